This design comes from an exercise in tuning for small area, a short achievable clock period and few clock cycles per item on the open sky130 flow, not from production work.
RTL that was checked went through simulation tests only; none was proved equivalent to the original.
Order is by start time. A run may have started before the one above it ended, and the first run may already hold edits.
Not every run is shown, and edits may drop behaviour that the tests do not exercise.
For run 3, only the layout was checked, not whether the RTL still works.

==> flow/design.v <==
`default_nettype none
package cpuPkg;
	typedef logic [32-1:0] wordT;  
	typedef logic [5-1:0] regAddrT;  
	typedef struct packed {
		logic [6-1:0] opcode;  
		regAddrT rs;  
		regAddrT rt;  
		regAddrT rd;  
		logic [5-1:0] shamt;  
		logic [6-1:0] funct;  
	} instrT;
	typedef enum logic [6-1:0] {
		RTYPE = 6'h00,  
		ADDI = 6'h08,
		ADDIU = 6'h09,
		SLTI = 6'h0a,
		SLTIU = 6'h0b,
		ANDI = 6'h0c,
		ORI = 6'h0d,
		XORI = 6'h0e,
		LUI = 6'h0f,
		HALT = 6'h3f  
	} opcodeT;
	typedef enum logic [6-1:0] {
		SLL = 6'h00,
		SRL = 6'h02,
		ADD = 6'h20,
		ADDU = 6'h21,
		SUB = 6'h22,
		SUBU = 6'h23,
		AND = 6'h24,
		OR = 6'h25,
		XOR = 6'h26,
		NOR = 6'h27,
		SLT = 6'h2a,
		SLTU = 6'h2b
	} functT;
	typedef enum logic [3:0] {
		ALU_ADD, ALU_SUB, ALU_AND, ALU_OR, ALU_XOR,
		ALU_NOR, ALU_SLT, ALU_SLTU, ALU_SLL, ALU_SRL
	} aluOpT;
	typedef enum logic [1:0] {
		SEL_REG,  
		SEL_SHAMT,  
		SEL_IMM  
	} operandSelT;
	typedef struct packed {
		aluOpT aluOp;
		operandSelT operandSel;  
		logic regWrite;
		logic isLui;  
		logic isHalt;
	} ctrlT;
	typedef struct packed {
		ctrlT ctrl;
		regAddrT rs;
		regAddrT rt;
		regAddrT destReg;  
		wordT immExt;  
	} decodedT;
	typedef struct packed {
		logic wen;  
		regAddrT destReg;
		wordT value;
	} resultT;
	typedef enum logic [1:0] {IDLE, EXEC, DONE} coreStateT;
endpackage
`default_nettype wire
`timescale 1ns/10ps
`default_nettype none
module instrDecoder
(
	input cpuPkg::instrT instr,  
	output cpuPkg::decodedT decoded
);
	cpuPkg::opcodeT opcode;
	cpuPkg::functT funct;
	logic [16-1:0] imm;
	logic signExt;  
	cpuPkg::wordT immExt;
	cpuPkg::regAddrT destReg;
	cpuPkg::ctrlT ctrl;
	function automatic cpuPkg::ctrlT mkCtrl(
		input cpuPkg::aluOpT op,
		input cpuPkg::operandSelT sel,
		input logic wr,
		input logic lui,
		input logic halt
	);
		mkCtrl = {op, sel, wr, lui, halt};  
	endfunction
	assign opcode = cpuPkg::opcodeT'(instr.opcode);  
	assign funct = cpuPkg::functT'(instr.funct);  
	assign imm = {instr.rd, instr.shamt, instr.funct};
	assign signExt = (opcode == cpuPkg::ADDI) || (opcode == cpuPkg::ADDIU) || (opcode == cpuPkg::SLTI) ||
		(opcode == cpuPkg::SLTIU);
	assign immExt = signExt ?
		{{(32-16){imm[16-1]}}, imm} :  
		{{(32-16){1'b0}}, imm};  
	assign destReg = (opcode == cpuPkg::RTYPE) ? instr.rd : instr.rt;  
	always_comb
	begin
		ctrl = mkCtrl(cpuPkg::ALU_ADD, cpuPkg::SEL_REG, 1'b0, 1'b0, 1'b0);
		casez ({opcode, funct})
			{cpuPkg::RTYPE, cpuPkg::SLL}:
				ctrl = mkCtrl(cpuPkg::ALU_SLL, cpuPkg::SEL_SHAMT, 1'b1, 1'b0, 1'b0);  
			{cpuPkg::RTYPE, cpuPkg::SRL}:
				ctrl = mkCtrl(cpuPkg::ALU_SRL, cpuPkg::SEL_SHAMT, 1'b1, 1'b0, 1'b0);  
			{cpuPkg::RTYPE, cpuPkg::ADD}:
				ctrl = mkCtrl(cpuPkg::ALU_ADD, cpuPkg::SEL_REG, 1'b1, 1'b0, 1'b0);  
			{cpuPkg::RTYPE, cpuPkg::ADDU}:
				ctrl = mkCtrl(cpuPkg::ALU_ADD, cpuPkg::SEL_REG, 1'b1, 1'b0, 1'b0);
			{cpuPkg::RTYPE, cpuPkg::SUB}:
				ctrl = mkCtrl(cpuPkg::ALU_SUB, cpuPkg::SEL_REG, 1'b1, 1'b0, 1'b0);  
			{cpuPkg::RTYPE, cpuPkg::SUBU}:
				ctrl = mkCtrl(cpuPkg::ALU_SUB, cpuPkg::SEL_REG, 1'b1, 1'b0, 1'b0);
			{cpuPkg::RTYPE, cpuPkg::AND}:
				ctrl = mkCtrl(cpuPkg::ALU_AND, cpuPkg::SEL_REG, 1'b1, 1'b0, 1'b0);
			{cpuPkg::RTYPE, cpuPkg::OR}:
				ctrl = mkCtrl(cpuPkg::ALU_OR, cpuPkg::SEL_REG, 1'b1, 1'b0, 1'b0);
			{cpuPkg::RTYPE, cpuPkg::XOR}:
				ctrl = mkCtrl(cpuPkg::ALU_XOR, cpuPkg::SEL_REG, 1'b1, 1'b0, 1'b0);
			{cpuPkg::RTYPE, cpuPkg::NOR}:
				ctrl = mkCtrl(cpuPkg::ALU_NOR, cpuPkg::SEL_REG, 1'b1, 1'b0, 1'b0);
			{cpuPkg::RTYPE, cpuPkg::SLT}:
				ctrl = mkCtrl(cpuPkg::ALU_SLT, cpuPkg::SEL_REG, 1'b1, 1'b0, 1'b0);  
			{cpuPkg::RTYPE, cpuPkg::SLTU}:
				ctrl = mkCtrl(cpuPkg::ALU_SLTU, cpuPkg::SEL_REG, 1'b1, 1'b0, 1'b0);
			{cpuPkg::ADDI, 6'b??????}:
				ctrl = mkCtrl(cpuPkg::ALU_ADD, cpuPkg::SEL_IMM, 1'b1, 1'b0, 1'b0);
			{cpuPkg::ADDIU, 6'b??????}:
				ctrl = mkCtrl(cpuPkg::ALU_ADD, cpuPkg::SEL_IMM, 1'b1, 1'b0, 1'b0);
			{cpuPkg::SLTI, 6'b??????}:
				ctrl = mkCtrl(cpuPkg::ALU_SLT, cpuPkg::SEL_IMM, 1'b1, 1'b0, 1'b0);
			{cpuPkg::SLTIU, 6'b??????}:
				ctrl = mkCtrl(cpuPkg::ALU_SLTU, cpuPkg::SEL_IMM, 1'b1, 1'b0, 1'b0);  
			{cpuPkg::ANDI, 6'b??????}:
				ctrl = mkCtrl(cpuPkg::ALU_AND, cpuPkg::SEL_IMM, 1'b1, 1'b0, 1'b0);
			{cpuPkg::ORI, 6'b??????}:
				ctrl = mkCtrl(cpuPkg::ALU_OR, cpuPkg::SEL_IMM, 1'b1, 1'b0, 1'b0);
			{cpuPkg::XORI, 6'b??????}:
				ctrl = mkCtrl(cpuPkg::ALU_XOR, cpuPkg::SEL_IMM, 1'b1, 1'b0, 1'b0);
			{cpuPkg::LUI, 6'b??????}:
				ctrl = mkCtrl(cpuPkg::ALU_OR, cpuPkg::SEL_IMM, 1'b1, 1'b1, 1'b0);  
			{cpuPkg::HALT, 6'b??????}:
				ctrl = mkCtrl(cpuPkg::ALU_ADD, cpuPkg::SEL_REG, 1'b0, 1'b0, 1'b1);  
			default:
				ctrl = mkCtrl(cpuPkg::ALU_ADD, cpuPkg::SEL_REG, 1'b0, 1'b0, 1'b0);
		endcase
	end
	assign decoded = {ctrl, instr.rs, instr.rt, destReg, immExt};  
endmodule
`default_nettype wire
`timescale 1ns/10ps
`default_nettype none
module aluUnit
(
	input cpuPkg::aluOpT aluOp,
	input cpuPkg::wordT a,  
	input cpuPkg::wordT b,  
	output cpuPkg::wordT y
);
	logic [5-1:0] shiftAmt;
	logic lessSigned;
	logic lessUnsigned;
	assign shiftAmt = b[5-1:0];  
	assign lessSigned = $signed(a) < $signed(b);
	assign lessUnsigned = a < b;
	always_comb
	begin
		case (aluOp)
			cpuPkg::ALU_ADD:
				y = a + b;  
			cpuPkg::ALU_SUB:
				y = a - b;
			cpuPkg::ALU_AND:
				y = a & b;
			cpuPkg::ALU_OR:
				y = a | b;
			cpuPkg::ALU_XOR:
				y = a ^ b;
			cpuPkg::ALU_NOR:
				y = ~(a | b);
			cpuPkg::ALU_SLT:
				y = {{(32-1){1'b0}}, lessSigned};  
			cpuPkg::ALU_SLTU:
				y = {{(32-1){1'b0}}, lessUnsigned};
			cpuPkg::ALU_SLL:
				y = a << shiftAmt;
			cpuPkg::ALU_SRL:
				y = a >> shiftAmt;  
			default:
				y = '0;  
		endcase
	end
endmodule
`default_nettype wire
`timescale 1ns/10ps
`default_nettype none
module registerFile
(
	input logic CLK,
	input logic rstN,
	input cpuPkg::regAddrT rdAddrA,
	input cpuPkg::regAddrT rdAddrB,
	output cpuPkg::wordT rdDataA,
	output cpuPkg::wordT rdDataB,
	input logic wrEn,
	input cpuPkg::regAddrT wrAddr,
	input cpuPkg::wordT wrData
);
	cpuPkg::wordT regs [0:(1 << 5)-1];
	always_ff @(posedge CLK)
	begin
		if (!rstN)
		begin
			for (int i = 0; i < (1 << 5); i++)
				regs[i] <= '0;  
		end
		else if (wrEn && (wrAddr != '0))
			regs[wrAddr] <= wrData;  
	end
	assign rdDataA = (rdAddrA == '0) ? '0 : regs[rdAddrA];
	assign rdDataB = (rdAddrB == '0) ? '0 : regs[rdAddrB];
endmodule
`default_nettype wire
`timescale 1ns/10ps
`default_nettype none
module execCore
(
	input logic CLK,
	input logic rstN,
	input logic req,  
	input cpuPkg::instrT instr,  
	output logic ack,
	output cpuPkg::resultT result,  
	output logic halted  
);
	cpuPkg::coreStateT state;
	cpuPkg::instrT instrReg;  
	cpuPkg::decodedT decoded;
	cpuPkg::wordT rsValue;
	cpuPkg::wordT rtValue;
	cpuPkg::wordT aluA;
	cpuPkg::wordT aluB;
	cpuPkg::wordT aluY;
	cpuPkg::wordT wbValue;
	logic wbEn;
	logic wbFire;  
	cpuPkg::resultT resultNext;
	instrDecoder decoder0 (
		.instr(instrReg),
		.decoded(decoded)
	);
	registerFile regs0 (
		.CLK(CLK),
		.rstN(rstN),
		.rdAddrA(decoded.rs),
		.rdAddrB(decoded.rt),
		.rdDataA(rsValue),
		.rdDataB(rtValue),
		.wrEn(wbFire && wbEn),
		.wrAddr(decoded.destReg),
		.wrData(wbValue)
	);
	aluUnit alu0 (
		.aluOp(decoded.ctrl.aluOp),
		.a(aluA),
		.b(aluB),
		.y(aluY)
	);
	assign aluA = (decoded.ctrl.operandSel == cpuPkg::SEL_SHAMT) ? rtValue : rsValue;
	always_comb
	begin
		case (decoded.ctrl.operandSel)
			cpuPkg::SEL_SHAMT:
				aluB = {{(32-5){1'b0}}, instrReg.shamt};
			cpuPkg::SEL_IMM:
				aluB = decoded.immExt;
			default:
				aluB = rtValue;  
		endcase
	end
	assign wbValue = decoded.ctrl.isLui ?
		{decoded.immExt[16-1:0], {(32-16){1'b0}}} : aluY;
	assign wbEn = decoded.ctrl.regWrite && (decoded.destReg != '0) && !halted;
	assign wbFire = (state == cpuPkg::DONE) && !ack;
	assign resultNext = {wbEn, decoded.destReg, wbValue};  
	always_ff @(posedge CLK)
	begin
		if (!rstN)
		begin
			state <= cpuPkg::IDLE;
			ack <= 1'b0;
			halted <= 1'b0;
			result <= '0;
		end
		else
		begin
			case (state)
				cpuPkg::IDLE:
				begin
					if (req)
						state <= cpuPkg::EXEC;  
				end
				cpuPkg::EXEC:
					state <= cpuPkg::DONE;  
				cpuPkg::DONE:
				begin
					if (!ack)
					begin
						ack <= 1'b1;  
						result <= resultNext;
						if (decoded.ctrl.isHalt)
							halted <= 1'b1;
					end
					else if (!req)
					begin
						ack <= 1'b0;  
						state <= cpuPkg::IDLE;
					end
				end
				default:
					state <= cpuPkg::IDLE;
			endcase
		end
	end
	always_ff @(posedge CLK)
	begin
		if ((state == cpuPkg::IDLE) && req)
			instrReg <= instr;  
	end
endmodule
`default_nettype wire
==> flow/run.sh <==
#!/bin/bash
# synth_recipe.tcl (not shown) runs the flow's synth.tcl, then flattens the netlist and writes it again
# the make line also repeats each setting of config.mk as NAME=value (left out here)
make -C /OpenROAD-flow-scripts/flow DESIGN_CONFIG=/design/flow/config.mk WORK_HOME=/design/flow/orfs CLKGATE_MAP_FILE= SYNTH_SCRIPT=/design/flow/synth_recipe.tcl finish
==> flow/config.mk <==
export PLATFORM = sky130hd
export DESIGN_NAME = execCore
export DESIGN_NICKNAME = execCore
export VERILOG_FILES = /design/flow/design.v
export SDC_FILE = /design/flow/constraint.sdc
export NUM_CORES = 4
export LEC_CHECK = 0
export CAP_MARGIN = 20
export CORE_MARGIN = 2
export CORE_UTILIZATION = 40
export SLEW_MARGIN = 20
==> flow/constraint.sdc <==
create_clock -name core_clock -period 8.0 [get_ports {CLK}]
set_input_delay 1.6000 -clock core_clock [delete_from_list [all_inputs] [get_ports {CLK}]]
set_output_delay 1.6000 -clock core_clock [all_outputs]
set_load 0.01 [all_outputs]
==> flow_metrics.py, run 1 <==
metrics = {
    "sta": {
        "report.final.slew_viol_count": 0,
        "worst_pin_slew_ps": 1290,
        "fmax_mhz": 131,
        "fin_setup_tns_ps": 0,
        "setup_violations": 0,
        "rsz0062_at_grt": "false",
        "min_period_ps": 7610,
        "hold_viol": 0,
        "hold_slack_ps": 459,
        "slew_headroom_pct": 12.9,
        "timing.final.crit_share_pct": 95.1,
        "final.setup_skew_ps": 53.1,
    },
    "yosys": {
        "synth_ff_type": "edfxtp_1",
        "synth_warnings": 4,
        "synth-seq-area-share_pct": 49.9,
        "synth-edff-count": 1056,
        "synthArstFlopShare_pct": 0,
        "ys_ff_latch": 1108,
        "synth_area_per_cell_sq_um": 12.1,
        "syn_area_sq_mm": 0.0657,
        "yosysUniqueCellTypes": 121,
        "syn_inst": 5443,
    },
    "worst_setup_path": {
        "cp.required_ps": 8450,
        "critPathLaunchType": "register",
        "worstReg2RegStart": "instrReg[26]",
        "reg2reg_depth": 24,
        "cpPeakStageDelay_ps": 570,
        "startpoint": "instrReg[26]",
        "crit_path_frequent_cell": "nor2_1",
        "crit_buf_inv": 3,
        "end_kind": "register",
        "critical_path_arrival_ps": 8050,
        "cp_cell_sequence": "nor4_2 > nand3b_1 > or2_1 > nor2_1 > ha_1 > inv_1 > o21ai_4 > a211o_1 > a31oi_1 > a31oi_2 > inv_1 > ha_1 > nor4_1 > buf_4 > nand3_1 > or4_1 > o2111a_1 > nor2_1 > o221ai_1 > xor2_1 > nand2_1 > nand4b_1 > o21ai_4 > nor2_1",
        "ff2ff_setup_slack_ps": 390,
        "slowest_stage": "nor4_2",
        "worstPathMaxFanout": 32,
        "crit_family": "simple AND/OR/NAND/NOR gates",
        "cp.depth": 24,
        "critPathKind": "reg -> reg",
    },
    "floorplan": {
        "pin_count": 75,
        "die_x_um": 409,
        "rows": 148,
        "start_util_pct": 40.3,
        "fp.dieH_um": 409,
        "design.die.area_sq_mm": 0.167,
        "core_sq_mm": 0.163,
    },
    "global_route": {
        "grtUsageTotal_pct": 31.6,
        "antenna_found_initial": 11,
        "grt-ovfl-total": 0,
        "grt_max_degree": 91,
        "grt_pass1_wl_mm": 379,
        "grt_pass1_vias": 49400,
    },
    "place": {
        "dp.cells": 7547,
        "gp_congestion": 1.06,
        "dp.final_hpwl_mm": 189,
        "port_buffers": 74,
    },
    "finish": {
        "stdcell_count": 7763,
        "multi_input_area_sq_mm": 0.0302,
        "regArea_sq_mm": 0.0328,
        "final_common_cell": "nor2_1",
        "area_growth_pct": 11.8,
        "fillers": 14800,
        "final_cell_mix": "nor2_1 (1,160), edfxtp_1 (1,056), mux2i_1 (416)",
        "fin_nets": 5625,
        "drive_gt1_share_pct": 20.2,
    },
    "cts": {
        "htreeDepth": 3,
        "clockRootBuffer": "clkbuf_16",
        "numCtsBuffers": 114,
        "path_clk_slew_ps": 70,
        "postCtsHoldBufs": 0,
        "cts.sinks": 1108,
        "post-cts-setup-buffer-count": 0,
        "postCtsResizedCells": 0,
        "tritoncts": "done",
        "cts_buffer_depth": 3,
        "insertion_delay_ps": 780,
    },
    "routing": {
        "post_drt_wl_per_cell_um": 34.9,
        "via_count": 51500,
        "routed_wl_mm": 271,
        "viasPerCell": 6.63,
        "drt.antenna.violating_nets": 0,
        "drcViolationCount": 0,
        "drt_iter0_markers": 7764,
        "dr.pass1.iters": 6,
    },
    "worst_hold_path": {
        "min_from": "result[18]",
        "hold_depth": 2,
        "holdCritPathClass": "reg -> reg",
    },
    "status": {
        "status": "no timing/DRC/antenna violations",
    },
    "run": {
        "max_cap_violations": 0,
    },
}
-- final timing paths --
| check | end |
|---|---|
| min | result[18] |
| min reg2reg | result[18] |
| max | regs0.regs[14][31] |
| max reg2reg | regs0.regs[14][31] |
-- cells in the mapped netlist (10+ instances only) --
| master | n | share of area [%] |
|---|---|---|
| nand4_1 | 18 | 0.17 |
| a211oi_1 | 61 | 0.70 |
| buf_1 | 21 | 0.12 |
| o21bai_1 | 18 | 0.21 |
| xnor2_1 | 11 | 0.15 |
| inv_1 | 89 | 0.51 |
| a31oi_1 | 21 | 0.20 |
| nor2_2 | 40 | 0.38 |
| a22o_1 | 32 | 0.43 |
| o22ai_1 | 72 | 0.69 |
| inv_2 | 14 | 0.080 |
| mux4_2 | 394 | 14 |
| o211ai_1 | 24 | 0.27 |
| ha_1 | 100 | 1.9 |
| nand3_1 | 114 | 0.87 |
| o21a_1 | 14 | 0.16 |
| nor3_1 | 47 | 0.36 |
| edfxtp_1 | 1056 | 48 |
| o21ai_0 | 97 | 0.74 |
| or3_1 | 19 | 0.18 |
| nor4_1 | 18 | 0.17 |
| nand2_1 | 255 | 1.5 |
| buf_6 | 52 | 0.89 |
| o21ai_1 | 32 | 0.24 |
| o31ai_1 | 16 | 0.18 |
| clkbuf_1 | 190 | 1.1 |
| and2_1 | 13 | 0.12 |
| a22oi_1 | 126 | 1.4 |
| mux2_2 | 27 | 0.46 |
| nor2b_1 | 19 | 0.18 |
| nand2b_1 | 17 | 0.16 |
| buf_4 | 65 | 0.74 |
| a221oi_1 | 43 | 0.57 |
| and3_1 | 10 | 0.095 |
| a21o_1 | 24 | 0.27 |
| nor2_1 | 1164 | 6.7 |
| buf_2 | 139 | 1.1 |
| dfxtp_1 | 52 | 1.6 |
| a21oi_1 | 212 | 1.6 |
| or2_2 | 12 | 0.11 |
| mux2i_1 | 416 | 6.3 |
| o221ai_1 | 29 | 0.39 |
-- through the flow --
stage	util, %	worst slack (ps)	cell area (sq um)
final	45.0	394	73400
after global routing	45.0	109	73400
after CTS	45.0	606	73400
after detailed placement	42.8	661	69700
after global placement	42.7	804	69700
after floorplan	-	1570	65800
-- flip-flops by register name, summed over array words and instances, names as in the netlist, named ones only --
| name | count |
|---|---|
| ack | 1 |
| halted | 1 |
| instrReg | 32 |
| regs0.regs | 1024 |
| result | 38 |
| state | 2 |
-- final cells by class --
| type | instances | area share (%) |
|---|---|---|
| sequential | 1108 | 44.7 |
| multi-input combinational | 3773 | 41.2 |
| timing repair buffer | 384 | 4.88 |
| clock inverter | 69 | 0.868 |
| inverter | 107 | 0.552 |
| clock buffer | 145 | 4.17 |
| tap | 2175 | 3.71 |
| antenna | 2 | 0.00682 |
-- cell families after synthesis --
logic type               count (synthesis)  synth area share [%]
multiplexers                           847                  20.6
adder cells (fa/ha/maj)                102                  1.97
XOR/XNOR                                14                 0.187
buffers and inverters                  593                  4.98
AO/OA/AOI/OAI                          978                  10.8
other                                    1               0.00571
flip-flops                            1108                  49.9
AND/OR/NAND/NOR                       1800                  11.6
-- worst min-delay path: cells and delay by family (launching register included) --
family / cells / cell delay, ps
compound gates: 1 / 50
flops: 1 / 310
simple gates: 1 / 50
-- metal layers --
layer	global-route usage [%]	part of all wire [%]	routed length, um
met1	41.5	37	100000
met4	15.2	5.6	15200
met5	0	0.027	73
met3	7.62	12	32700
met2	49.3	45	123000
Testbench counts, summed over its fixed seeds: cycles 18,968, items 4,744.
Power of run 1 is not shown: the default activity estimate is doubtful for this run.
==> run 2, diff against run 1 <==
==> flow/design.v (replaced) <==
`default_nettype none
package cpuPkg;
	typedef logic [32-1:0] wordT;  
	typedef logic [5-1:0] regAddrT;  
	typedef struct packed {
		logic [6-1:0] opcode;  
		regAddrT rs;  
		regAddrT rt;  
		regAddrT rd;  
		logic [5-1:0] shamt;  
		logic [6-1:0] funct;  
	} instrT;
	typedef struct packed {
		logic add;  
		logic sub;  
		logic andOp;
		logic orOp;
		logic xorOp;
		logic norOp;
		logic slt;  
		logic sltu;  
		logic sll;
		logic srl;
	} aluSelT;
	typedef struct packed {
		logic wen;  
		regAddrT destReg;
		wordT value;
	} resultT;
endpackage
`default_nettype wire
`timescale 1ns/10ps
`default_nettype none
module instrDecoder
(
	input cpuPkg::instrT instr,
	output cpuPkg::aluSelT sel,  
	output logic writes,  
	output logic isHalt,
	output logic useImm,  
	output logic zeroA,  
	output logic shiftOp,  
	output cpuPkg::regAddrT destReg,  
	output cpuPkg::wordT immExt  
);
	logic [5:0] op;
	logic [5:0] fn;
	logic rtype;
	logic [15:0] imm;
	logic signExt;
	logic lui;
	assign op = instr.opcode;
	assign fn = instr.funct;
	assign imm = instr[15:0];
	assign rtype = (op == 6'h00);
	assign lui = (op == 6'h0f);
	assign isHalt = (op == 6'h3f);
	assign signExt = (op[5:2] == 4'b0010);  
	assign immExt = lui ? {imm, 16'h0000} :
		{{16{signExt & imm[15]}}, imm};
	assign destReg = rtype ? instr.rd : instr.rt;
	assign useImm = !rtype;
	assign zeroA = lui;
	assign shiftOp = rtype && (fn[5:2] == 4'b0000);
	always_comb
	begin
		sel = '0;
		writes = 1'b0;
		if (rtype)
		begin
			case (fn)
				6'h00: begin sel.sll = 1'b1; writes = 1'b1; end
				6'h02: begin sel.srl = 1'b1; writes = 1'b1; end
				6'h20, 6'h21: begin sel.add = 1'b1; writes = 1'b1; end
				6'h22, 6'h23: begin sel.add = 1'b1; sel.sub = 1'b1; writes = 1'b1; end
				6'h24: begin sel.andOp = 1'b1; writes = 1'b1; end
				6'h25: begin sel.orOp = 1'b1; writes = 1'b1; end
				6'h26: begin sel.xorOp = 1'b1; writes = 1'b1; end
				6'h27: begin sel.norOp = 1'b1; writes = 1'b1; end
				6'h2a: begin sel.slt = 1'b1; sel.sub = 1'b1; writes = 1'b1; end
				6'h2b: begin sel.sltu = 1'b1; sel.sub = 1'b1; writes = 1'b1; end
				default: ;
			endcase
		end
		else
		begin
			case (op)
				6'h08, 6'h09: begin sel.add = 1'b1; writes = 1'b1; end
				6'h0a: begin sel.slt = 1'b1; sel.sub = 1'b1; writes = 1'b1; end
				6'h0b: begin sel.sltu = 1'b1; sel.sub = 1'b1; writes = 1'b1; end
				6'h0c: begin sel.andOp = 1'b1; writes = 1'b1; end
				6'h0d, 6'h0f: begin sel.orOp = 1'b1; writes = 1'b1; end  
				6'h0e: begin sel.xorOp = 1'b1; writes = 1'b1; end
				default: ;
			endcase
		end
	end
endmodule
`default_nettype wire
`timescale 1ns/10ps
`default_nettype none
module aluUnit
(
	input cpuPkg::aluSelT sel,
	input cpuPkg::wordT a,  
	input cpuPkg::wordT b,  
	input logic [5-1:0] shamt,
	output cpuPkg::wordT y
);
	cpuPkg::wordT bx;
	cpuPkg::wordT sum;
	logic carry;
	logic lessSigned;
	logic lessUnsigned;
	assign bx = b ^ {32{sel.sub}};
	assign {carry, sum} = {1'b0, a} + {1'b0, bx} + {{32{1'b0}}, sel.sub};
	assign lessUnsigned = !carry;
	assign lessSigned = (a[32-1] ^ b[32-1]) ? a[32-1] : sum[32-1];
	assign y = ({32{sel.add}} & sum) |
		({32{sel.andOp}} & (a & b)) |
		({32{sel.orOp}} & (a | b)) |
		({32{sel.xorOp}} & (a ^ b)) |
		({32{sel.norOp}} & ~(a | b)) |
		({32{sel.sll}} & (a << shamt)) |
		({32{sel.srl}} & (a >> shamt)) |
		{{(32-1){1'b0}}, (sel.slt & lessSigned) | (sel.sltu & lessUnsigned)};
endmodule
`default_nettype wire
`timescale 1ns/10ps
`default_nettype none
module registerFile
(
	input logic CLK,
	input logic rstN,
	input cpuPkg::regAddrT rdAddrA,
	input logic rdEnA,  
	input cpuPkg::regAddrT rdAddrB,
	output cpuPkg::wordT rdDataA,
	output cpuPkg::wordT rdDataB,
	input logic wrEn,
	input cpuPkg::regAddrT wrAddr,
	input cpuPkg::wordT wrData
);
	localparam int N = 1 << 5;
	cpuPkg::wordT regs [1:N-1];
	logic [N-1:1] valid;
	logic [N-1:1] selA;
	logic [N-1:1] selB;
	always_ff @(posedge CLK)
	begin
		if (!rstN)
			valid <= '0;
		else if (wrEn && (wrAddr != '0))
			valid[wrAddr] <= 1'b1;
	end
	always_ff @(posedge CLK)
	begin
		if (wrEn && (wrAddr != '0))
			regs[wrAddr] <= wrData;
	end
	always_comb
	begin
		for (int i = 1; i < N; i++)
		begin
			selA[i] = rdEnA && (rdAddrA == i) && valid[i];
			selB[i] = (rdAddrB == i) && valid[i];
		end
	end
	always_comb
	begin
		rdDataA = '0;
		rdDataB = '0;
		for (int i = 1; i < N; i++)
		begin
			rdDataA = rdDataA | ({32{selA[i]}} & regs[i]);
			rdDataB = rdDataB | ({32{selB[i]}} & regs[i]);
		end
	end
endmodule
`default_nettype wire
`timescale 1ns/10ps
`default_nettype none
module execCore
(
	input logic CLK,
	input logic rstN,
	input logic req,  
	input cpuPkg::instrT instr,  
	output logic ack,
	output cpuPkg::resultT result,  
	output logic halted  
);
	cpuPkg::aluSelT decSel;
	logic decWrites;
	logic decHalt;
	logic decUseImm;
	logic decZeroA;
	logic decShift;
	cpuPkg::regAddrT decDest;
	cpuPkg::wordT decImm;
	cpuPkg::wordT rdA;
	cpuPkg::wordT rdB;
	logic fire;  
	cpuPkg::aluSelT selR;
	cpuPkg::wordT opA;
	cpuPkg::wordT opB;
	logic [5-1:0] shamtR;
	logic wenR;
	cpuPkg::regAddrT destR;
	cpuPkg::wordT aluY;
	instrDecoder decoder0 (
		.instr(instr),
		.sel(decSel),
		.writes(decWrites),
		.isHalt(decHalt),
		.useImm(decUseImm),
		.zeroA(decZeroA),
		.shiftOp(decShift),
		.destReg(decDest),
		.immExt(decImm)
	);
	registerFile regs0 (
		.CLK(CLK),
		.rstN(rstN),
		.rdAddrA(decShift ? instr.rt : instr.rs),  
		.rdEnA(!decZeroA),
		.rdAddrB(instr.rt),
		.rdDataA(rdA),
		.rdDataB(rdB),
		.wrEn(ack && wenR),
		.wrAddr(destR),
		.wrData(aluY)
	);
	aluUnit alu0 (
		.sel(selR),
		.a(opA),
		.b(opB),
		.shamt(shamtR),
		.y(aluY)
	);
	assign fire = req && !ack;
	always_ff @(posedge CLK)
	begin
		if (!rstN)
		begin
			ack <= 1'b0;
			halted <= 1'b0;
		end
		else if (fire)
		begin
			ack <= 1'b1;
			if (decHalt)
				halted <= 1'b1;
		end
		else if (!req)
			ack <= 1'b0;  
	end
	always_ff @(posedge CLK)
	begin
		if (fire)
		begin
			selR <= decSel;
			opA <= rdA;
			opB <= decUseImm ? decImm : rdB;
			shamtR <= instr.shamt;
			wenR <= decWrites && (decDest != '0) && !halted;  
			destR <= decDest;
		end
	end
	assign result = {wenR, destR, aluY};  
endmodule
`default_nettype wire
==> flow_metrics.py, run 2 <==
metrics = {
    "worst_setup_path": {
        "worstPathMaxFanout": 22,
        "cp.required_ps": 6400,
        "critPathLaunchType": "register",
        "critical_path_arrival_ps": 5960,
        "end_kind": "output port",
        "critPathKind": "reg -> out",
    },
    "cts": {
        "tritoncts": "done",
        "cts.sinks": 1110,
        "htreeDepth": 3,
        "post-cts-setup-buffer-count": 0,
        "cts_buffer_depth": 3,
        "insertion_delay_ps": 780,
        "clockRootBuffer": "clkbuf_16",
        "path_clk_slew_ps": 70,
        "numCtsBuffers": 111,
    },
    "yosys": {
        "yosysUniqueCellTypes": 77,
        "syn_area_sq_mm": 0.0537,
        "synth_common_cells": "edfxtp_1 (1,077), a22oi_1 (413), a221oi_1 (253)",
        "synth.top_cell.area_share_pct": 60.2,
        "synth_warnings": 3,
        "synth-seq-area-share_pct": 61.4,
        "syn_inst": 3993,
        "synth-edff-count": 1077,
        "synth_area_per_cell_sq_um": 13.5,
        "yosysMostFrequentCell": "edfxtp_1",
        "ys_ff_latch": 1110,
        "synth_ff_type": "edfxtp_1",
        "synth_area_leaders": "edfxtp_1 (60%), a22oi_1 (5.8%), a221oi_1 (4.1%), a22o_1 (3.3%), ha_1 (2.5%)",
        "synthArstFlopShare_pct": 0,
        "yosysTopAreaCell": "edfxtp_1",
    },
    "finish": {
        "largest-register": "regs0.regs",
        "largest_register_ffs": 992,
        "reg.largest.list": "regs0.regs (992), opA (32), opB (32)",
        "area_growth_pct": 15.1,
        "fin_nets": 4223,
        "fillers": 11600,
        "final_cell_mix": "edfxtp_1 (1,077), a22oi_1 (413), a221oi_1 (253)",
        "drive_gt1_share_pct": 14.8,
        "final_common_cell": "edfxtp_1",
    },
    "floorplan": {
        "core_sq_mm": 0.133,
        "fp.dieH_um": 370,
        "pin_count": 75,
        "die_x_um": 370,
        "rows": 134,
        "start_util_pct": 40.3,
        "design.die.area_sq_mm": 0.137,
    },
    "sta": {
        "fin_setup_tns_ps": 0,
        "rsz0062_at_grt": "false",
        "report.final.slew_viol_count": 0,
        "slew_headroom_pct": 7.73,
        "worst_pin_slew_ps": 1380,
        "setup_violations": 0,
        "final.setup_skew_ps": 65.0,
        "hold_viol": 0,
        "min_period_ps": 7560,
        "fmax_mhz": 132,
        "timing.final.crit_share_pct": 94.5,
    },
    "routing": {
        "dr.pass1.iters": 12,
        "drcViolationCount": 0,
        "drt_iter0_markers": 11800,
        "routed_wl_mm": 275,
        "drt.antenna.violating_nets": 0,
        "post_drt_wl_per_cell_um": 46.1,
        "via_count": 46500,
        "viasPerCell": 7.81,
    },
    "worst_hold_path": {
        "holdCritPathClass": "reg -> reg",
    },
    "global_route": {
        "grtUsageTotal_pct": 38.9,
        "grt_max_degree": 87,
        "grt_pass1_vias": 42800,
        "antenna_found_initial": 20,
        "grt_pass1_wl_mm": 363,
        "grt-ovfl-total": 0,
    },
    "place": {
        "gp_congestion": 1.02,
        "dp.final_hpwl_mm": 158,
        "port_buffers": 74,
    },
    "status": {
        "status": "no timing/DRC/antenna violations",
    },
    "run": {
        "max_cap_violations": 0,
    },
}
-- run 2: repair_timing --
item	CTS	global route
endpoints found under the setup margin	0	1
hold buffers	0	0
gates resized for setup	0	1
-- run 2: cell type report --
type / count / area [sq um] / share of cell area [%]
sequential: 1110 / 33000 / 53.4
multi-input combinational: 2463 / 19700 / 31.9
clock buffer: 128 / 2860 / 4.63
timing repair buffer: 298 / 2600 / 4.21
tap: 1768 / 2210 / 3.58
clock inverter: 76 / 1040 / 1.69
inverter: 96 / 360 / 0.583
antenna: 15 / 37.5 / 0.0607
-- run 2: metrics by stage --
stage | utilization (%) | instance area [sq um] | hold slack [ps] | worst slack, ps | cells
global placement | 43.3 | 57800 | 496 | 1100 | 5730
finish | 46.4 | 61800 | 531 | 440 | 5954
floorplan | - | 53700 | 445 | 1810 | 3993
global route | 46.3 | 61800 | 535 | 220 | 5944
detailed placement | 43.4 | 57800 | 507 | 1040 | 5733
CTS | 46.3 | 61700 | 525 | 303 | 5937
-- run 2: path summary, 6_finish.rpt --
check	startpoint	end	slack, ps	cells past startpoint
worst max register to register	selR[8]	regs0.regs[10][29]	2800	13
worst max-delay path	selR[8]	result[29]	440	13
worst min-delay path	halted	halted	530	1
worst min register to register	halted	halted	530	1
-- run 2: logic make-up (layout without fill, tap and decap cells) --
family | after synthesis | in the layout | synth area share (%)
mux | 194 | 194 | 4.90
xor+xnor | 55 | 55 | 0.897
fa+ha+maj | 108 | 108 | 2.53
compound gates | 1304 | 1304 | 19.0
buf+inv | 420 | 598 | 3.12
flops | 1110 | 1110 | 61.4
other cells | 0 | 15 | 0
simple gates | 802 | 802 | 8.06
-- run 2: critical path, stage by stage (launching register included) --
cell and delay (ps):
edfxtp_1 360, buf_4 260, xor2_1 210, ha_1 370, a211oi_1 270, nor2_1 100
or4b_2 620, o311ai_0 730, buf_4 270, a221oi_1 150, o21ai_0 380, a2111oi_0 190
or4_4 670, clkdlybuf4s50_1 570
-- run 2: layer usage --
metal	vias up	GRT usage [%]	wire length [um]	part of all wire, %
li1	16800	-	-	-
met1	22400	47.1	90500	33
met2	5484	53.3	107000	39
met3	1679	20.2	51100	19
met4	31	26.0	25100	9.1
met5	-	1.47	600	0.22
Testbench counts for the RTL of run 2, summed over its fixed seeds: cycles 9,480, items 4,744.
Power of run 2 is not shown: the default activity estimate is doubtful for this run.
==> run 3, diff against run 2 <==
==> flow/design.v (replaced) <==
`default_nettype none
package cpuPkg;
	typedef logic [32-1:0] wordT;  
	typedef logic [5-1:0] regAddrT;  
	typedef struct packed {
		logic [6-1:0] opcode;  
		regAddrT rs;  
		regAddrT rt;  
		regAddrT rd;  
		logic [5-1:0] shamt;  
		logic [6-1:0] funct;  
	} instrT;
	typedef struct packed {
		logic add;  
		logic sub;  
		logic andOp;
		logic orOp;
		logic xorOp;
		logic norOp;
		logic slt;  
		logic sltu;  
		logic sll;
		logic srl;
		logic lui;  
	} aluSelT;
	typedef struct packed {
		logic wen;  
		regAddrT destReg;
		wordT value;
	} resultT;
endpackage
`default_nettype wire
`timescale 1ns/10ps
`default_nettype none
module instrDecoder
(
	input cpuPkg::instrT instr,
	output cpuPkg::aluSelT sel,  
	output logic writes,  
	output logic isHalt,
	output logic useImm,  
	output cpuPkg::regAddrT destReg,  
	output cpuPkg::wordT immExt  
);
	logic [5:0] op;
	logic [5:0] fn;
	logic rtype;
	logic [15:0] imm;
	logic signExt;
	assign op = instr.opcode;
	assign fn = instr.funct;
	assign imm = instr[15:0];
	assign rtype = (op == 6'h00);
	assign isHalt = (op == 6'h3f);
	assign signExt = (op[5:2] == 4'b0010);  
	assign immExt = {{16{signExt & imm[15]}}, imm};
	assign destReg = rtype ? instr.rd : instr.rt;
	assign useImm = !rtype;
	always_comb
	begin
		sel = '0;
		writes = 1'b0;
		if (rtype)
		begin
			case (fn)
				6'h00: begin sel.sll = 1'b1; writes = 1'b1; end
				6'h02: begin sel.srl = 1'b1; writes = 1'b1; end
				6'h20, 6'h21: begin sel.add = 1'b1; writes = 1'b1; end
				6'h22, 6'h23: begin sel.add = 1'b1; sel.sub = 1'b1; writes = 1'b1; end
				6'h24: begin sel.andOp = 1'b1; writes = 1'b1; end
				6'h25: begin sel.orOp = 1'b1; writes = 1'b1; end
				6'h26: begin sel.xorOp = 1'b1; writes = 1'b1; end
				6'h27: begin sel.norOp = 1'b1; writes = 1'b1; end
				6'h2a: begin sel.slt = 1'b1; sel.sub = 1'b1; writes = 1'b1; end
				6'h2b: begin sel.sltu = 1'b1; sel.sub = 1'b1; writes = 1'b1; end
				default: ;
			endcase
		end
		else
		begin
			case (op)
				6'h08, 6'h09: begin sel.add = 1'b1; writes = 1'b1; end
				6'h0a: begin sel.slt = 1'b1; sel.sub = 1'b1; writes = 1'b1; end
				6'h0b: begin sel.sltu = 1'b1; sel.sub = 1'b1; writes = 1'b1; end
				6'h0c: begin sel.andOp = 1'b1; writes = 1'b1; end
				6'h0d: begin sel.orOp = 1'b1; writes = 1'b1; end
				6'h0f: begin sel.lui = 1'b1; writes = 1'b1; end
				6'h0e: begin sel.xorOp = 1'b1; writes = 1'b1; end
				default: ;
			endcase
		end
	end
endmodule
`default_nettype wire
`timescale 1ns/10ps
`default_nettype none
module aluUnit
(
	input cpuPkg::aluSelT sel,
	input cpuPkg::wordT aN,  
	input cpuPkg::wordT bN,  
	input logic [16-1:0] imm,  
	input logic [5-1:0] shamt,
	output cpuPkg::wordT y
);
	localparam int W = 32;
	cpuPkg::wordT a;
	cpuPkg::wordT b;
	cpuPkg::wordT bx;  
	cpuPkg::wordT p;
	cpuPkg::wordT g;
	cpuPkg::wordT sum;
	cpuPkg::wordT logicY;
	cpuPkg::wordT otherY;  
	logic carry;
	assign a = ~aN;
	assign b = ~bN;
	assign bx = b ^ {W{sel.sub}};
	for (genvar i = 0; i < W; i++)
	begin : gPg
		xor2 cell0 (.a(a[i]), .b(bx[i]), .y(p[i]));
		and2 cell1 (.a(a[i]), .b(bx[i]), .y(g[i]));
	end
	logic g0;  
	maj3 cell2 (.a(a[0]), .b(bx[0]), .c(sel.sub), .y(g0));
	prefixAdder add0 (
		.p(p),
		.g({g[W-1:1], g0}),
		.cin(sel.sub),
		.sum(sum),
		.cout(carry)
	);
	logic signFlip;
	logic lessThan;
	assign signFlip = sel.slt && (a[W-1] ^ b[W-1]);
	assign lessThan = !(carry ^ signFlip);
	assign logicY = ({W{sel.andOp | sel.orOp}} & g) |
		({W{sel.orOp | sel.xorOp}} & p) |
		({W{sel.norOp}} & ~(g | p));
	logic [5-1:0] rotAmt;
	cpuPkg::wordT rot [0:5];
	cpuPkg::wordT shMask;
	assign rotAmt = sel.sll ? (~shamt + 1'b1) : shamt;
	assign rot[0] = b;  
	for (genvar k = 0; k < 5; k++)
	begin : gRot
		assign rot[k+1] = rotAmt[k] ? {rot[k][(1 << k)-1:0], rot[k][W-1:(1 << k)]} : rot[k];
	end
	for (genvar i = 0; i < W; i++)
	begin : gMask
		assign shMask[i] = (sel.srl && ((i + shamt) < W)) || (sel.sll && (i >= shamt));
	end
	assign otherY = logicY |
		(shMask & rot[5]) |
		({W{sel.lui}} & {imm, {(W-16){1'b0}}});
	for (genvar i = 1; i < W; i++)
	begin : gOut
		ao21 cell0 (.a(sel.add), .b(sum[i]), .c(otherY[i]), .y(y[i]));
	end
	ao21 cell3 (.a(sel.slt | sel.sltu), .b(lessThan), .c((sel.add & sum[0]) | otherY[0]), .y(y[0]));
endmodule
module xor2
(
	input logic a,
	input logic b,
	output logic y
);
	assign y = a ^ b;
endmodule
module and2
(
	input logic a,
	input logic b,
	output logic y
);
	assign y = a && b;
endmodule
module maj3
(
	input logic a,
	input logic b,
	input logic c,
	output logic y
);
	assign y = (a && b) || (a && c) || (b && c);
endmodule
module ao21
(
	input logic a,
	input logic b,
	input logic c,
	output logic y
);
	assign y = (a && b) || c;
endmodule
module prefixAdder
(
	input cpuPkg::wordT p,
	input cpuPkg::wordT g,
	input logic cin,
	output cpuPkg::wordT sum,
	output logic cout
);
	localparam int W = 32;
	localparam int L = $clog2(W);
	logic [W-1:0] gen [0:L];  
	logic [W-1:0] prop [0:L];  
	assign gen[0] = g;  
	assign prop[0] = p;
	for (genvar k = 0; k < L; k++)
	begin : gLevel
		for (genvar i = 0; i < W; i++)
		begin : gBit
			if ((i & (1 << k)) && (i < (2 << k)))
			begin : gHead
				gMerge node0 (
					.gHi(gen[k][i]), .pHi(prop[k][i]), .gLo(gen[k][(1 << k)-1]),
					.g(gen[k+1][i])
				);
				assign prop[k+1][i] = 1'b0;
			end
			else if (i & (1 << k))
			begin : gMerge
				localparam int J = ((i >> k) << k) - 1;  
				pgMerge node0 (
					.gHi(gen[k][i]), .pHi(prop[k][i]), .gLo(gen[k][J]), .pLo(prop[k][J]),
					.g(gen[k+1][i]), .p(prop[k+1][i])
				);
			end
			else
			begin : gPass
				assign gen[k+1][i] = gen[k][i];
				assign prop[k+1][i] = prop[k][i];
			end
		end
	end
	assign sum = p ^ {gen[L][W-2:0], cin};
	assign cout = gen[L][W-1];
endmodule
module pgMerge
(
	input logic gHi,
	input logic pHi,
	input logic gLo,
	input logic pLo,
	output logic g,
	output logic p
);
	assign g = gHi || (pHi && gLo);
	assign p = pHi && pLo;
endmodule
module gMerge
(
	input logic gHi,
	input logic pHi,
	input logic gLo,
	output logic g
);
	assign g = gHi || (pHi && gLo);
endmodule
`default_nettype wire
`timescale 1ns/10ps
`default_nettype none
module registerFile
(
	input logic CLK,
	input logic rstN,
	input cpuPkg::regAddrT rdAddrA,
	input cpuPkg::regAddrT rdAddrB,
	input logic [6-1:0] opcode,  
	input cpuPkg::wordT orB,  
	output cpuPkg::wordT rdDataAN,  
	output cpuPkg::wordT rdDataBN,
	input logic wrEn,
	input cpuPkg::regAddrT wrAddr,
	input cpuPkg::wordT wrData
);
	localparam int N = 1 << 5;
	logic [N-1:1][32-1:0] regs;
	logic [N-1:1] valid;
	logic [N-1:1] selA;
	logic [N-1:1] selB;
	always_ff @(posedge CLK)
	begin
		if (!rstN)
			valid <= '0;
		else if (wrEn && (wrAddr != '0))
			valid[wrAddr] <= 1'b1;
	end
	always_ff @(posedge CLK)
	begin
		for (int i = 1; i < N; i++)
			if (wrEn && (wrAddr == i))
				regs[i] <= wrData;
	end
	logic [7:0] hiA;
	logic [7:0] hiB;
	logic [3:0] loA;
	logic [3:0] loB;
	always_comb
	begin
		for (int i = 0; i < 8; i++)
		begin
			hiA[i] = (rdAddrA[4:2] == i);
			hiB[i] = (rdAddrB[4:2] == i);
		end
		for (int i = 0; i < 4; i++)
		begin
			loA[i] = (rdAddrA[1:0] == i);
			loB[i] = (opcode == '0) && (rdAddrB[1:0] == i);
		end
		for (int i = 1; i < N; i++)
		begin
			selA[i] = hiA[i >> 2] && loA[i & 3] && valid[i];
			selB[i] = hiB[i >> 2] && loB[i & 3] && valid[i];
		end
	end
	readPort portA (.sel(selA), .regs(regs), .extra('0), .dataN(rdDataAN));
	readPort #(.EXTRA(1)) portB (.sel(selB), .regs(regs), .extra(orB), .dataN(rdDataBN));
endmodule
`default_nettype wire
`default_nettype none
module readPort
#(
	parameter bit EXTRA = 0  
)
(
	input logic [(1 << 5)-1:1] sel,
	input logic [(1 << 5)-1:1][32-1:0] regs,
	input cpuPkg::wordT extra,
	output cpuPkg::wordT dataN  
);
	localparam int G = 11;  
	logic [32-1:0][G-1:0] grpN;  
	logic [32-1:0][2:0] part;  
	for (genvar b = 0; b < 32; b++)
	begin : gBit
		for (genvar g = 0; g < G - 1; g++)
		begin : gGrp
			aoi222 cell0 (
				.a0(sel[3*g+1]), .d0(regs[3*g+1][b]),
				.a1(sel[3*g+2]), .d1(regs[3*g+2][b]),
				.a2(sel[3*g+3]), .d2(regs[3*g+3][b]),
				.y(grpN[b][g])
			);
		end
		nand2 cell1 (.a(sel[31]), .b(regs[31][b]), .y(grpN[b][G-1]));
		nand4 cell2 (.a(grpN[b][0]), .b(grpN[b][1]), .c(grpN[b][2]), .d(grpN[b][3]), .y(part[b][0]));
		nand4 cell3 (.a(grpN[b][4]), .b(grpN[b][5]), .c(grpN[b][6]), .d(grpN[b][7]), .y(part[b][1]));
		nand3 cell4 (.a(grpN[b][8]), .b(grpN[b][9]), .c(grpN[b][10]), .y(part[b][2]));
		if (EXTRA)
		begin : gExtra
			nor4 cell5 (.a(part[b][0]), .b(part[b][1]), .c(part[b][2]), .d(extra[b]), .y(dataN[b]));
		end
		else
		begin : gPlain
			nor3 cell5 (.a(part[b][0]), .b(part[b][1]), .c(part[b][2]), .y(dataN[b]));
		end
	end
endmodule
module aoi222
(
	input logic a0,
	input logic d0,
	input logic a1,
	input logic d1,
	input logic a2,
	input logic d2,
	output logic y
);
	assign y = !((a0 && d0) || (a1 && d1) || (a2 && d2));
endmodule
`default_nettype wire
`default_nettype none
module nand2
(
	input logic a,
	input logic b,
	output logic y
);
	assign y = !(a && b);
endmodule
module nand3
(
	input logic a,
	input logic b,
	input logic c,
	output logic y
);
	assign y = !(a && b && c);
endmodule
module nand4
(
	input logic a,
	input logic b,
	input logic c,
	input logic d,
	output logic y
);
	assign y = !(a && b && c && d);
endmodule
module nor4
(
	input logic a,
	input logic b,
	input logic c,
	input logic d,
	output logic y
);
	assign y = !(a || b || c || d);
endmodule
module nor3
(
	input logic a,
	input logic b,
	input logic c,
	output logic y
);
	assign y = !(a || b || c);
endmodule
`default_nettype wire
`timescale 1ns/10ps
`default_nettype none
module execCore
(
	input logic CLK,
	input logic rstN,
	input logic req,  
	input cpuPkg::instrT instr,  
	output logic ack,
	output cpuPkg::resultT result,  
	output logic halted  
);
	cpuPkg::aluSelT decSel;
	logic decWrites;
	logic decHalt;
	logic decUseImm;
	cpuPkg::regAddrT decDest;
	cpuPkg::wordT decImm;
	cpuPkg::wordT rdAN;
	cpuPkg::wordT rdBN;
	cpuPkg::wordT aluY;
	logic fire;  
	instrDecoder decoder0 (
		.instr(instr),
		.sel(decSel),
		.writes(decWrites),
		.isHalt(decHalt),
		.useImm(decUseImm),
		.destReg(decDest),
		.immExt(decImm)
	);
	registerFile regs0 (
		.CLK(CLK),
		.rstN(rstN),
		.rdAddrA(instr.rs),
		.rdAddrB(instr.rt),
		.opcode(instr.opcode),  
		.orB(decUseImm ? decImm : '0),
		.rdDataAN(rdAN),
		.rdDataBN(rdBN),
		.wrEn(ack && result.wen),
		.wrAddr(result.destReg),
		.wrData(result.value)
	);
	aluUnit alu0 (
		.sel(decSel),
		.aN(rdAN),
		.bN(rdBN),
		.imm(instr[16-1:0]),
		.shamt(instr.shamt),
		.y(aluY)
	);
	assign fire = req && !ack;
	always_ff @(posedge CLK)
	begin
		if (!rstN)
		begin
			ack <= 1'b0;
			halted <= 1'b0;
		end
		else if (fire)
		begin
			ack <= 1'b1;
			if (decHalt)
				halted <= 1'b1;
		end
		else if (!req)
			ack <= 1'b0;  
	end
	always_ff @(posedge CLK)
	begin
		if (fire)
			result <= {decWrites && (decDest != '0) && !halted, decDest, aluY};  
	end
endmodule
`default_nettype wire
--- a/flow/config.mk
+++ b/flow/config.mk
@@ -8,4 +8,6 @@
 export CAP_MARGIN = 20
 export CORE_MARGIN = 2
-export CORE_UTILIZATION = 40
+export CORE_UTILIZATION = 50
+export SETUP_SLACK_MARGIN = 4.0
 export SLEW_MARGIN = 20
+export SYNTH_HIERARCHICAL = 1
==> flow_metrics.py, run 3 <==
metrics = {
    "worst_setup_path": {
        "ff2ff_setup_slack_ps": 3340,
        "startpoint": "instr[25]",
        "reg2reg_depth": 14,
        "slowest_stage": "nand4_1",
        "worstReg2RegStart": "regs0.valid[9]",
        "cp_cell_sequence": "clkdlybuf4s18_2 > nor2b_4 > and3_4 > buf_6 > a222oi_1 > nand4_1 > nor3_2 > inv_2 > xor2_2 > and2_4 > and2_1 > a21o_4 > a21o_4 > a21o_1 > xor2_1 > a21o_1",
        "cp.required_ps": 8490,
        "timing.rr.end": "result[25]",
        "end_kind": "register",
        "critPathKind": "in -> reg",
        "cpPeakStageDelay_ps": 760,
        "critPathLaunchType": "input port",
        "critical_path_arrival_ps": 6060,
        "worstPathMaxFanout": 19,
    },
    "sta": {
        "min_period_ps": 5570,
        "report.final.slew_viol_count": 0,
        "final.setup_skew_ps": 69.1,
        "hold_viol": 0,
        "timing.final.crit_share_pct": 69.6,
        "rsz0062_at_grt": "true",
        "setup_violations": 0,
        "worst_pin_slew_ps": 1120,
        "slew_headroom_pct": 25.5,
        "fin_setup_tns_ps": 0,
        "fmax_mhz": 179,
    },
    "finish": {
        "largest_register_ffs": 992,
        "area_growth_pct": 22.3,
        "stdcell_area_sq_mm": 0.0596,
        "multi_input_area_sq_mm": 0.0184,
        "final_common_cell": "edfxtp_1",
        "reg.largest.list": "regs0.regs (992), result (38), regs0.valid (31)",
        "regArea_sq_mm": 0.0316,
        "final_cell_mix": "edfxtp_1 (1,030), a222oi_1 (640), buf_4 (293)",
        "fin_nets": 3717,
        "drive_gt1_share_pct": 26.0,
        "fillers": 7178,
        "largest-register": "regs0.regs",
    },
    "routing": {
        "post_drt_wl_per_cell_um": 43.8,
        "viasPerCell": 8.13,
        "via_count": 41100,
        "dr.pass1.iters": 14,
        "drcViolationCount": 0,
        "drt.antenna.violating_nets": 0,
        "routed_wl_mm": 221,
        "drt_iter0_markers": 11400,
    },
    "worst_hold_path": {
        "min_from": "regs0.valid[31]",
        "holdCritPathClass": "reg -> reg",
        "min_to": "regs0.valid[31]",
        "hold_depth": 1,
    },
    "floorplan": {
        "design.die.area_sq_mm": 0.100,
        "core_sq_mm": 0.0967,
        "die_x_um": 316,
        "pin_count": 75,
        "start_util_pct": 50.4,
        "fp.dieH_um": 316,
        "rows": 114,
    },
    "status": {
        "status": "no timing/DRC/antenna violations",
    },
    "cts": {
        "clockRootBuffer": "clkbuf_16",
        "cts_buffer_depth": 3,
        "htreeDepth": 3,
        "numCtsBuffers": 110,
        "cts.sinks": 1063,
        "tritoncts": "done",
        "insertion_delay_ps": 740,
        "path_clk_slew_ps": 60,
        "postCtsHoldBufs": 0,
    },
    "place": {
        "gp_congestion": 0.997,
        "dp.final_hpwl_mm": 127,
        "postPlaceCellArea_sq_mm": 0.0522,
        "port_buffers": 74,
    },
    "yosys": {
        "synth_area_per_cell_sq_um": 15.3,
        "syn_inst": 3181,
        "syn_area_sq_mm": 0.0488,
        "synth_warnings": 16,
    },
    "global_route": {
        "grt-ovfl-total": 0,
        "grt_pass1_vias": 37600,
        "grtUsageTotal_pct": 43.1,
        "grt_max_degree": 39,
        "grt_pass1_wl_mm": 299,
        "antenna_found_initial": 11,
    },
    "run": {
        "max_cap_violations": 0,
    },
}
-- run 3: worst max-delay path: cells and delay by family --
| family | cells | cell delay (ps) |
|---|---|---|
| and+or+nand+nor | 6 | 2030 |
| AOI/OAI and AO/OA | 5 | 1310 |
| buffers and inverters | 3 | 720 |
| xor gates and xnor gates | 2 | 350 |
-- run 3: how the worst max path moves through the flow --
| stage | to | slack (ps) |
|---|---|---|
| 2_1_floorplan | result[22] | 2840 |
| 3_3_place_gp | result[25] | 610 |
| 3_5_place_dp | result[25] | 600 |
| 4_1_cts | result[25] | 2770 |
| 5_1_grt | result[25] | 2580 |
| 6_report | result[25] | 2430 |
-- run 3: what timing repair did --
| item | in CTS | in global routing |
|---|---|---|
| resized for setup | 317 | 49 |
| cloned | 47 | 1 |
| endpoints found under the setup margin | 62 | 62 |
| pin swaps | 186 | 50 |
| setup buffers | 185 | 30 |
-- run 3: routing by layer --
layer / vias to the layer above / global-route usage (%) / wire, um
met4: 4 / 22.7 / 15000
met3: 742 / 17.3 / 39100
li1: 15700 / - / -
met5: - / 0 / 23
met1: 20400 / 57.2 / 75600
met2: 4273 / 61.1 / 91600
-- run 3: through the flow --
step | utilization [%] | hold slack (ps) | cells | setup WS (ps)
after floorplan | - | 456 | 3181 | 2840
after CTS | 61.2 | 493 | 5007 | 2770
after detailed placement | 54.0 | 479 | 4566 | 600
after global routing | 61.6 | 509 | 5040 | 2580
final | 61.7 | 501 | 5051 | 2430
after global placement | 53.9 | 476 | 4566 | 606
-- run 3: layout make-up --
| cell class | instances | area share, % |
|---|---|---|
| sequential | 1063 | 53.0 |
| multi-input combinational | 2012 | 30.9 |
| timing repair buffer | 428 | 6.63 |
| clock buffer | 134 | 4.89 |
| tap | 1276 | 2.68 |
| clock inverter | 75 | 1.55 |
| inverter | 50 | 0.327 |
| antenna | 13 | 0.0545 |
Power of run 3 is not shown: the default activity estimate is doubtful for this run.
==> run 4, diff against run 3 <==
--- a/flow/design.v
+++ b/flow/design.v
@@ -203,5 +203,5 @@
 );
 	localparam int W = 32;
-	localparam int L = $clog2(W);
+	localparam int L = 5;  
 	logic [W-1:0] gen [0:L];  
 	logic [W-1:0] prop [0:L];  
==> flow_metrics.py, run 4 <==
metrics = {
    "status": {
        "status": "no timing/DRC/antenna violations",
    },
    "worst_setup_path": {
        "critPathKind": "in -> reg",
        "critical_path_arrival_ps": 6060,
        "critPathLaunchType": "input port",
        "crit_buf_inv": 3,
        "cp_cell_sequence": "clkdlybuf4s18_2 > nor2b_4 > and3_4 > buf_6 > a222oi_1 > nand4_1 > nor3_2 > inv_2 > xor2_2 > and2_4 > and2_1 > a21o_4 > a21o_4 > a21o_1 > xor2_1 > a21o_1",
        "worstPathMaxFanout": 19,
        "crit_family": "simple AND/OR/NAND/NOR gates",
        "cp.required_ps": 8490,
        "slowest_stage": "nand4_1",
        "cpPeakStageDelay_ps": 760,
        "end_kind": "register",
    },
    "cts": {
        "cts_buffer_depth": 3,
        "tritoncts": "done",
        "path_clk_slew_ps": 60,
        "insertion_delay_ps": 740,
        "cts.sinks": 1063,
        "clockRootBuffer": "clkbuf_16",
        "htreeDepth": 3,
        "postCtsHoldBufs": 0,
        "numCtsBuffers": 110,
    },
    "worst_hold_path": {
        "holdCritPathClass": "reg -> reg",
    },
    "finish": {
        "largest_register_ffs": 992,
        "stdcell_area_sq_mm": 0.0596,
        "reg.largest.list": "regs0.regs (992), result (38), regs0.valid (31)",
        "fin_nets": 3717,
        "largest-register": "regs0.regs",
        "final_cell_mix": "edfxtp_1 (1,030), a222oi_1 (640), buf_4 (293)",
        "drive_gt1_share_pct": 26.0,
        "area_growth_pct": 22.3,
        "multi_input_area_sq_mm": 0.0184,
        "fillers": 7178,
        "final_common_cell": "edfxtp_1",
        "regArea_sq_mm": 0.0316,
    },
    "floorplan": {
        "core_sq_mm": 0.0967,
        "pin_count": 75,
        "design.die.area_sq_mm": 0.100,
        "start_util_pct": 50.4,
        "die_x_um": 316,
        "fp.dieH_um": 316,
        "rows": 114,
    },
    "place": {
        "gp_congestion": 0.997,
        "postPlaceCellArea_sq_mm": 0.0522,
        "port_buffers": 74,
        "dp.final_hpwl_mm": 127,
    },
    "sta": {
        "fin_setup_tns_ps": 0,
        "setup_violations": 0,
        "worst_pin_slew_ps": 1120,
        "rsz0062_at_grt": "true",
        "final.setup_skew_ps": 69.1,
        "report.final.slew_viol_count": 0,
        "slew_headroom_pct": 25.5,
        "hold_viol": 0,
        "min_period_ps": 5570,
        "timing.final.crit_share_pct": 69.6,
        "fmax_mhz": 179,
    },
    "routing": {
        "drt_iter0_markers": 11400,
        "viasPerCell": 8.13,
        "dr.pass1.iters": 14,
        "post_drt_wl_per_cell_um": 43.8,
        "routed_wl_mm": 221,
        "via_count": 41100,
        "drcViolationCount": 0,
        "drt.antenna.violating_nets": 0,
    },
    "global_route": {
        "antenna_found_initial": 11,
        "grtUsageTotal_pct": 43.1,
        "grt_max_degree": 39,
        "grt-ovfl-total": 0,
        "grt_pass1_wl_mm": 299,
        "grt_pass1_vias": 37600,
    },
    "run": {
        "max_cap_violations": 0,
    },
    "yosys": {
        "synth_area_per_cell_sq_um": 15.3,
        "synth_warnings": 16,
        "syn_inst": 3181,
        "syn_area_sq_mm": 0.0488,
    },
}
[run 4: worst paths after layout]
path | start | slack [ps] | depth (start not counted) | to
setup / recovery | instr[25] | 2430 | 16 | result[25]
hold / removal | regs0.valid[31] | 500 | 1 | regs0.valid[31]
setup reg to reg | regs0.valid[9] | 3340 | 14 | result[25]
hold reg to reg | regs0.valid[31] | 500 | 1 | regs0.valid[31]
[run 4: metrics by stage]
step,instances,worst slack (ps),hold WS (ps),utilization [%]
finish,5051,2430,501,61.7
global route,5040,2580,509,61.6
CTS,5007,2770,493,61.2
detailed placement,4566,600,479,54.0
global placement,4566,606,476,53.9
floorplan,3181,2840,456,-
[run 4: metal layers]
layer	track usage (%)	vias up	part of all wire, %
met5	0	-	0.010
met4	22.7	4	6.8
met3	17.3	742	18
met2	61.1	4273	41
met1	57.2	20400	34
li1	-	15700	-
[run 4: worst register-to-register path: stages, from the launching register on]
cell	delay, ps
dfxtp_1	450
and3_4	310
buf_6	230
a222oi_1	410
nand4_1	760
nor3_2	540
inv_2	110
xor2_2	200
and2_4	150
and2_1	160
a21o_4	270
a21o_4	280
a21o_1	210
xor2_1	150
a21o_1	160
[run 4: cell type report]
type                            count  share of cell area [%]
Tap cell                         1276                    2.68
Timing Repair Buffer              428                    6.63
Clock inverter                     75                    1.55
Antenna cell                       13                  0.0545
Clock buffer                      134                    4.89
Multi-Input combinational cell   2012                    30.9
Sequential cell                  1063                    53.0
Inverter                           50                   0.327
[run 4: timing repair]
| item | CTS | global route |
|---|---|---|
| setup buffers | 185 | 30 |
| pin swaps | 186 | 50 |
| gates cloned | 47 | 1 |
| resized for setup | 317 | 49 |
| setup endpoints to repair | 62 | 62 |
Testbench counts for the RTL of run 4, summed over its fixed seeds: cycles 9,480, items 4,744.
Power of run 4 is not shown: the default activity estimate is doubtful for this run.
==> run 5, diff against run 4 <==
--- a/flow/config.mk
+++ b/flow/config.mk
@@ -9,4 +9,5 @@
 export CORE_MARGIN = 2
 export CORE_UTILIZATION = 50
+export CTS_BUF_LIST = sky130_fd_sc_hd__clkbuf_4 sky130_fd_sc_hd__clkbuf_8
 export SETUP_SLACK_MARGIN = 4.0
 export SLEW_MARGIN = 20
==> flow_metrics.py, run 5 <==
metrics = {
    "finish": {
        "stdcell_area_sq_mm": 0.0595,
        "multi_input_area_sq_mm": 0.0185,
        "fin_nets": 3792,
        "final_cell_mix": "edfxtp_1 (1,030), a222oi_1 (640), buf_4 (292)",
        "largest-register": "regs0.regs",
        "fillers": 7300,
        "reg.largest.list": "regs0.regs (992), result (38), regs0.valid (31)",
        "drive_gt1_share_pct": 28.3,
        "final_common_cell": "edfxtp_1",
        "area_growth_pct": 22.0,
        "regArea_sq_mm": 0.0316,
        "largest_register_ffs": 992,
    },
    "cts": {
        "tritoncts": "done",
        "htreeDepth": 4,
        "cts.sinks": 1063,
        "postCtsHoldBufs": 0,
        "path_clk_slew_ps": 60,
        "numCtsBuffers": 171,
        "cts_buffer_depth": 3,
        "clockRootBuffer": "clkbuf_8",
        "insertion_delay_ps": 870,
    },
    "global_route": {
        "grt-ovfl-total": 0,
        "grt_pass1_wl_mm": 300,
        "grt_max_degree": 39,
        "grt_pass1_vias": 38400,
        "antenna_found_initial": 16,
        "grtUsageTotal_pct": 43.4,
    },
    "place": {
        "dp.final_hpwl_mm": 127,
        "gp_congestion": 0.997,
        "port_buffers": 74,
        "postPlaceCellArea_sq_mm": 0.0522,
    },
    "floorplan": {
        "fp.dieH_um": 316,
        "core_sq_mm": 0.0967,
        "pin_count": 75,
        "die_x_um": 316,
        "design.die.area_sq_mm": 0.100,
        "start_util_pct": 50.4,
        "rows": 114,
    },
    "worst_setup_path": {
        "cp.required_ps": 8630,
        "critical_path_arrival_ps": 5980,
        "crit_buf_inv": 2,
        "cpPeakStageDelay_ps": 470,
        "crit_family": "compound AO/OA/AOI/OAI gates",
        "ff2ff_setup_slack_ps": 3460,
        "critPathLaunchType": "input port",
        "worstPathMaxFanout": 32,
        "end_kind": "register",
        "slowest_stage": "a222oi_1",
        "critPathKind": "in -> reg",
        "cp_cell_sequence": "clkdlybuf4s15_2 > nor2b_1 > and3_4 > a222oi_1 > nand4_1 > nor3_2 > inv_1 > maj3_2 > a21o_1 > a21o_4 > a21o_4 > a21o_4 > a21o_1 > xor2_1 > a21o_1",
    },
    "routing": {
        "dr.pass1.iters": 13,
        "post_drt_wl_per_cell_um": 43.0,
        "routed_wl_mm": 222,
        "drt.antenna.violating_nets": 0,
        "drcViolationCount": 0,
        "drt_iter0_markers": 11500,
        "via_count": 41600,
        "viasPerCell": 8.06,
    },
    "sta": {
        "final.setup_skew_ps": 34.5,
        "fmax_mhz": 187,
        "slew_headroom_pct": 23.4,
        "report.final.slew_viol_count": 0,
        "worst_pin_slew_ps": 1150,
        "fin_setup_tns_ps": 0,
        "timing.final.crit_share_pct": 66.9,
        "setup_violations": 0,
        "min_period_ps": 5350,
        "hold_viol": 0,
        "rsz0062_at_grt": "true",
    },
    "yosys": {
        "syn_area_sq_mm": 0.0488,
        "syn_inst": 3181,
        "synth_warnings": 16,
        "synth_area_per_cell_sq_um": 15.3,
    },
    "worst_hold_path": {
        "holdCritPathClass": "reg -> reg",
    },
    "status": {
        "status": "no timing/DRC/antenna violations",
    },
    "run": {
        "max_cap_violations": 0,
    },
}
-- run 5: path summary, 6_finish.rpt --
kind | startpoint | end | cells after the start
hold / removal | halted | halted | 1
setup / recovery | instr[25] | result[26] | 15
hold reg to reg | halted | halted | 1
setup reg to reg | regs0.valid[1] | result[31] | 13
-- run 5: routing by layer --
| layer | global-route usage (%) | share of wire [%] | vias up |
|---|---|---|---|
| met2 | 61.0 | 41 | 4321 |
| met1 | 56.9 | 34 | 20600 |
| met5 | 0 | 0.11 | - |
| met3 | 16.9 | 17 | 808 |
| li1 | - | - | 15800 |
| met4 | 26.0 | 7.4 | 7 |
-- run 5: final cells by class --
cell class,instances,share of cell area [%]
Sequential cell,1063,53.1
Multi-Input combinational cell,2012,31.1
Timing Repair Buffer,442,7.12
Clock buffer,226,4.67
Tap cell,1276,2.68
Clock inverter,82,0.930
Inverter,50,0.324
Antenna cell,9,0.0379
-- run 5: metrics by stage --
step,setup WS [ps],hold slack (ps),instances,util [%]
4_1_cts,2900,527,5108,60.9
2_1_floorplan,2840,456,3181,-
6_report,2650,522,5160,61.5
3_3_place_gp,606,476,4566,53.9
5_1_grt,2720,534,5154,61.5
3_5_place_dp,600,479,4566,54.0
-- run 5: repair_timing --
| item | 4_1_cts | 5_1_grt |
|---|---|---|
| gates resized for setup | 339 | 57 |
| setup buffers | 184 | 43 |
| gates cloned | 50 | 0 |
| endpoints found under the setup margin | 63 | 66 |
| pin swaps | 160 | 73 |
Power of run 5 is not shown: the default activity estimate is doubtful for this run.
==> run 6, diff against run 5 <==
--- a/flow/design.v
+++ b/flow/design.v
@@ -204,27 +204,51 @@
 	localparam int W = 32;
 	localparam int L = 5;  
+	function automatic bit polOf(input int i, input int k);
+		polOf = 1'b0;
+		for (int m = 0; m < k; m++)
+			if (i & (1 << m))
+				polOf = ((m + 1) % 2) == 1;
+	endfunction
 	logic [W-1:0] gen [0:L];  
 	logic [W-1:0] prop [0:L];  
-	assign gen[0] = g;  
+	assign gen[0] = g;
 	assign prop[0] = p;
 	for (genvar k = 0; k < L; k++)
 	begin : gLevel
+		localparam bit NEG = (k % 2) == 1;  
 		for (genvar i = 0; i < W; i++)
 		begin : gBit
-			if ((i & (1 << k)) && (i < (2 << k)))
-			begin : gHead
-				gMerge node0 (
-					.gHi(gen[k][i]), .pHi(prop[k][i]), .gLo(gen[k][(1 << k)-1]),
-					.g(gen[k+1][i])
-				);
-				assign prop[k+1][i] = 1'b0;
-			end
-			else if (i & (1 << k))
-			begin : gMerge
+			if (i & (1 << k))
+			begin : gNode
 				localparam int J = ((i >> k) << k) - 1;  
-				pgMerge node0 (
-					.gHi(gen[k][i]), .pHi(prop[k][i]), .gLo(gen[k][J]), .pLo(prop[k][J]),
-					.g(gen[k+1][i]), .p(prop[k+1][i])
-				);
+				localparam bit FLIP = polOf(i, k) != NEG;
+				logic gHi;
+				logic pHi;
+				assign gHi = FLIP ? !gen[k][i] : gen[k][i];
+				assign pHi = FLIP ? !prop[k][i] : prop[k][i];
+				if (NEG)
+				begin : gOai
+					oai21 node0 (.a0(pHi), .a1(gen[k][J]), .b(gHi), .y(gen[k+1][i]));
+					if (i < (2 << k))
+					begin : gHead
+						assign prop[k+1][i] = 1'b0;  
+					end
+					else
+					begin : gProp
+						nor2 node1 (.a(pHi), .b(prop[k][J]), .y(prop[k+1][i]));
+					end
+				end
+				else
+				begin : gAoi
+					aoi21 node0 (.a0(pHi), .a1(gen[k][J]), .b(gHi), .y(gen[k+1][i]));
+					if (i < (2 << k))
+					begin : gHead
+						assign prop[k+1][i] = 1'b1;  
+					end
+					else
+					begin : gProp
+						nand2x node1 (.a(pHi), .b(prop[k][J]), .y(prop[k+1][i]));
+					end
+				end
 			end
 			else
@@ -235,27 +259,51 @@
 		end
 	end
-	assign sum = p ^ {gen[L][W-2:0], cin};
-	assign cout = gen[L][W-1];
+	for (genvar i = 0; i < W; i++)
+	begin : gSum
+		if (i == 0)
+		begin : gLow
+			assign sum[i] = p[i] ^ cin;
+		end
+		else
+		begin : gHigh
+			localparam bit CN = polOf(i - 1, L);  
+			assign sum[i] = p[i] ^ gen[L][i-1] ^ CN;
+		end
+	end
+	assign cout = gen[L][W-1] ^ polOf(W - 1, L);
+endmodule
+module aoi21
+(
+	input logic a0,
+	input logic a1,
+	input logic b,
+	output logic y
+);
+	assign y = !((a0 && a1) || b);
+endmodule
+module oai21
+(
+	input logic a0,
+	input logic a1,
+	input logic b,
+	output logic y
+);
+	assign y = !((a0 || a1) && b);
 endmodule
-module pgMerge
+module nor2
 (
-	input logic gHi,
-	input logic pHi,
-	input logic gLo,
-	input logic pLo,
-	output logic g,
-	output logic p
+	input logic a,
+	input logic b,
+	output logic y
 );
-	assign g = gHi || (pHi && gLo);
-	assign p = pHi && pLo;
+	assign y = !(a || b);
 endmodule
-module gMerge
+module nand2x
 (
-	input logic gHi,
-	input logic pHi,
-	input logic gLo,
-	output logic g
+	input logic a,
+	input logic b,
+	output logic y
 );
-	assign g = gHi || (pHi && gLo);
+	assign y = !(a && b);
 endmodule
 `default_nettype wire
==> flow_metrics.py, run 6 <==
metrics = {
    "cts": {
        "tritoncts": "done",
        "cts_buffer_depth": 3,
        "postCtsHoldBufs": 0,
        "cts.sinks": 1063,
        "numCtsBuffers": 174,
        "path_clk_slew_ps": 60,
        "clockRootBuffer": "clkbuf_8",
        "insertion_delay_ps": 900,
        "htreeDepth": 4,
    },
    "finish": {
        "final_cell_mix": "edfxtp_1 (1,030), a222oi_1 (640), buf_4 (297)",
        "largest_register_ffs": 992,
        "drive_gt1_share_pct": 29.5,
        "fillers": 7284,
        "fin_nets": 3816,
        "reg.largest.list": "regs0.regs (992), result (38), regs0.valid (31)",
        "final_common_cell": "edfxtp_1",
        "area_growth_pct": 21.6,
        "largest-register": "regs0.regs",
    },
    "worst_setup_path": {
        "critical_path_arrival_ps": 5990,
        "end_kind": "register",
        "worstPathMaxFanout": 8,
        "critPathKind": "in -> reg",
        "critPathLaunchType": "input port",
        "cp.required_ps": 8620,
    },
    "global_route": {
        "grt_pass1_vias": 38600,
        "antenna_found_initial": 15,
        "grt_max_degree": 42,
        "grt_pass1_wl_mm": 300,
        "grt-ovfl-total": 0,
        "grtUsageTotal_pct": 43.4,
    },
    "sta": {
        "fin_setup_tns_ps": 0,
        "timing.final.crit_share_pct": 67.2,
        "setup_violations": 0,
        "report.final.slew_viol_count": 0,
        "slew_headroom_pct": 24.6,
        "rsz0062_at_grt": "true",
        "hold_viol": 0,
        "fmax_mhz": 186,
        "final.setup_skew_ps": 55.2,
        "worst_pin_slew_ps": 1130,
        "min_period_ps": 5370,
    },
    "routing": {
        "dr.pass1.iters": 15,
        "drt_iter0_markers": 11700,
        "drt.antenna.violating_nets": 0,
        "drcViolationCount": 0,
        "viasPerCell": 8.03,
        "routed_wl_mm": 222,
        "via_count": 41700,
        "post_drt_wl_per_cell_um": 42.7,
    },
    "floorplan": {
        "start_util_pct": 50.5,
        "design.die.area_sq_mm": 0.100,
        "core_sq_mm": 0.0967,
        "fp.dieH_um": 316,
        "rows": 114,
        "die_x_um": 316,
        "pin_count": 75,
    },
    "place": {
        "port_buffers": 74,
        "gp_congestion": 1.01,
        "dp.final_hpwl_mm": 123,
    },
    "yosys": {
        "synth_warnings": 16,
        "syn_area_sq_mm": 0.0488,
        "syn_inst": 3228,
        "synth_area_per_cell_sq_um": 15.1,
    },
    "worst_hold_path": {
        "holdCritPathClass": "reg -> reg",
    },
    "run": {
        "max_cap_violations": 0,
    },
    "status": {
        "status": "no timing/DRC/antenna violations",
    },
}
run 6: per-stage QoR:
step | std cells | instance area (sq um) | hold WS, ps | utilization (%) | setup WS (ps)
after floorplan | 3228 | 49100 | 456 | - | 2800
after global placement | 4617 | 52300 | 471 | 54.1 | 679
after detailed placement | 4618 | 52300 | 490 | 54.1 | 603
after CTS | 5152 | 58900 | 506 | 60.9 | 2950
after global routing | 5182 | 59300 | 535 | 61.4 | 2740
final | 5194 | 59400 | 507 | 61.4 | 2630
run 6: layout make-up:
class / count / area (sq um) / area share [%]
inverter: 97 / 372 / 0.626
clock inverter: 84 / 558 / 0.940
timing repair buffer: 426 / 4000 / 6.74
sequential: 1063 / 31600 / 53.2
clock buffer: 233 / 2850 / 4.80
tap: 1276 / 1600 / 2.69
multi-input combinational: 2002 / 18400 / 30.9
antenna: 13 / 32.5 / 0.0548
run 6: metal layers:
metal / global-route usage, % / vias up / share of wire, %
met3: 18.6 / 867 / 18
met5: 0 / - / 0.0063
met2: 59.3 / 4359 / 40
met4: 28.4 / 2 / 8.1
li1: - / 15800 / -
met1: 56.4 / 20600 / 34
run 6: path summary, 6_finish.rpt:
path | from | to | slack, ps | depth (start not counted)
setup / recovery | instr[30] | result[22] | 2630 | 20
hold / removal | halted | halted | 510 | 1
setup reg to reg | regs0.valid[4] | result[24] | 3430 | 16
hold reg to reg | halted | halted | 510 | 1
run 6: worst max-delay path, cell delays in order:
cell and delay, ps:
buf_8 80, nor4_4 40, nand2_4 160, nor3_4 70, buf_6 150, buf_16 160, buf_4 160, and3_4 170
buf_6 150, a222oi_1 320, nand4_1 450, nor4_4 840, xnor2_2 210, xor2_2 270, buf_4 160, nor2_1 30
a22o_1 190, a221oi_2 280, o221ai_1 270, a21o_1 210
run 6: what timing repair did:
action,CTS,global route
gates resized for setup,312,50
setup buffers,175,29
gates cloned,42,0
endpoints found under the setup margin,62,63
pin swaps,163,51
Testbench counts for the RTL of run 6, summed over its fixed seeds: cycles 9,480, items 4,744.
Power of run 6 is not shown: the default activity estimate is doubtful for this run.

port drivers added, routing unchanged:
The flow's constraints put no driver on any port. The routed layouts listed below were extracted and timed again, unchanged, in two steps. Step 1, drivers: a clkbuf_16 drives CLK and a buf_2 each remaining input, both assumed. Step 2, shift: input delay + t, output delay - t, t = (earliest + latest rising clock arrival at the registers) / 2. This alone moves slack from input paths to output paths. Slacks: ideal / step 1 / step 2; pairs: ideal / step 1.
run	shift t [ns]	setup slack, ns	worst hold slack (ns)	worst register clock-pin slew, ns
run 1	0.837	0.394 / 0.394 / 0.394	0.459 / 0.459 / 0.459	0.07 / 0.07
run 2	0.826	0.440 / 0.363 / 0.815	0.531 / 0.531 / 0.531	0.08 / 0.08
run 3	0.784	2.428 / 2.469 / 1.685	0.501 / 0.501 / 0.501	0.08 / 0.08
run 4	0.784	2.428 / 2.469 / 1.685	0.501 / 0.501 / 0.501	0.08 / 0.08
run 5	0.928	2.647 / 2.662 / 1.734	0.522 / 0.522 / 0.522	0.07 / 0.07
run 6	0.941	2.626 / 2.628 / 1.688	0.507 / 0.507 / 0.507	0.07 / 0.07
After both steps every run listed still meets setup and hold. The setup slack of run 6, which loses most, moves by +0.002 ns with the drivers and by -0.938 ns with both steps.
